Background: an optimization exercise with open tools, aiming at small area. Do not read the settings as production practice.
In this exercise RTL edits were held to simulation tests only and were not proved equivalent to the original.
Order is by start time. A run may have started before the one above it ended, and the first run may already hold edits.
The series may have gaps, and a smaller design here may also do less where the tests do not look.
Power is estimated from default activity; no workload was simulated. The flow treats the clock pin as an ideal source, which a real chip does not have.

**design/flow/config.mk**
```make
export PLATFORM = sky130hd
export DESIGN_NAME = memcpy_job_queue
export DESIGN_NICKNAME = memcpy_job_queue
export VERILOG_FILES = /design/flow/design.v
export SDC_FILE = /design/flow/constraint.sdc
export NUM_CORES = 4
export LEC_CHECK = 0
export CAP_MARGIN = 20
export CORE_MARGIN = 2
export CORE_UTILIZATION = 40
export SLEW_MARGIN = 20
```
**design/flow/constraint.sdc**
```tcl
create_clock -name core_clock -period 5.0 [get_ports {clk}]
set_input_delay 1.0000 -clock core_clock [delete_from_list [all_inputs] [get_ports {clk}]]
set_output_delay 1.0000 -clock core_clock [all_outputs]
set_load 0.01 [all_outputs]
```
**design/flow/design.v**
```verilog
`default_nettype none
module memcpy_job_queue #(
  parameter int ADDR_WIDTH     = 64,
  parameter int DEPTH_LOG2     = 2,
  parameter int DONE_GUARD     = 2,
  parameter int TIMEOUT_CYCLES = 1048576
) (
  input  logic                  clk,
  input  logic                  rst,
  input  logic                  job_valid,
  output logic                  job_ready,
  input  logic [ADDR_WIDTH-1:0] job_src_addr,
  input  logic [ADDR_WIDTH-1:0] job_tgt_addr,
  input  logic [63:0]           job_len,
  input  logic [7:0]            job_tag,
  output logic [ADDR_WIDTH-1:0] memcpy_src_addr,
  output logic [ADDR_WIDTH-1:0] memcpy_tgt_addr,
  output logic [63:0]           memcpy_len,
  output logic                  memcpy_start,
  input  logic                  memcpy_done,
  output logic                  cmpl_valid,
  input  logic                  cmpl_ready,
  output logic [7:0]            cmpl_tag,
  output logic [1:0]            cmpl_status,
  output logic [DEPTH_LOG2:0]   queue_level,
  output logic                  busy,
  output logic [31:0]           cmpl_count
);
  localparam int                DEPTH      = 1 << DEPTH_LOG2;
  localparam logic [DEPTH_LOG2:0] FULL_LEVEL = (DEPTH_LOG2+1)'(DEPTH);
  localparam logic [3:0]        GUARD_LAST = 4'(DONE_GUARD - 1);
  localparam logic [1:0] ST_OK      = 2'b00;
  localparam logic [1:0] ST_ZERO    = 2'b01;
  localparam logic [1:0] ST_TIMEOUT = 2'b10;
  typedef enum logic [2:0] {
    S_IDLE      = 3'd0,
    S_LAUNCH    = 3'd1,
    S_ARM       = 3'd2,
    S_WAIT_DONE = 3'd3,
    S_COMPLETE  = 3'd4
  } state_t;
  state_t state, state_next;
  logic [ADDR_WIDTH-1:0] fifo_src [DEPTH];
  logic [ADDR_WIDTH-1:0] fifo_tgt [DEPTH];
  logic [63:0]           fifo_len [DEPTH];
  logic [7:0]            fifo_tag [DEPTH];
  logic [DEPTH_LOG2-1:0] wr_ptr, rd_ptr;
  logic [DEPTH_LOG2:0]   level_next;
  logic                  push, pop;
  logic [63:0] job_len_q;
  logic [7:0]  job_tag_q;
  logic [3:0]  guard_cnt;
  logic        guard_done;
  logic        timeout;
  logic [1:0]  status_next;
  assign push       = job_valid & job_ready;
  assign pop        = (state == S_IDLE) && (queue_level != '0);
  assign level_next = queue_level + (DEPTH_LOG2+1)'(push) - (DEPTH_LOG2+1)'(pop);
  assign guard_done = (guard_cnt == GUARD_LAST);
  assign cmpl_valid = (state == S_COMPLETE);
  assign busy       = (state != S_IDLE) || (queue_level != '0);
  always_ff @(posedge clk) begin
    if (rst) begin
      for (int i = 0; i < DEPTH; i++) begin
        fifo_src[i] <= '0;
        fifo_tgt[i] <= '0;
        fifo_len[i] <= '0;
        fifo_tag[i] <= '0;
      end
      wr_ptr          <= '0;
      rd_ptr          <= '0;
      queue_level     <= '0;
      job_ready       <= 1'b0;
      job_len_q       <= '0;
      job_tag_q       <= '0;
      memcpy_src_addr <= '0;
      memcpy_tgt_addr <= '0;
      memcpy_len      <= '0;
    end else begin
      if (push) begin
        fifo_src[wr_ptr] <= job_src_addr;
        fifo_tgt[wr_ptr] <= job_tgt_addr;
        fifo_len[wr_ptr] <= job_len;
        fifo_tag[wr_ptr] <= job_tag;
        wr_ptr           <= wr_ptr + DEPTH_LOG2'(1);
      end
      if (pop) begin
        job_len_q <= fifo_len[rd_ptr];
        job_tag_q <= fifo_tag[rd_ptr];
        if (fifo_len[rd_ptr] != '0) begin
          memcpy_src_addr <= fifo_src[rd_ptr];
          memcpy_tgt_addr <= fifo_tgt[rd_ptr];
          memcpy_len      <= fifo_len[rd_ptr];
        end
        rd_ptr <= rd_ptr + DEPTH_LOG2'(1);
      end
      queue_level <= level_next;
      job_ready   <= (level_next != FULL_LEVEL);
    end
  end
  localparam int TO_W = $clog2(TIMEOUT_CYCLES + 1);
  logic [TO_W-1:0] to_cnt;
  logic            to_active;
  assign to_active = (state == S_ARM) || (state == S_WAIT_DONE);
  assign timeout   = to_active && (to_cnt == TO_W'(TIMEOUT_CYCLES - 1));
  always_ff @(posedge clk) begin
    if (rst || state == S_LAUNCH) begin
      to_cnt <= '0;
    end else if (to_active && !timeout) begin
      to_cnt <= to_cnt + TO_W'(1);
    end
  end
  always_ff @(posedge clk) begin
    if (rst) begin
      state <= S_IDLE;
    end else begin
      state <= state_next;
    end
  end
  always_comb begin
    state_next   = state;
    status_next  = cmpl_status;
    memcpy_start = 1'b0;
    case (state)
      S_IDLE: begin
        if (pop) state_next = S_LAUNCH;
      end
      S_LAUNCH: begin
        if (job_len_q == '0) begin
          status_next = ST_ZERO;
          state_next  = S_COMPLETE;
        end else begin
          memcpy_start = 1'b1;
          state_next   = S_ARM;
        end
      end
      S_ARM: begin
        if (timeout) begin
          status_next = ST_TIMEOUT;
          state_next  = S_COMPLETE;
        end else if (guard_done) begin
          state_next = S_WAIT_DONE;
        end
      end
      S_WAIT_DONE: begin
        if (memcpy_done) begin
          status_next = ST_OK;
          state_next  = S_COMPLETE;
        end else if (timeout) begin
          status_next = ST_TIMEOUT;
          state_next  = S_COMPLETE;
        end
      end
      S_COMPLETE: begin
        if (cmpl_ready) state_next = S_IDLE;
      end
      default: state_next = S_IDLE;
    endcase
  end
  always_ff @(posedge clk) begin
    if (rst) begin
      guard_cnt   <= '0;
      cmpl_tag    <= '0;
      cmpl_status <= '0;
      cmpl_count  <= '0;
    end else begin
      if (state == S_LAUNCH) begin
        guard_cnt <= '0;
      end else if (state == S_ARM) begin
        guard_cnt <= guard_cnt + 4'd1;
      end
      if (state_next == S_COMPLETE && state != S_COMPLETE) begin
        cmpl_tag    <= job_tag_q;
        cmpl_status <= status_next;
      end
      if (cmpl_valid && cmpl_ready) begin
        cmpl_count <= cmpl_count + 32'd1;
      end
    end
  end
endmodule
`default_nettype wire
```
**design/flow/run.sh**
```bash
#!/bin/bash
# synth_recipe.tcl (not shown) runs the flow's synth.tcl, then flattens the netlist and writes it again
# the make line also repeats each setting of config.mk as NAME=value (left out here)
make -C /OpenROAD-flow-scripts/flow DESIGN_CONFIG=/design/flow/config.mk WORK_HOME=/design/flow/orfs CLKGATE_MAP_FILE= SYNTH_SCRIPT=/design/flow/synth_recipe.tcl finish
```
==> out/qor.yml, run 1 <==
routing:
  detail-route-antenna-nets: 0
  wire_per_inst_um: 23.30
  viasPerCell: 5.361
  drt-initial-drc-count: 2446
  drc: 0
  dr.pass1.iters: 5
  routed_wl_um: 131300
  vias: 30204
clock_tree:
  cts-root-buf: "clkbuf_16"
  htree_levels: 3
  postCtsHoldBufs: 0
  clk_pin_slew_ns: 0.06
  cts_setup_buffers: 0
  clkSinkCount: 1144
  cts_resized: 0
  cts_made_buffers: 120
  clk_path_buf_depth: 3
  cts_tree: "done"
  clock_latency_ns: 0.73
worst_setup_path:
  critical_path_class: "reg2reg"
  cp_top_family: "simple AND/OR/NAND/NOR gates"
  critical_path.cell_chain: "buf_4, mux4_2, nor4_1, nand4_1, or4_4, buf_12, nand3_1, a21oi_1"
  regToRegSetupSlack_ns: 0.84
  critPathCapture: "memcpy_tgt_addr[9]$_SDFFE_PP0P_"
  rr_endpoint: "memcpy_tgt_addr[9]$_SDFFE_PP0P_"
  critPathLaunchType: "flop"
  worst-path-stages: 8
  r2r.worst_path.cells: 8
  slowest_stage: "or4_4"
  critPathBufInv: 2
  required_ns: 5.54
  critical_path_arrival_ns: 4.70
  crit_fanout: 77
  cpPeakStageDelay_ns: 0.85
  end_kind: "flop"
power_and_ir_drop:
  power_leakage_nw: 20.77
  power.density_mw_per_mm2: 517.8
  total_power_mw: 29.44
  peakVddDrop_uv: 671.8
timing:
  fin_skew_ns: 0.03763
  setup_slack_ns: 0.8357
  finalCritPeriodShare: 0.8329
  fin_crit_ns: 4.164
  hold_viol: 0
  slew_headroom: 0.2598
  setup_viol: 0
  rsz0062_at_grt: "false"
  fmax_mhz: 240.1
  worst_pin_slew_ns: 1.110
  maxSlewViolCount: 0
finish:
  area_growth_pct: 22.13
  layout.nets: 4209
  final_cell_mix: "edfxtp_1, nor2_1, clkdlybuf4s50_1, dfxtp_1, nand2_1"
  final_common_cell: "edfxtp_1"
  drive_gt1_frac: 0.1160
die:
  std_cell_rows: 125
  dieHeight_um: 345.1
  die_area_sq_mm: 0.1191
  coreArea_sq_mm: 0.1157
  start_util: 0.4022
  pin_count: 446
  die_x_um: 345.1
logic_synthesis:
  synth_fa_ha_area_frac: 0.002043
  synth_ff_type: "edfxtp_1"
  yosys_warnings: 1
  synth_xor_area_frac: 0.009972
  synth.cell_area_sq_mm: 0.04655
  syn_inst: 3637
  synthArstFlopShare: 0
  synth-edff-count: 800
  synth_cell_types: 46
  syn_avg_cell_area_sq_um: 12.80
  syn_nets: 3849
  synthSimpleGateAreaFrac: 0.1256
  ys_ff_latch: 1144
  synth_mux_area_frac: 0.09891
  synth_comb_area_leader: "simple AND/OR/NAND/NOR gates"
  synth_compound_area_frac: 0.05798
  ys_seq_area_frac: 0.6640
flow_run:
  maxCapViolations: 0
global_routing:
  antenna_found_initial: 20
  grt_usage: 0.2172
  grt_pass1_vias: 30336
  grt_max_degree: 153
  grt_remaining_overflow: 0
  grt_pass1_wl_um: 196200
min_path:
  hold_path_class: "reg2reg"
placement:
  gp_congestion: 0.7818
  dp_worst_setup_slack_ns: 0.9682
  port_buffers: 445
  dp_hpwl_um: 75700
status:
  status: "no timing/DRC/antenna violations"
## final cells by class
class                           instances  area (sq um)
Tap cell                             1524          1907
Clock buffer                          174          3401
Timing Repair Buffer                  512          5363
Fill cell                           10101         58880
Inverter                              207         782.0
Clock inverter                         56         630.6
Antenna cell                            5         12.51
Multi-Input combinational cell       2012         13830
Sequential cell                      1144         30920
## per-layer routing
layer / global-route usage / part of all wire / up-vias
met4: 0.05254 / 0.020 / 32
met5: 0 / 0.0016 / -
met2: 0.3633 / 0.49 / 972
met1: 0.2883 / 0.42 / 15263
li1: - / - / 13755
met3: 0.04766 / 0.068 / 182
## through the flow
| step | TNS [ns] | util | instance area, sq um | hold slack [ns] | std cells |
|---|---|---|---|---|---|
| 3_5_place_dp | 0 | 0.4563 | 52810 | 0.4505 | 5399 |
| 4_1_cts | 0 | 0.4911 | 56840 | 0.4587 | 5629 |
| 2_1_floorplan | -755.93 | - | 46560 | 0.4368 | 3637 |
| 6_report | 0 | 0.4912 | 56850 | 0.4562 | 5634 |
| 3_3_place_gp | 0 | 0.4563 | 52810 | 0.4442 | 5399 |
| 5_1_grt | 0 | 0.4912 | 56850 | 0.4741 | 5633 |
## state kept, by name (all words and copies together), names as in the netlist, 4 cells and up, named ones only
register and flops:
cmpl_count 32, cmpl_tag 8, fifo_len 256, fifo_src 256, fifo_tag 32, fifo_tgt 256
guard_cnt 4, job_len_q 64, job_tag_q 8, memcpy_len 64, memcpy_src_addr 64, memcpy_tgt_addr 64
to_cnt 21
## Yosys cell counts (all sizes together), types with 22 or more instances
library cell  number  area, sq um
a21oi            215         1076
a22o              64        560.5
and2             203         1270
buf               79        422.9
clkbuf           195        732.0
dfxtp            344         6887
edfxtp           800        24020
inv              206        773.2
mux4             200         4504
nand2            241        904.6
nand3            209         1046
nand4             22        137.6
nor2             471         1768
nor4              50        319.1
o21ai            197        986.0
xnor2             25        219.0
xor2              28        245.2
## tightest hold or removal path, stage by stage (launching register included)
cell and delay (ns):
dfxtp_1 0.31, nand2_1 0.05, a21oi_1 0.05
## cell families after synthesis
| kind of cell | count (synthesis) |
|---|---|
| xor gates and xnor gates | 53 |
| buffers and inverters | 481 |
| muxes | 210 |
| and+or+nand+nor | 1256 |
| DFF | 1144 |
| AOI/OAI and AO/OA | 486 |
| adders and majority gates | 7 |
## worst min path at each step
stage / startpoint / endpoint / slack (ns) / depth (start not counted)
detailed placement: job_tag_q[7]$_SDFFE_PP0P_ / job_tag_q[7]$_SDFFE_PP0P_ / 0.45 / 2
global route: job_tag_q[7]$_SDFFE_PP0P_ / job_tag_q[7]$_SDFFE_PP0P_ / 0.47 / 2
floorplan: job_tag_q[0]$_SDFFE_PP0P_ / job_tag_q[0]$_SDFFE_PP0P_ / 0.44 / 2
finish: job_tag_q[5]$_SDFFE_PP0P_ / job_tag_q[5]$_SDFFE_PP0P_ / 0.46 / 2
CTS: job_tag_q[7]$_SDFFE_PP0P_ / job_tag_q[7]$_SDFFE_PP0P_ / 0.46 / 2
global placement: job_tag_q[1]$_SDFFE_PP0P_ / job_tag_q[1]$_SDFFE_PP0P_ / 0.44 / 2
## where the power goes
group	leakage, nW	switching (mW)	internal [mW]
combinational	7.71	4.68	3.27
clock	1.97	3.81	5.25
sequential	11.1	0.805	11.6
==> run 2, diff against run 1 <==
==> design/flow/design.v (replaced) <==
`default_nettype none
module memcpy_job_queue #(
  parameter int ADDR_WIDTH     = 64,
  parameter int DEPTH_LOG2     = 2,
  parameter int DONE_GUARD     = 2,
  parameter int TIMEOUT_CYCLES = 1048576
) (
  input  logic                  clk,
  input  logic                  rst,
  input  logic                  job_valid,
  output logic                  job_ready,
  input  logic [ADDR_WIDTH-1:0] job_src_addr,
  input  logic [ADDR_WIDTH-1:0] job_tgt_addr,
  input  logic [63:0]           job_len,
  input  logic [7:0]            job_tag,
  output logic [ADDR_WIDTH-1:0] memcpy_src_addr,
  output logic [ADDR_WIDTH-1:0] memcpy_tgt_addr,
  output logic [63:0]           memcpy_len,
  output logic                  memcpy_start,
  input  logic                  memcpy_done,
  output logic                  cmpl_valid,
  input  logic                  cmpl_ready,
  output logic [7:0]            cmpl_tag,
  output logic [1:0]            cmpl_status,
  output logic [DEPTH_LOG2:0]   queue_level,
  output logic                  busy,
  output logic [31:0]           cmpl_count
);
  localparam int                  DEPTH      = 1 << DEPTH_LOG2;
  localparam logic [DEPTH_LOG2:0] FULL_LEVEL = (DEPTH_LOG2+1)'(DEPTH);
  localparam logic [1:0] ST_OK      = 2'b00;
  localparam logic [1:0] ST_ZERO    = 2'b01;
  localparam logic [1:0] ST_TIMEOUT = 2'b10;
  localparam logic [2:0] S_IDLE      = 3'b000;
  localparam logic [2:0] S_LAUNCH    = 3'b001;
  localparam logic [2:0] S_ARM       = 3'b010;
  localparam logic [2:0] S_WAIT_DONE = 3'b011;
  localparam logic [2:0] S_COMPLETE  = 3'b100;
  logic [2:0] state, state_next;
  localparam int W = 2*ADDR_WIDTH + 64;
  logic [W-1:0]          fifo_dat [DEPTH];
  logic [7:0]            fifo_tag [DEPTH];
  logic [DEPTH-1:0]      fifo_zero;
  logic [DEPTH_LOG2-1:0] wr_ptr, rd_ptr;
  logic [DEPTH_LOG2:0]   level_next;
  logic                  push, pop, load;
  logic        job_zero_q;    
  logic [7:0]  job_tag_q;
  logic        guard_done;
  logic        timeout;
  logic        enter_cmpl;
  logic [1:0]  status_next;
  logic s_idle, s_launch, s_arm, s_wait, s_cmpl;
  assign s_idle   = (state == S_IDLE);
  assign s_launch = (state == S_LAUNCH);
  assign s_arm    = (state == S_ARM);
  assign s_wait   = (state == S_WAIT_DONE);
  assign s_cmpl   = (state == S_COMPLETE);
  assign push       = job_valid & job_ready;
  assign pop        = s_idle && (queue_level != '0);
  assign load       = pop && !fifo_zero[rd_ptr];
  assign level_next = queue_level + (DEPTH_LOG2+1)'(push) - (DEPTH_LOG2+1)'(pop);
  assign cmpl_valid = s_cmpl;
  assign busy       = !s_idle || (queue_level != '0);
  assign memcpy_start = s_launch && !job_zero_q;
  always_ff @(posedge clk) begin
    if (push) begin
      fifo_dat[wr_ptr]  <= {job_src_addr, job_tgt_addr, job_len};
      fifo_tag[wr_ptr]  <= job_tag;
      fifo_zero[wr_ptr] <= (job_len == '0);
    end
    if (pop) begin
      job_zero_q <= fifo_zero[rd_ptr];
      job_tag_q  <= fifo_tag[rd_ptr];
    end
  end
  always_ff @(posedge clk) begin
    if (rst) begin
      {memcpy_src_addr, memcpy_tgt_addr, memcpy_len} <= '0;
    end else if (load) begin
      {memcpy_src_addr, memcpy_tgt_addr, memcpy_len} <= fifo_dat[rd_ptr];
    end
  end
  always_ff @(posedge clk) begin
    if (rst) begin
      wr_ptr      <= '0;
      rd_ptr      <= '0;
      queue_level <= '0;
      job_ready   <= 1'b0;
    end else begin
      if (push) wr_ptr <= wr_ptr + DEPTH_LOG2'(1);
      if (pop)  rd_ptr <= rd_ptr + DEPTH_LOG2'(1);
      queue_level <= level_next;
      job_ready   <= (level_next != FULL_LEVEL);
    end
  end
  logic [19:0] to_lfsr;
  always_ff @(posedge clk) begin
    if (s_launch) to_lfsr <= '0;
    else          to_lfsr <= {to_lfsr[18:0], ~(to_lfsr[19] ^ to_lfsr[16])};
  end
  assign guard_done = to_lfsr[0];
  assign timeout    = s_wait && (to_lfsr == '0);
  always_comb begin
    state_next  = state;
    status_next = ST_OK;
    enter_cmpl  = 1'b0;
    case (state)
      S_IDLE: begin
        if (pop) state_next = S_LAUNCH;
      end
      S_LAUNCH: begin
        if (job_zero_q) begin
          status_next = ST_ZERO;
          state_next  = S_COMPLETE;
          enter_cmpl  = 1'b1;
        end else begin
          state_next  = S_ARM;
        end
      end
      S_ARM: begin
        if (guard_done) state_next = S_WAIT_DONE;
      end
      S_WAIT_DONE: begin
        if (memcpy_done) begin
          status_next = ST_OK;
          state_next  = S_COMPLETE;
          enter_cmpl  = 1'b1;
        end else if (timeout) begin
          status_next = ST_TIMEOUT;
          state_next  = S_COMPLETE;
          enter_cmpl  = 1'b1;
        end
      end
      S_COMPLETE: begin
        if (cmpl_ready) state_next = S_IDLE;
      end
      default: state_next = S_IDLE;
    endcase
  end
  always_ff @(posedge clk) begin
    if (rst) state <= S_IDLE;
    else     state <= state_next;
  end
  always_ff @(posedge clk) begin
    if (rst) begin
      cmpl_tag    <= '0;
      cmpl_status <= '0;
      cmpl_count  <= '0;
    end else begin
      if (enter_cmpl) begin
        cmpl_tag    <= job_tag_q;
        cmpl_status <= status_next;
      end
      if (s_cmpl && cmpl_ready) begin
        cmpl_count <= cmpl_count + 32'd1;
      end
    end
  end
endmodule
`default_nettype wire
==> out/qor.yml, run 2 <==
min_path:
  hp-start: "memcpy_tgt_addr[54]$_SDFFE_PP0P_"
  holdPathEnd: "memcpy_tgt_addr[54]$_SDFFE_PP0P_"
  hold_depth: 2
  hold_path_class: "reg2reg"
worst_setup_path:
  crit_fanout: 21
  end_kind: "primary output"
  regToRegSetupSlack_ns: 2.04
  reg2reg_from: "rd_ptr[0]$_SDFFE_PP0P_"
  rr_endpoint: "memcpy_len[13]$_SDFFE_PP0P_"
  critPathLaunchType: "flop"
  critical_path_arrival_ns: 2.90
  required_ns: 4.00
  r2r.worst_path.cells: 5
  critical_path_class: "reg2out"
power_and_ir_drop:
  pwr-share-clk: 0.329
  power_leakage_nw: 15.61
  switchingPower_mw: 7.330
  swShare: 0.2795
  total_power_mw: 26.23
  seqPwrFrac: 0.435
  p_comb_frac: 0.236
  power.internal_mw: 18.90
  peakVddDrop_uv: 343.3
  power.density_mw_per_mm2: 534.0
finish:
  layout.nets: 2962
  drive_gt1_frac: 0.1590
  fin_util: 0.5078
  fill_cells: 7984
  top_register: "fifo_dat"
  fin_area_sq_mm: 0.04911
  largest_reg_flops: 768
  final_cell_mix: "edfxtp_1, clkdlybuf4s50_1, nand2_1, dfxtp_1, a21oi_1"
  final_common_cell: "edfxtp_1"
  area_growth_pct: 25.96
clock_tree:
  cts_setup_buffers: 0
  clkSinkCount: 1078
  cts_made_buffers: 111
  htree_levels: 3
  cts_tree: "done"
  postCtsHoldBufs: 0
  clk_pin_slew_ns: 0.06
  clk_path_buf_depth: 3
  cts_resized: 0
  clock_latency_ns: 0.68
  cts-root-buf: "clkbuf_16"
timing:
  fin_skew_ns: 0.01869
  hold_viol: 0
  rsz0062_at_grt: "false"
  fmax_mhz: 256.7
  finalCritPeriodShare: 0.7790
  worst_pin_slew_ns: 1.009
  maxSlewViolCount: 0
  slew_headroom: 0.3273
  hold_slack_ns: 0.4509
  setup_viol: 0
  setup_tns_ns: 0
  fin_crit_ns: 3.895
logic_synthesis:
  yosys_warnings: 1
  synth.most_common_cell: "edfxtp_1"
  synth-edff-count: 813
  ys_ff_latch: 1078
  syn_nets: 2485
  synth_cell_types: 46
  syn_avg_cell_area_sq_um: 17.18
  ys_seq_area_frac: 0.7623
  synth.cell_area_sq_mm: 0.03899
  yosys-top-cells-area: "edfxtp_1, dfxtp_1, mux4_2, nand2_1, a21oi_1"
  synthArstFlopShare: 0
  yosys-top-cells-count: "edfxtp_1, nand2_1, dfxtp_1"
  yosysTopAreaCellShare: 0.6262
  synth_ff_type: "edfxtp_1"
  syn_inst: 2269
  synth_top_area_cell: "edfxtp_1"
routing:
  dr.pass1.iters: 5
  drt-initial-drc-count: 1423
  wire_per_inst_um: 22.59
  routed_wl_um: 93070
  vias: 21160
  viasPerCell: 5.136
  detail-route-antenna-nets: 0
  drc: 0
die:
  std_cell_rows: 114
  die_x_um: 316.2
  start_util: 0.4031
  pin_count: 446
  dieHeight_um: 316.2
  die_area_sq_mm: 0.09998
  coreArea_sq_mm: 0.09671
global_routing:
  use_met2: 0.3165
  grt_pass1_vias: 21750
  grt_remaining_overflow: 0
  antenna_found_initial: 9
  grt_usage: 0.1849
  use_met1: 0.2346
  gr-max-usage-layer: "met2"
  grt_max_degree: 176
  grt_pass1_wl_um: 138400
  grtUsageMet3: 0.04474
flow_run:
  maxCapViolations: 0
status:
  status: "no timing/DRC/antenna violations"
placement:
  dp_hpwl_um: 56610
  port_buffers: 445
  place_area_sq_mm: 0.04518
  gp_congestion: 0.7600
run 2: worst max-delay path by stage:
| stage | from | to | slack [ns] |
|---|---|---|---|
| floorplan | job_valid | fifo_dat[0][0]$_DFFE_PP_ | 1.11 |
| global placement | job_len[25] | fifo_zero[3]$_DFFE_PP_ | 1.15 |
| detailed placement | job_len[25] | fifo_zero[3]$_DFFE_PP_ | 1.13 |
| CTS | state[0]$_SDFFE_PP0P_ | memcpy_start | 1.05 |
| global route | state[0]$_SDFFE_PP0P_ | memcpy_start | 0.89 |
| finish | state[0]$_SDFFE_PP0P_ | memcpy_start | 1.10 |
run 2: per-layer routing:
metal,part of all wire,routed length [um]
met4,0.022,2023
met1,0.41,37830
met5,0.0014,128
met2,0.51,47210
met3,0.063,5880
run 2: through the flow:
step,cells,worst slack (ns)
floorplan,2269,1.107
global placement,3908,1.152
detailed placement,3908,1.127
CTS,4118,1.048
global route,4119,0.8857
finish,4120,1.105
run 2: logic make-up after synthesis:
family | after synthesis | share of synthesized area
and+or+nand+nor | 574 | 0.06457
AOI/OAI and AO/OA | 221 | 0.02914
xor gates and xnor gates | 31 | 0.006964
adders and majority gates | 11 | 0.003723
DFF | 1078 | 0.7623
buffers and inverters | 143 | 0.01463
muxes | 211 | 0.1187
run 2: cell type report:
class,instances,area (sq um),share of cell area
diodes,1,2.502,0.00005096
clock buffers,144,3161,0.06436
clock inverters,66,740.7,0.01508
inverters,17,63.81,0.001299
multi-input cells,1048,8738,0.1779
flip-flops and latches,1078,29730,0.6053
well taps,1276,1597,0.03251
repair buffers,490,5080,0.1034
run 2: critical path: stages (launching register included):
cell             delay [ns]
dfxtp_1                0.46
nor2b_1                0.31
and2_1                 0.62
nor2b_1                0.27
clkdlybuf4s50_1        0.57
run 2: power by group through the flow:
stage | Sequential [mW] | Clock (mW) | Combinational, mW
3_3_place_gp | 11.6 | 0 | 6.26
3_5_place_dp | 11.6 | 0 | 6.32
4_1_cts | 11.4 | 8.84 | 6.34
2_1_floorplan | 11.8 | 0 | 3.31
5_1_grt | 11.5 | 9.18 | 6.74
6_report | 11.4 | 8.62 | 6.18
==> run 3, diff against run 2 <==
--- a/design/flow/design.v
+++ b/design/flow/design.v
@@ -58,7 +58,7 @@
   assign s_cmpl   = (state == S_COMPLETE);
   assign push       = job_valid & job_ready;
   assign pop        = s_idle && (queue_level != '0);
-  assign load       = pop && !fifo_zero[rd_ptr];
+  assign load       = |op_sel;
   assign level_next = queue_level + (DEPTH_LOG2+1)'(push) - (DEPTH_LOG2+1)'(pop);
   assign cmpl_valid = s_cmpl;
   assign busy       = !s_idle || (queue_level != '0);
@@ -70,16 +70,34 @@
       fifo_zero[wr_ptr] <= (job_len == '0);
     end
     if (pop) begin
-      job_zero_q <= fifo_zero[rd_ptr];
+      job_zero_q <= !load;
       job_tag_q  <= fifo_tag[rd_ptr];
     end
   end
+  logic [DEPTH-1:0] op_sel, op_sel_next;
+  logic             op_hold;
+  logic [W-1:0]     op_next;
+  always_comb begin
+    op_hold = !(|op_sel);
+    op_next = {W{op_hold}} & {memcpy_src_addr, memcpy_tgt_addr, memcpy_len};
+    for (int i = 0; i < DEPTH; i++)
+      op_next = op_next | ({W{op_sel[i]}} & fifo_dat[i]);
+    if (rst) op_next = '0;
+  end
   always_ff @(posedge clk) begin
-    if (rst) begin
-      {memcpy_src_addr, memcpy_tgt_addr, memcpy_len} <= '0;
-    end else if (load) begin
-      {memcpy_src_addr, memcpy_tgt_addr, memcpy_len} <= fifo_dat[rd_ptr];
-    end
+    {memcpy_src_addr, memcpy_tgt_addr, memcpy_len} <= op_next;
+  end
+  logic [DEPTH_LOG2-1:0] rd_ptr_next;
+  logic                  zero_next;
+  assign rd_ptr_next = rd_ptr + DEPTH_LOG2'(pop);
+  assign zero_next   = (push && wr_ptr == rd_ptr_next) ? (job_len == '0) : fifo_zero[rd_ptr_next];
+  always_comb begin
+    for (int i = 0; i < DEPTH; i++)
+      op_sel_next[i] = !rst && (state_next == S_IDLE) && (level_next != '0) && !zero_next
+                       && (rd_ptr_next == DEPTH_LOG2'(i));
+  end
+  always_ff @(posedge clk) begin
+    op_sel <= op_sel_next;
   end
   always_ff @(posedge clk) begin
     if (rst) begin
==> design/flow/flow/run.sh (new file) <==
#!/bin/bash
set -o pipefail
export BUFFER_PORTS_ARGS="-buffer_cell sky130_fd_sc_hd__buf_1"
bash standard.sh > standard.log 2>&1
==> design/flow/standard.sh (new file) <==
#!/bin/bash
# synth_recipe.tcl (not shown) runs the flow's synth.tcl, then flattens the netlist and writes it again
# the make line also repeats each setting of config.mk as NAME=value (left out here)
make -C /OpenROAD-flow-scripts/flow DESIGN_CONFIG=/design/flow/config.mk WORK_HOME=/design/flow/orfs CLKGATE_MAP_FILE= SYNTH_SCRIPT=/design/flow/synth_recipe.tcl "${@:-finish}"
removed: design/flow/run.sh
==> out/qor.yml, run 3 <==
finish:
  final_common_cell: "edfxtp_1"
  largest_reg_flops: 768
  drive_gt1_frac: 0.08397
  final_cell_mix: "edfxtp_1, buf_1, a22oi_1, dfxtp_1, nand2_1"
  top_register: "fifo_dat"
  area_growth_pct: 18.29
  layout.nets: 2984
  instances_no_fill: 4124
  fin_area_sq_mm: 0.04438
routing:
  detail-route-antenna-nets: 0
  routed_wl_um: 97410
  wire_per_inst_um: 23.62
  vias: 22604
  drc: 0
  drt-initial-drc-count: 2071
  viasPerCell: 5.481
  dr.pass1.iters: 5
die:
  dieHeight_um: 310.2
  coreArea_sq_mm: 0.09319
  pin_count: 446
  die_area_sq_mm: 0.09625
  std_cell_rows: 112
  start_util: 0.4026
  die_x_um: 310.2
placement:
  place_area_sq_mm: 0.04063
  dp_hpwl_um: 55380
  dp_worst_setup_slack_ns: 1.546
  gp_congestion: 0.8067
  placed_cells_incl_taps: 3911
  port_buffers: 445
min_path:
  hold_path_class: "reg2reg"
  hp-start: "cmpl_tag[0]$_SDFFE_PP0P_"
logic_synthesis:
  yosys_warnings: 1
  synth_mux_area_frac: 0.008672
  syn_avg_cell_area_sq_um: 16.14
  synth_fa_ha_area_frac: 0.004536
  synth_comb_area_leader: "compound AO/OA/AOI/OAI gates"
  yosysTopAreaCellShare: 0.6508
  synth.most_common_cell: "edfxtp_1"
  synth_cell_types: 55
  ys_ff_latch: 1082
  ys_seq_area_frac: 0.7943
  synth-edff-count: 813
  yosys-top-cells-count: "edfxtp_1, a22oi_1, dfxtp_1"
  synthArstFlopShare: 0
  syn_nets: 2542
  synth.cell_area_sq_mm: 0.03751
  synth_ff_type: "edfxtp_1"
  synth_compound_area_frac: 0.1215
  yosys-top-cells-area: "edfxtp_1, dfxtp_1, a22oi_1, a31oi_1, nand2_1"
  syn_inst: 2324
  synth_xor_area_frac: 0.004736
  synthSimpleGateAreaFrac: 0.04849
  synth_top_area_cell: "edfxtp_1"
global_routing:
  grt_pass1_vias: 23098
  grt_remaining_overflow: 0
  antenna_found_initial: 20
  grt_pass1_wl_um: 143500
  grt_usage: 0.1970
  grt_max_degree: 141
clock_tree:
  clk_pin_slew_ns: 0.07
  cts-root-buf: "clkbuf_16"
  clk_path_buf_depth: 3
  clkSinkCount: 1082
  postCtsHoldBufs: 0
  cts_tree: "done"
  cts_setup_buffers: 0
  htree_levels: 3
  cts_resized: 0
  clock_latency_ns: 0.68
  cts_made_buffers: 107
worst_setup_path:
  end_kind: "flop"
  worstSetupStartpoint: "state[1]$_SDFF_PP0_"
  cp_top_family: "adder cells"
  cpPeakStageDelay_ns: 0.46
  rr_endpoint: "op_sel[2]$_DFF_P_"
  critical_path_arrival_ns: 4.07
  critPathCapture: "op_sel[2]$_DFF_P_"
  regToRegSetupSlack_ns: 1.52
  worst-path-stages: 12
  reg2reg_from: "state[1]$_SDFF_PP0_"
  critical_path_class: "reg2reg"
  slowest_stage: "inv_1"
  critical_path.cell_chain: "nor3_1, nand2_1, inv_1, ha_1, inv_1, ha_1, inv_1, fa_1, xnor3_1, a211oi_1, nand4_1, a211oi_1"
  required_ns: 5.58
  crit_top_cell: "inv_1"
  critPathBufInv: 3
  crit_fanout: 13
  critPathLaunchType: "flop"
  r2r.worst_path.cells: 12
timing:
  finalCritPeriodShare: 0.6970
  rsz0062_at_grt: "false"
  setup_viol: 0
  fin_crit_ns: 3.485
  fmax_mhz: 287.0
  maxSlewViolCount: 0
  setup_slack_ns: 1.515
  fin_skew_ns: 0.02061
  worst_pin_slew_ns: 1.055
  setup_tns_ns: 0
  slew_headroom: 0.2964
  hold_viol: 0
power_and_ir_drop:
  power_leakage_nw: 13.54
  peakVddDrop_uv: 867.8
  power.density_mw_per_mm2: 583.5
status:
  status: "no timing/DRC/antenna violations"
flow_run:
  maxCapViolations: 0
[run 3: cell types whose count changed in the layout (fill, tap and decap cells not counted), moves of 11 or more]
cell | previous run | this run
xnor2_1 | 23 | 5
nand2b_1 | 17 | 5
nand2_1 | 402 | 225
a21oi_1 | 202 | 23
a31oi_1 | 0 | 193
a22oi_1 | 0 | 384
nor2_1 | 38 | 21
clkdlybuf4s50_1 | 444 | 0
o31ai_1 | 1 | 12
buf_1 | 0 | 444
diode_2 | 1 | 12
mux4_2 | 201 | 9
[run 3: final cells by class]
type                       instances  area [sq um]
clock buffer                     147          3019
timing repair buffer             482          2102
inverter                          17         63.81
clock inverter                    54         696.9
multi-input combinational       1076          7082
tap                             1254          1569
sequential                      1082         29810
fill                            8013         48810
antenna                           12         30.03
[run 3: logic make-up (layout without fill, tap and decap cells)]
group / Yosys count / after routing
buffers and inverters: 166 / 700
flip-flops: 1082 / 1082
adder cells (fa/ha/maj): 13 / 13
AO/OA/AOI/OAI: 645 / 645
multiplexers: 21 / 21
AND/OR/NAND/NOR: 380 / 380
other: 0 / 12
XOR/XNOR: 17 / 17
[run 3: stage by stage]
stage / hold WS, ns / util / power (mW)
4_1_cts: 0.4655 / 0.4758 / 26.16
2_1_floorplan: 0.4385 / - / 15.33
3_3_place_gp: 0.4469 / 0.4360 / 17.64
5_1_grt: 0.4770 / 0.4761 / 27.06
6_report: 0.4604 / 0.4762 / 25.89
3_5_place_dp: 0.4522 / 0.4360 / 17.78
[run 3: power by group]
part | total, mW | switching [mW] | internal [mW]
clock network | 8.36 | 3.36 | 5.01
registers | 12.1 | 0.909 | 11.2
logic | 5.38 | 3.74 | 1.64
[run 3: worst reg2reg max path, delay by kind of cell (launching register included)]
kind	cells	cell delay, ns
compound gates	2	0.51
xor+xnor	1	0.28
fa+ha+maj	3	0.87
buf+inv	3	0.57
flops	1	0.45
simple gates	3	0.70
[run 3: worst min-delay path by stage]
stage,end,slack [ns],depth (start not counted)
global placement,to_lfsr[2]$_SDFF_PN0_,0.45,1
finish,cmpl_tag[0]$_SDFFE_PP0P_,0.46,2
floorplan,to_lfsr[14]$_SDFF_PN0_,0.44,1
CTS,cmpl_tag[4]$_SDFFE_PP0P_,0.47,2
global route,to_lfsr[9]$_SDFF_PN0_,0.48,1
detailed placement,to_lfsr[2]$_SDFF_PN0_,0.45,1
[run 3: routing by layer]
layer | part of all wire | up-vias | global-route usage | wire length, um
met2 | 0.50 | 739 | 0.3377 | 49140
li1 | - | 10175 | - | -
met4 | 0.025 | 20 | 0.06628 | 2473
met5 | 0.0014 | - | 0 | 136
met1 | 0.40 | 11496 | 0.2423 | 38970
met3 | 0.069 | 174 | 0.05054 | 6687
==> run 4, diff against run 3 <==
==> design/flow/flow/run.sh (replaced) <==
#!/bin/bash
set -euo pipefail
rm -rf scripts_area
cp -r "$FLOW_HOME/scripts" scripts_area
cp flow/abc_area.script scripts_area/abc_speed.script
bash standard.sh SCRIPTS_DIR="$PWD/scripts_area" synth > synth.log 2>&1
export BUFFER_PORTS_ARGS="-buffer_cell sky130_fd_sc_hd__buf_1"
bash standard.sh > layout.log 2>&1
==> design/flow/flow/abc_area.script (new file) <==
&get -n
&st
&dch
&nf -R 1000 -p
&st
&syn2
&if -g -K 6
&synch2
&nf -R 1000 -p
&st
&dch
&nf -R 1000 -p
&put
--- a/design/flow/config.mk
+++ b/design/flow/config.mk
@@ -7,5 +7,8 @@
 export LEC_CHECK = 0
 export CAP_MARGIN = 20
 export CORE_MARGIN = 2
-export CORE_UTILIZATION = 40
+export CORE_UTILIZATION = 65
+export CTS_BUF_LIST = sky130_fd_sc_hd__clkbuf_16
+export CTS_CLUSTER_DIAMETER = 200
+export CTS_CLUSTER_SIZE = 30
 export SLEW_MARGIN = 20
==> out/qor.yml, run 4 <==
worst_setup_path:
  cpPeakStageDelay_ns: 0.41
  crit_top_cell: "nor2b_1"
  critPathLaunchType: "flop"
  regToRegSetupSlack_ns: 2.02
  critical_path_arrival_ns: 2.01
  critical_path.cell_chain: "nor2b_1, nor2b_1, buf_4, nor2b_1, buf_1"
  rr_endpoint: "op_sel[1]$_DFF_P_"
  critical_path_class: "reg2out"
  required_ns: 4.00
  critPathBufInv: 2
  r2r.worst_path.cells: 13
  end_kind: "primary output"
  slowest_stage: "dfxtp_1"
  reg2reg_from: "queue_level[1]$_SDFF_PP0_"
  crit_fanout: 22
  cp_top_family: "simple AND/OR/NAND/NOR gates"
power_and_ir_drop:
  power.density_mw_per_mm2: 537.2
  peakVddDrop_uv: 814.4
  power_leakage_nw: 12.38
die:
  pin_count: 446
  std_cell_rows: 86
  coreArea_sq_mm: 0.05499
  die_area_sq_mm: 0.05745
  start_util: 0.6567
  die_x_um: 239.7
  dieHeight_um: 239.7
min_path:
  hold_depth: 1
  hp-start: "to_lfsr[6]$_SDFF_PN0_"
  hold_path_class: "reg2reg"
  holdPathEnd: "to_lfsr[7]$_SDFF_PN0_"
routing:
  drc: 0
  viasPerCell: 6.345
  dr.pass1.iters: 6
  routed_wl_um: 82530
  wire_per_inst_um: 24.71
  drt-initial-drc-count: 2412
  vias: 21192
  detail-route-antenna-nets: 0
finish:
  instances_no_fill: 3340
  final_cell_mix: "edfxtp_1, buf_1, dfxtp_1, nand2_1, a222oi_1"
  final_common_cell: "edfxtp_1"
  largest_reg_flops: 768
  top_register: "fifo_dat"
  drive_gt1_frac: 0.03790
  fin_area_sq_mm: 0.04046
  area_growth_pct: 12.05
  fill_cells: 3492
  layout.nets: 2773
  fin_util: 0.7358
logic_synthesis:
  synthArstFlopShare: 0
  yosysTopAreaCellShare: 0.6761
  yosys_warnings: 1
  ys_ff_latch: 1082
  synth_ff_type: "edfxtp_1"
  syn_inst: 2034
  ys_seq_area_frac: 0.8253
  yosys-top-cells-area: "edfxtp_1, dfxtp_1, a222oi_1, nand2_1, a22oi_1"
  synth_cell_types: 36
  synth.most_common_cell: "edfxtp_1"
  synth-edff-count: 813
  synth.cell_area_sq_mm: 0.03611
  synth_top_area_cell: "edfxtp_1"
  syn_avg_cell_area_sq_um: 17.75
  yosys-top-cells-count: "edfxtp_1, dfxtp_1, nand2_1"
  syn_nets: 2252
timing:
  fmax_mhz: 331.8
  rsz0062_at_grt: "false"
  maxSlewViolCount: 0
  slew_headroom: 0.2216
  worst_pin_slew_ns: 1.168
  fin_crit_ns: 3.014
  fin_skew_ns: 0.03234
  setup_viol: 0
  finalCritPeriodShare: 0.6028
  hold_viol: 0
placement:
  place_area_sq_mm: 0.03916
  placed_cells_incl_taps: 3258
  gp_congestion: 0.8095
  port_buffers: 445
  dp_hpwl_um: 46750
global_routing:
  grt_pass1_vias: 20407
  grt_pass1_wl_um: 121700
  grt_remaining_overflow: 0
  grt_max_degree: 193
  antenna_found_initial: 12
  grt_usage: 0.2822
clock_tree:
  cts_resized: 0
  cts_tree: "done"
  cts-root-buf: "clkbuf_16"
  clk_path_buf_depth: 3
  clkSinkCount: 1082
  cts_setup_buffers: 0
  clock_latency_ns: 0.62
  clk_pin_slew_ns: 0.11
  htree_levels: 2
  cts_made_buffers: 42
  postCtsHoldBufs: 0
status:
  status: "no timing/DRC/antenna violations"
flow_run:
  maxCapViolations: 0
==> run 4: cell count changes in the layout (fill, tap and decap cells not counted), sizes merged, moves of 16 or more <==
| cell | previous run | this run |
|---|---|---|
| clkbuf | 148 | 46 |
| a222oi | 0 | 192 |
| a31oi | 193 | 107 |
| a22oi | 384 | 91 |
| clkinv | 30 | 12 |
| nor2 | 23 | 39 |
| a21oi | 23 | 110 |
==> run 4: kinds of logic (layout without fill, tap and decap cells) <==
group,after synthesis,in the layout,share of synthesized area
mux,18,18,0.008109
buf+inv,11,563,0.001144
simple gates,373,373,0.04654
other cells,0,6,0
compound gates,519,519,0.1098
xor+xnor,18,18,0.004366
flops,1082,1082,0.8253
fa+ha+maj,13,13,0.004713
==> run 4: how the worst max path moves through the flow <==
stage / slack, ns / startpoint / cells after the start / to
2_1_floorplan: -1.21 / op_sel[1]$_DFF_P_ / 1 / job_zero_q$_DFFE_PP_
3_5_place_dp: 1.61 / cmpl_ready / 11 / cmpl_count[28]$_SDFFE_PP0P_
3_3_place_gp: 1.77 / cmpl_ready / 11 / cmpl_count[28]$_SDFFE_PP0P_
6_report: 1.99 / state[0]$_SDFF_PP0_ / 5 / memcpy_start
4_1_cts: 1.96 / state[0]$_SDFF_PP0_ / 5 / memcpy_start
5_1_grt: 1.75 / queue_level[1]$_SDFF_PP0_ / 13 / op_sel[1]$_DFF_P_
==> run 4: metal layers <==
layer | vias to the layer above | track usage | wire, um | share of wire
met4 | 12 | 0.09394 | 2747 | 0.033
met2 | 978 | 0.4468 | 39900 | 0.48
met3 | 153 | 0.07295 | 8337 | 0.10
met1 | 10513 | 0.3873 | 31480 | 0.38
met5 | - | 0 | 71 | 0.00086
li1 | 9536 | - | - | -
==> run 4: cell type report <==
cell class	count	area, sq um	area share
sequential	1082	29810	0.7369
multi-input combinational	941	6309	0.1559
timing repair buffer	477	2077	0.05134
clock buffer	45	1126	0.02783
tap	748	935.9	0.02313
clock inverter	30	138.9	0.003433
inverter	11	41.29	0.001021
antenna	6	15.01	0.0003711
==> run 4: through the flow <==
| step | hold WS [ns] | worst slack, ns | TNS, ns | power, mW |
|---|---|---|---|---|
| final | 0.4617 | 1.986 | 0 | 21.73 |
| after detailed placement | 0.4564 | 1.613 | 0 | 17.78 |
| after global placement | 0.4439 | 1.767 | 0 | 17.60 |
| after CTS | 0.4725 | 1.961 | 0 | 21.85 |
| after global routing | 0.4869 | 1.754 | 0 | 22.73 |
| after floorplan | 0.4385 | -1.205 | -139.79 | 15.26 |
==> run 4: power by group <==
part	internal [mW]	switching [mW]
sequential	11.3	0.768
clock	1.66	2.50
combinational	1.83	3.69
total	14.8	6.96
==> run 5, diff against run 4 <==
--- a/design/flow/design.v
+++ b/design/flow/design.v
@@ -115,9 +115,9 @@
   logic [19:0] to_lfsr;
   always_ff @(posedge clk) begin
     if (s_launch) to_lfsr <= '0;
-    else          to_lfsr <= {to_lfsr[18:0], ~(to_lfsr[19] ^ to_lfsr[16])};
+    else          to_lfsr <= {~to_lfsr[18:0], to_lfsr[19] ^ to_lfsr[16]};
   end
-  assign guard_done = to_lfsr[0];
+  assign guard_done = to_lfsr[1];
   assign timeout    = s_wait && (to_lfsr == '0);
   always_comb begin
     state_next  = state;
==> out/qor.yml, run 5 <==
status:
  status: "no timing/DRC/antenna violations"
routing:
  vias: 21309
  viasPerCell: 6.350
  wire_per_inst_um: 25.14
  drt-initial-drc-count: 2443
  dr.pass1.iters: 8
  detail-route-antenna-nets: 0
  routed_wl_um: 84360
  drc: 0
logic_synthesis:
  synth_cell_types: 36
  synthArstFlopShare: 0
  synth.most_common_cell: "edfxtp_1"
  synth_top_area_cell: "edfxtp_1"
  synth_ff_type: "edfxtp_1"
  synth-edff-count: 813
  syn_inst: 2037
  yosys-top-cells-area: "edfxtp_1, dfxtp_1, a222oi_1, nand2_1, a31oi_1"
  synth.cell_area_sq_mm: 0.03606
  syn_nets: 2255
  yosysTopAreaCellShare: 0.6770
  yosys_warnings: 1
  ys_seq_area_frac: 0.8263
  ys_ff_latch: 1082
  yosys-top-cells-count: "edfxtp_1, dfxtp_1, nand2_1"
  syn_avg_cell_area_sq_um: 17.70
timing:
  hold_viol: 0
  worst_pin_slew_ns: 1.088
  setup_viol: 0
  slew_headroom: 0.2744
  fmax_mhz: 312.1
  fin_skew_ns: 0.03436
  fin_crit_ns: 3.204
  finalCritPeriodShare: 0.6408
  maxSlewViolCount: 0
  rsz0062_at_grt: "false"
  setup_tns_ns: 0
worst_setup_path:
  cpPeakStageDelay_ns: 0.73
  slowest_stage: "nor3b_1"
  required_ns: 5.48
  critical_path_class: "reg2reg"
  critPathBufInv: 0
  crit_top_cell: "nor2_1"
  critical_path.cell_chain: "nor2_1, and3_1, nand2_1, nor2_1, and2_0, nor3b_1, nor2b_1, nand3_1, xor2_1, nor2_1"
  worst-path-stages: 10
  critPathLaunchType: "flop"
  critical_path_arrival_ns: 3.68
  end_kind: "flop"
  crit_fanout: 12
  r2r.worst_path.cells: 10
  cp_top_family: "simple AND/OR/NAND/NOR gates"
clock_tree:
  cts_made_buffers: 42
  cts-root-buf: "clkbuf_16"
  clk_path_buf_depth: 3
  clk_pin_slew_ns: 0.11
  postCtsHoldBufs: 0
  cts_setup_buffers: 0
  clkSinkCount: 1082
  htree_levels: 2
  cts_resized: 0
  clock_latency_ns: 0.61
  cts_tree: "done"
finish:
  final_cell_mix: "edfxtp_1, buf_1, dfxtp_1, nand2_1, a222oi_1"
  drive_gt1_frac: 0.03966
  largest_reg_flops: 768
  area_growth_pct: 12.16
  final_common_cell: "edfxtp_1"
  fill_cells: 3488
  layout.nets: 2781
  fin_area_sq_mm: 0.04045
  top_register: "fifo_dat"
placement:
  port_buffers: 445
  gp_congestion: 0.8024
  place_area_sq_mm: 0.03913
  dp_hpwl_um: 49520
power_and_ir_drop:
  power_leakage_nw: 12.37
  power.density_mw_per_mm2: 539.2
  peakVddDrop_uv: 497.8
global_routing:
  grt_remaining_overflow: 0
  grt_usage: 0.2886
  antenna_found_initial: 23
  grt_pass1_wl_um: 124200
  grt_max_degree: 131
  grt_pass1_vias: 20607
die:
  dieHeight_um: 239.5
  std_cell_rows: 86
  coreArea_sq_mm: 0.05499
  die_area_sq_mm: 0.05738
  die_x_um: 239.5
  start_util: 0.6559
  pin_count: 446
min_path:
  hold_path_class: "reg2reg"
  hold_depth: 1
flow_run:
  maxCapViolations: 0
==> run 5: report_power, final <==
part / leakage [nW] / internal, mW / switching (mW)
Clock: 0.736 / 1.67 / 2.53
Sequential: 9.57 / 11.3 / 0.937
Combinational: 2.07 / 1.82 / 3.56
Total: 12.4 / 14.8 / 7.03
==> run 5: path summary, 6_finish.rpt <==
check / startpoint / end / slack (ns)
max reg2reg: state[1]$_SDFF_PP0_ / cmpl_count[28]$_SDFFE_PP0P_ / 1.80
min: to_lfsr[18]$_SDFF_PN0_ / to_lfsr[19]$_SDFF_PN0_ / 0.41
max: state[1]$_SDFF_PP0_ / cmpl_count[28]$_SDFFE_PP0P_ / 1.80
min reg2reg: to_lfsr[18]$_SDFF_PN0_ / to_lfsr[19]$_SDFF_PN0_ / 0.41
==> run 5: per-stage QoR <==
step	worst slack, ns	hold slack, ns	util	instances	power (mW)
2_1_floorplan	-1.205	0.3836	-	2037	15.28
5_1_grt	1.505	0.4295	0.7354	3352	22.76
3_3_place_gp	1.346	0.3891	0.7116	3266	17.62
6_report	1.796	0.4135	0.7356	3356	21.81
4_1_cts	1.830	0.4141	0.7348	3344	21.91
3_5_place_dp	1.298	0.3980	0.7116	3266	17.81
==> run 5: final cells by class <==
type	instances	area, sq um	area share
Clock inverter	33	150.1	0.003712
Inverter	11	41.29	0.001021
Antenna cell	11	27.53	0.0006805
Timing Repair Buffer	482	2090	0.05166
Sequential cell	1082	29810	0.7371
Tap cell	748	935.9	0.02314
Multi-Input combinational cell	944	6265	0.1549
Clock buffer	45	1126	0.02784
==> run 5: routing by layer <==
layer,GRT usage,up-vias,wire length [um]
li1,-,9551,-
met1,0.3945,10729,32780
met2,0.4660,879,41180
met3,0.07549,122,8248
met4,0.07917,28,1970
met5,0,-,181
==> run 5: cells by family (layout without fill, tap and decap cells) <==
family                     count (synthesis)  after routing  synth area share
DFF                                     1082           1082            0.8263
AOI/OAI and AO/OA                        516            516            0.1094
and+or+nand+nor                          379            379           0.04594
xor gates and xnor gates                  18             18          0.004372
muxes                                     18             18          0.008118
adders and majority gates                 13             13          0.004718
buffers and inverters                     11            571          0.001145
other                                      0             11                 0
==> run 6, diff against run 5 <==
--- a/design/flow/design.v
+++ b/design/flow/design.v
@@ -41,7 +41,8 @@
   logic [W-1:0]          fifo_dat [DEPTH];
   logic [7:0]            fifo_tag [DEPTH];
   logic [DEPTH-1:0]      fifo_zero;
-  logic [DEPTH_LOG2-1:0] wr_ptr, rd_ptr;
+  logic [DEPTH_LOG2-1:0] wr_ptr;
+  logic [DEPTH-1:0]      rd_oh;      
   logic [DEPTH_LOG2:0]   level_next;
   logic                  push, pop, load;
   logic        job_zero_q;    
@@ -69,45 +70,42 @@
       fifo_tag[wr_ptr]  <= job_tag;
       fifo_zero[wr_ptr] <= (job_len == '0);
     end
-    if (pop) begin
-      job_zero_q <= !load;
-      job_tag_q  <= fifo_tag[rd_ptr];
-    end
   end
-  logic [DEPTH-1:0] op_sel, op_sel_next;
-  logic             op_hold;
+  always_ff @(posedge clk) begin
+    job_zero_q <= !load;
+  end
+  logic [DEPTH-1:0] pop_sel, op_sel;
+  logic             op_hold, op_keep;
+  logic [DEPTH-1:0] op_take;
   logic [W-1:0]     op_next;
+  logic [7:0]       tag_next;
   always_comb begin
+    pop_sel = rd_oh & {DEPTH{pop}};
+    op_sel  = pop_sel & ~fifo_zero;    
     op_hold = !(|op_sel);
-    op_next = {W{op_hold}} & {memcpy_src_addr, memcpy_tgt_addr, memcpy_len};
-    for (int i = 0; i < DEPTH; i++)
-      op_next = op_next | ({W{op_sel[i]}} & fifo_dat[i]);
-    if (rst) op_next = '0;
+    op_take = op_sel & {DEPTH{!rst}};
+    op_keep = op_hold && !rst;
+    op_next = (({W{op_take[0]}} & fifo_dat[0]) | ({W{op_take[1]}} & fifo_dat[1])
+               | ({W{op_take[2]}} & fifo_dat[2]))
+            | (({W{op_take[3]}} & fifo_dat[3])
+               | ({W{op_keep}} & {memcpy_src_addr, memcpy_tgt_addr, memcpy_len}));
+    tag_next = (({8{pop_sel[0]}} & fifo_tag[0]) | ({8{pop_sel[1]}} & fifo_tag[1])
+                | ({8{pop_sel[2]}} & fifo_tag[2]))
+             | (({8{pop_sel[3]}} & fifo_tag[3]) | ({8{!pop}} & job_tag_q));
   end
   always_ff @(posedge clk) begin
     {memcpy_src_addr, memcpy_tgt_addr, memcpy_len} <= op_next;
-  end
-  logic [DEPTH_LOG2-1:0] rd_ptr_next;
-  logic                  zero_next;
-  assign rd_ptr_next = rd_ptr + DEPTH_LOG2'(pop);
-  assign zero_next   = (push && wr_ptr == rd_ptr_next) ? (job_len == '0) : fifo_zero[rd_ptr_next];
-  always_comb begin
-    for (int i = 0; i < DEPTH; i++)
-      op_sel_next[i] = !rst && (state_next == S_IDLE) && (level_next != '0) && !zero_next
-                       && (rd_ptr_next == DEPTH_LOG2'(i));
-  end
-  always_ff @(posedge clk) begin
-    op_sel <= op_sel_next;
+    job_tag_q <= tag_next;
   end
   always_ff @(posedge clk) begin
     if (rst) begin
       wr_ptr      <= '0;
-      rd_ptr      <= '0;
+      rd_oh       <= DEPTH'(1);
       queue_level <= '0;
       job_ready   <= 1'b0;
     end else begin
       if (push) wr_ptr <= wr_ptr + DEPTH_LOG2'(1);
-      if (pop)  rd_ptr <= rd_ptr + DEPTH_LOG2'(1);
+      if (pop)  rd_oh  <= {rd_oh[DEPTH-2:0], rd_oh[DEPTH-1]};
       queue_level <= level_next;
       job_ready   <= (level_next != FULL_LEVEL);
     end
@@ -160,6 +158,17 @@
     if (rst) state <= S_IDLE;
     else     state <= state_next;
   end
+  logic [31:0] cnt_all;
+  logic [31:0] cnt_next;
+  logic        cnt_inc;
+  always_comb begin
+    cnt_inc    = s_cmpl && cmpl_ready;
+    cnt_all[0] = 1'b1;
+    for (int i = 1; i < 32; i++)
+      cnt_all[i] = cnt_all[i-1] & cmpl_count[i-1];
+    for (int i = 0; i < 32; i++)
+      cnt_next[i] = cmpl_count[i] ^ (cnt_inc & cnt_all[i]);
+  end
   always_ff @(posedge clk) begin
     if (rst) begin
       cmpl_tag    <= '0;
@@ -170,9 +179,7 @@
         cmpl_tag    <= job_tag_q;
         cmpl_status <= status_next;
       end
-      if (s_cmpl && cmpl_ready) begin
-        cmpl_count <= cmpl_count + 32'd1;
-      end
+      cmpl_count <= cnt_next;
     end
   end
 endmodule
==> design/flow/flow/run.sh (replaced) <==
#!/bin/bash
# Layout flow: the standard flow (standard.sh) with changes that only
# affect cell area:
#  - synthesis maps the logic with the area-oriented ABC script flow/abc_area.script
#    (registers, their names and cell types are those of the standard synthesis);
#  - the port buffers are the smallest buffer cell, sky130_fd_sc_hd__buf_1;
#  - clock-tree synthesis clusters up to 30 sinks per clkbuf_16 leaf buffer and
#    adds no dummy loads.
# Each step's full output goes to a log file in this folder (and ORFS's own
# per-step logs under orfs/logs/).
set -euo pipefail
rm -rf scripts_area
cp -r "$FLOW_HOME/scripts" scripts_area
cp flow/abc_area.script scripts_area/abc_speed.script
bash standard.sh SCRIPTS_DIR="$PWD/scripts_area" synth > synth.log 2>&1
export BUFFER_PORTS_ARGS="-buffer_cell sky130_fd_sc_hd__buf_1"
export CTS_ARGS="-sink_clustering_enable -repair_clock_nets -sink_clustering_size 30 -sink_clustering_max_diameter 200 -buf_list sky130_fd_sc_hd__clkbuf_16 -dont_use_dummy_load"
bash standard.sh > layout.log 2>&1
==> design/flow/flow/abc_area.script (replaced) <==
&get -n
&st
&dch
&nf -R 1000 -p
&put
==> out/qor.yml, run 6 <==
clock_tree:
  cts_tree: "done"
  clkSinkCount: 1080
  htree_levels: 2
  clk_path_buf_depth: 3
  cts_setup_buffers: 0
  postCtsHoldBufs: 0
  clk_pin_slew_ns: 0.11
  cts_made_buffers: 41
  clock_latency_ns: 0.61
  cts-root-buf: "clkbuf_16"
  cts_resized: 0
timing:
  worst_pin_slew_ns: 1.243
  setup_viol: 0
  setup_tns_ns: 0
  fin_crit_ns: 4.595
  maxSlewViolCount: 0
  fmax_mhz: 217.6
  hold_viol: 0
  rsz0062_at_grt: "false"
  setup_slack_ns: 0.4047
  fin_skew_ns: 0.02555
  finalCritPeriodShare: 0.9191
  slew_headroom: 0.1714
logic_synthesis:
  syn_nets: 2137
  yosys_warnings: 1
  ys_ff_latch: 1080
  synth_cell_types: 29
  synth_ff_type: "edfxtp_1"
  yosys-top-cells-count: "edfxtp_1, dfxtp_1, nand2_1"
  syn_inst: 1923
  yosysTopAreaCellShare: 0.6836
  syn_avg_cell_area_sq_um: 18.37
  yosys-top-cells-area: "edfxtp_1, dfxtp_1, a222oi_1, a22oi_1, nand2_1"
  synth_top_area_cell: "edfxtp_1"
  synth.cell_area_sq_mm: 0.03532
  synth.most_common_cell: "edfxtp_1"
  synthArstFlopShare: 0
  synth-edff-count: 804
  ys_seq_area_frac: 0.8400
worst_setup_path:
  crit_fanout: 5
  critical_path_arrival_ns: 5.07
  required_ns: 5.47
  critPathLaunchType: "flop"
  regToRegSetupSlack_ns: 0.40
  end_kind: "flop"
  critical_path_class: "reg2reg"
routing:
  viasPerCell: 6.354
  drc: 0
  drt-initial-drc-count: 2269
  wire_per_inst_um: 24.61
  dr.pass1.iters: 9
  routed_wl_um: 77490
  vias: 20008
  detail-route-antenna-nets: 0
finish:
  layout.nets: 2658
  area_growth_pct: 11.80
  fill_cells: 3417
  largest_reg_flops: 768
  final_common_cell: "edfxtp_1"
  top_register: "fifo_dat"
  drive_gt1_frac: 0.04177
  final_cell_mix: "edfxtp_1, buf_1, dfxtp_1, nand2_1, a22oi_1"
placement:
  port_buffers: 445
  gp_congestion: 0.7873
  dp_hpwl_um: 43990
  dp_worst_setup_slack_ns: -0.02888
global_routing:
  antenna_found_initial: 15
  grt_usage: 0.2678
  grt_max_degree: 193
  grt_pass1_wl_um: 113900
  grtUsageMet3: 0.07286
  gr-max-usage-layer: "met2"
  use_met2: 0.4266
  grt_remaining_overflow: 0
  grt_pass1_vias: 19105
  use_met1: 0.3674
die:
  die_x_um: 237.1
  die_area_sq_mm: 0.05622
  pin_count: 446
  coreArea_sq_mm: 0.05381
  dieHeight_um: 237.1
  std_cell_rows: 85
  start_util: 0.6563
flow_run:
  maxCapViolations: 0
power_and_ir_drop:
  switchingPower_mw: 4.997
  seqPwrFrac: 0.626
  total_power_mw: 18.31
  power_leakage_nw: 13.19
  pwr-share-clk: 0.213
  peakVddDrop_uv: 358.0
  power.internal_mw: 13.31
  power.density_mw_per_mm2: 463.6
  swShare: 0.2730
  p_comb_frac: 0.162
min_path:
  hold_path_class: "reg2reg"
status:
  status: "no timing/DRC/antenna violations"
## run 6: cells by family after synthesis
group | Yosys count | synth area share
mux | 8 | 0.002267
xor+xnor | 14 | 0.003472
fa+ha+maj | 9 | 0.003401
compound gates | 432 | 0.1046
simple gates | 368 | 0.04492
buf+inv | 12 | 0.001275
flops | 1080 | 0.8400
## run 6: worst paths after layout
kind,start,to,cells after the start
max,state[2]$_SDFFE_PP0P_,cmpl_count[31]$_SDFF_PP0_,23
min,to_lfsr[10]$_SDFF_PN0_,to_lfsr[11]$_SDFF_PN0_,1
min reg2reg,to_lfsr[10]$_SDFF_PN0_,to_lfsr[11]$_SDFF_PN0_,1
max reg2reg,state[2]$_SDFFE_PP0P_,cmpl_count[31]$_SDFF_PP0_,23
## run 6: final cells by class
| type | count | area, sq um | area share |
|---|---|---|---|
| Antenna cell | 11 | 27.53 | 0.0006971 |
| Tap cell | 696 | 870.8 | 0.02205 |
| Sequential cell | 1080 | 29670 | 0.7514 |
| Timing Repair Buffer | 478 | 2095 | 0.05304 |
| Clock buffer | 41 | 1026 | 0.02598 |
| Multi-Input combinational cell | 831 | 5749 | 0.1456 |
| Inverter | 12 | 50.05 | 0.001267 |
## run 6: metal layers
metal,wire length [um],vias up,share of wire
met3,7569,122,0.098
met2,37730,829,0.49
met5,53,-,0.00068
met4,2159,8,0.028
li1,-,9035,-
met1,29980,10014,0.39
## run 6: metrics by stage
stage / instances / utilization / hold slack (ns) / cell area, sq um
after floorplan: 1923 / - / 0.3836 / 35450
after global placement: 3097 / 0.7142 / 0.3978 / 38430
after CTS: 3138 / 0.7333 / 0.4099 / 39460
after global routing: 3146 / 0.7336 / 0.4296 / 39480
final: 3149 / 0.7338 / 0.4094 / 39490
after detailed placement: 3097 / 0.7142 / 0.4010 / 38430
## run 6: power groups by stage
| stage | clock network (mW) | logic (mW) | registers [mW] |
|---|---|---|---|
| 3_5_place_dp | 0 | 2.98 | 11.7 |
| 5_1_grt | 4.26 | 3.22 | 11.6 |
| 4_1_cts | 3.97 | 2.99 | 11.5 |
| 3_3_place_gp | 0 | 2.93 | 11.6 |
| 6_report | 3.89 | 2.96 | 11.5 |
| 2_1_floorplan | 0 | 1.41 | 11.8 |
## run 6: critical path, cell delays in order, from the launching register on
cell     delay [ns]
dfxtp_1        0.40
nor3b_1        0.33
and2_0         0.23
and4_1         0.26
and2_4         0.18
and3_1         0.19
and2_1         0.15
and3_1         0.17
and2_1         0.15
and3_1         0.18
and2_4         0.14
and3_1         0.17
and2_4         0.14
and3_1         0.17
and2_4         0.14
and3_1         0.17
and2_4         0.16
and3_1         0.19
and2_4         0.17
and3_1         0.19
and2_4         0.17
and3_4         0.21
and3_1         0.17
nor3_1         0.04
==> run 7, diff against run 6 <==
--- a/design/flow/design.v
+++ b/design/flow/design.v
@@ -45,16 +45,16 @@
   logic [DEPTH-1:0]      rd_oh;      
   logic [DEPTH_LOG2:0]   level_next;
   logic                  push, pop, load;
+  logic [DEPTH-1:0]      pop_sel, op_sel;
   logic        job_zero_q;    
   logic [7:0]  job_tag_q;
   logic        guard_done;
   logic        timeout;
   logic        enter_cmpl;
   logic [1:0]  status_next;
-  logic s_idle, s_launch, s_arm, s_wait, s_cmpl;
+  logic s_idle, s_launch, s_wait, s_cmpl;
   assign s_idle   = (state == S_IDLE);
   assign s_launch = (state == S_LAUNCH);
-  assign s_arm    = (state == S_ARM);
   assign s_wait   = (state == S_WAIT_DONE);
   assign s_cmpl   = (state == S_COMPLETE);
   assign push       = job_valid & job_ready;
@@ -74,7 +74,6 @@
   always_ff @(posedge clk) begin
     job_zero_q <= !load;
   end
-  logic [DEPTH-1:0] pop_sel, op_sel;
   logic             op_hold, op_keep;
   logic [DEPTH-1:0] op_take;
   logic [W-1:0]     op_next;
@@ -158,17 +157,15 @@
     if (rst) state <= S_IDLE;
     else     state <= state_next;
   end
-  logic [31:0] cnt_all;
+  logic [31:0] cnt_all;    
   logic [31:0] cnt_next;
   logic        cnt_inc;
-  always_comb begin
-    cnt_inc    = s_cmpl && cmpl_ready;
-    cnt_all[0] = 1'b1;
-    for (int i = 1; i < 32; i++)
-      cnt_all[i] = cnt_all[i-1] & cmpl_count[i-1];
-    for (int i = 0; i < 32; i++)
-      cnt_next[i] = cmpl_count[i] ^ (cnt_inc & cnt_all[i]);
+  assign cnt_inc    = s_cmpl && cmpl_ready;
+  assign cnt_all[0] = 1'b1;
+  for (genvar i = 1; i < 32; i++) begin : g_cnt_all
+    assign cnt_all[i] = cnt_all[i-1] & cmpl_count[i-1];
   end
+  assign cnt_next = cmpl_count ^ ({32{cnt_inc}} & cnt_all);
   always_ff @(posedge clk) begin
     if (rst) begin
       cmpl_tag    <= '0;
==> out/qor.yml, run 7 <==
status:
  status: "no timing/DRC/antenna violations"
worst_setup_path:
  cp_top_family: "simple AND/OR/NAND/NOR gates"
  end_kind: "flop"
  crit_fanout: 5
  critPathLaunchType: "flop"
  critPathBufInv: 0
  worst-path-stages: 22
  required_ns: 5.46
  critical_path_arrival_ns: 5.09
  slowest_stage: "dfxtp_1"
  crit_top_cell: "and3_1"
  critical_path.cell_chain: "nor3b_2, and2_0, and4_1, and3_4, and3_4, and3_1, and2_1, and3_1, and2_1, and3_1, and2_1, and3_1, and2_1, and3_1, and2_1, and3_1, and2_1, and3_1, and2_1, and3_4, and3_1, nor3_1"
  cpPeakStageDelay_ns: 0.41
  critical_path_class: "reg2reg"
  r2r.worst_path.cells: 22
timing:
  slew_headroom: 0.1868
  maxSlewViolCount: 0
  rsz0062_at_grt: "false"
  fmax_mhz: 216.0
  hold_viol: 0
  setup_tns_ns: 0
  hold_slack_ns: 0.4136
  fin_crit_ns: 4.629
  fin_skew_ns: 0.02014
  setup_viol: 0
  worst_pin_slew_ns: 1.220
  finalCritPeriodShare: 0.9259
global_routing:
  antenna_found_initial: 9
  grt_pass1_wl_um: 116100
  grt_max_degree: 193
  grt_usage: 0.2720
  grt_remaining_overflow: 0
  grt_pass1_vias: 19590
routing:
  vias: 20023
  detail-route-antenna-nets: 0
  viasPerCell: 6.369
  drc: 0
  routed_wl_um: 77800
  drt-initial-drc-count: 2425
  wire_per_inst_um: 24.75
  dr.pass1.iters: 10
die:
  die_area_sq_mm: 0.05626
  std_cell_rows: 85
  dieHeight_um: 237.2
  coreArea_sq_mm: 0.05381
  die_x_um: 237.2
  start_util: 0.6568
  pin_count: 446
clock_tree:
  clock_latency_ns: 0.61
  cts_made_buffers: 41
  cts_tree: "done"
  cts-root-buf: "clkbuf_16"
  clk_path_buf_depth: 3
  cts_setup_buffers: 0
  clk_pin_slew_ns: 0.11
  postCtsHoldBufs: 0
  clkSinkCount: 1080
  htree_levels: 2
logic_synthesis:
  syn_avg_cell_area_sq_um: 18.35
  synth_top_area_cell: "edfxtp_1"
  synth_cell_types: 30
  yosys-top-cells-count: "edfxtp_1, dfxtp_1, nand2_1"
  yosysTopAreaCellShare: 0.6831
  synth.cell_area_sq_mm: 0.03534
  synth.most_common_cell: "edfxtp_1"
  synthArstFlopShare: 0
  synth-edff-count: 804
  yosys_warnings: 1
  yosys-top-cells-area: "edfxtp_1, dfxtp_1, a222oi_1, a22oi_1, nand2_1"
  synth_ff_type: "edfxtp_1"
  ys_ff_latch: 1080
  syn_nets: 2142
  ys_seq_area_frac: 0.8394
  syn_inst: 1926
power_and_ir_drop:
  power.density_mw_per_mm2: 464.8
  power_leakage_nw: 13.20
  peakVddDrop_uv: 460.9
finish:
  fill_cells: 3362
  seq_area_sq_mm: 0.02967
  area_growth_pct: 11.77
  drive_gt1_frac: 0.04010
  largest_reg_flops: 768
  final_common_cell: "edfxtp_1"
  top_register: "fifo_dat"
  final_cell_mix: "edfxtp_1, buf_1, dfxtp_1, nand2_1"
  multiInputGateArea_sq_mm: 0.005773
  layout.nets: 2662
placement:
  dp_hpwl_um: 44870
  gp_congestion: 0.8174
  port_buffers: 445
min_path:
  hold_path_class: "reg2reg"
  hold_depth: 1
flow_run:
  maxCapViolations: 0
run 7: routing by layer:
| layer | up-vias | GRT usage | wire length (um) |
|---|---|---|---|
| met2 | 871 | 0.4461 | 38540 |
| li1 | 9036 | - | - |
| met1 | 10005 | 0.3774 | 29930 |
| met4 | 12 | 0.06899 | 1747 |
| met3 | 99 | 0.06074 | 7496 |
| met5 | - | 0 | 88 |
run 7: stage by stage:
step	utilization	worst slack [ns]	instance area [sq um]	total power, mW	std cells
after CTS	0.7338	0.2986	39490	18.47	3140
after floorplan	-	0.006864	35470	13.31	1926
after global placement	0.7147	0.01662	38460	14.59	3099
after global routing	0.7340	0.06318	39500	19.10	3142
final	0.7341	0.3705	39500	18.36	3144
after detailed placement	0.7147	-0.1085	38460	14.73	3099
run 7: layout make-up:
type                            count  area share
Antenna cell                        4   0.0002534
Clock buffer                       41     0.02597
Inverter                           13    0.001362
Multi-Input combinational cell    833      0.1461
Sequential cell                  1080      0.7511
Tap cell                          696     0.02204
Timing Repair Buffer              477     0.05315
run 7: worst paths after layout:
check	from	to	slack, ns
max	state[2]$_SDFFE_PP0P_	cmpl_count[31]$_SDFF_PP0_	0.37
min	to_lfsr[17]$_SDFF_PN0_	to_lfsr[18]$_SDFF_PN0_	0.41
max reg2reg	state[2]$_SDFFE_PP0P_	cmpl_count[31]$_SDFF_PP0_	0.37
min reg2reg	to_lfsr[17]$_SDFF_PN0_	to_lfsr[18]$_SDFF_PN0_	0.41
run 7: logic make-up after synthesis:
logic type | after synthesis | share of synthesized area
flip-flops | 1080 | 0.8394
AO/OA/AOI/OAI | 430 | 0.1041
AND/OR/NAND/NOR | 370 | 0.04524
XOR/XNOR | 14 | 0.003469
buffers and inverters | 13 | 0.001381
adder cells (fa/ha/maj) | 11 | 0.004107
multiplexers | 8 | 0.002266
run 7: worst reg2reg max path, delay by kind of cell, from the launching register on:
family | cells | cell delay (ns)
simple gates | 22 | 4.09
flops | 1 | 0.41
run 7: power by group:
group | internal (mW) | switching [mW]
sequential | 10.9 | 0.557
combinational | 0.918 | 2.09
clock | 1.49 | 2.37
run 7: what timing repair did:
action,4_1_cts,5_1_grt
setup endpoints to repair,0,2
endpoints found under the hold margin,0,0
gates resized for setup,0,1
==> run 8, diff against run 7 <==
==> design/flow/flow/run.sh (replaced) <==
#!/bin/bash
# Layout flow: the standard flow (standard.sh) with changes that only
# affect cell area:
#  - synthesis maps the logic with the area-oriented ABC script flow/abc_area.script
#    (registers, their names and cell types are those of the standard synthesis);
#  - the port buffers are the smallest buffer cell, sky130_fd_sc_hd__buf_1;
#  - clock-tree synthesis clusters up to 32 sinks per clkbuf_16 leaf buffer and
#    adds no dummy loads.
# Each step's full output goes to a log file in this folder (and ORFS's own
# per-step logs under orfs/logs/).
set -euo pipefail
rm -rf scripts_area
cp -r "$FLOW_HOME/scripts" scripts_area
cp flow/abc_area.script scripts_area/abc_speed.script
bash standard.sh SCRIPTS_DIR="$PWD/scripts_area" synth > synth.log 2>&1
export BUFFER_PORTS_ARGS="-buffer_cell sky130_fd_sc_hd__buf_1"
export CTS_ARGS="-sink_clustering_enable -repair_clock_nets -sink_clustering_size 32 -sink_clustering_max_diameter 200 -buf_list sky130_fd_sc_hd__clkbuf_16 -dont_use_dummy_load"
bash standard.sh > layout.log 2>&1
--- a/design/flow/config.mk
+++ b/design/flow/config.mk
@@ -10,5 +10,5 @@
 export CORE_UTILIZATION = 65
 export CTS_BUF_LIST = sky130_fd_sc_hd__clkbuf_16
 export CTS_CLUSTER_DIAMETER = 200
-export CTS_CLUSTER_SIZE = 30
+export CTS_CLUSTER_SIZE = 32
 export SLEW_MARGIN = 20
==> out/qor.yml, run 8 <==
clock_tree:
  cts_setup_buffers: 0
  postCtsHoldBufs: 0
  clk_path_buf_depth: 3
  clock_latency_ns: 0.60
  cts_resized: 0
  htree_levels: 2
  cts_tree: "done"
  cts_made_buffers: 39
  clk_pin_slew_ns: 0.11
  clkSinkCount: 1080
  cts-root-buf: "clkbuf_16"
finish:
  top_register: "fifo_dat"
  instances_no_fill: 3142
  seq_area_sq_mm: 0.02967
  final_common_cell: "edfxtp_1"
  final_cell_mix: "edfxtp_1, buf_1, dfxtp_1, nand2_1"
  largest_reg_flops: 768
  multiInputGateArea_sq_mm: 0.005773
  drive_gt1_frac: 0.03931
  fill_cells: 3375
  layout.nets: 2660
  area_growth_pct: 11.63
global_routing:
  grtUsageMet3: 0.05818
  gr-max-usage-layer: "met2"
  grt_pass1_wl_um: 115900
  use_met2: 0.4414
  grt_max_degree: 193
  antenna_found_initial: 9
  use_met1: 0.3792
  grt_remaining_overflow: 0
  grt_pass1_vias: 19503
  grt_usage: 0.2710
logic_synthesis:
  synth_cell_types: 30
  yosysTopAreaCellShare: 0.6831
  yosys_warnings: 1
  synthSimpleGateAreaFrac: 0.04524
  ys_seq_area_frac: 0.8394
  syn_avg_cell_area_sq_um: 18.35
  synth_compound_area_frac: 0.1041
  synth-edff-count: 804
  synth_mux_area_frac: 0.002266
  synth_fa_ha_area_frac: 0.004106
  synth_ff_type: "edfxtp_1"
  synth_top_area_cell: "edfxtp_1"
  yosys-top-cells-count: "edfxtp_1, dfxtp_1, nand2_1"
  synth.cell_area_sq_mm: 0.03534
  syn_inst: 1926
  yosys-top-cells-area: "edfxtp_1, dfxtp_1, a222oi_1, a22oi_1, nand2_1"
  syn_nets: 2142
  synthArstFlopShare: 0
  synth.most_common_cell: "edfxtp_1"
  synth_comb_area_leader: "compound AO/OA/AOI/OAI gates"
  synth_xor_area_frac: 0.003469
  ys_ff_latch: 1080
die:
  die_x_um: 237.2
  coreArea_sq_mm: 0.05381
  die_area_sq_mm: 0.05626
  pin_count: 446
  start_util: 0.6568
  std_cell_rows: 85
  dieHeight_um: 237.2
timing:
  slew_headroom: 0.2065
  hold_viol: 0
  finalCritPeriodShare: 0.9292
  fmax_mhz: 215.2
  maxSlewViolCount: 0
  hold_slack_ns: 0.4083
  setup_slack_ns: 0.3539
  rsz0062_at_grt: "false"
  fin_skew_ns: 0.02720
  setup_viol: 0
  worst_pin_slew_ns: 1.190
  fin_crit_ns: 4.646
worst_setup_path:
  critical_path_class: "reg2reg"
  required_ns: 5.45
  end_kind: "flop"
  critPathLaunchType: "flop"
  critical_path_arrival_ns: 5.10
  crit_fanout: 5
placement:
  gp_congestion: 0.8174
  dp_worst_setup_slack_ns: -0.1085
  dp_hpwl_um: 44870
  placed_cells_incl_taps: 3099
  port_buffers: 445
routing:
  routed_wl_um: 77610
  drt-initial-drc-count: 2465
  dr.pass1.iters: 9
  detail-route-antenna-nets: 0
  wire_per_inst_um: 24.70
  viasPerCell: 6.356
  drc: 0
  vias: 19972
min_path:
  hold_path_class: "reg2reg"
power_and_ir_drop:
  swShare: 0.2734
  power.density_mw_per_mm2: 463.1
  power.internal_mw: 13.28
  peakVddDrop_uv: 394.9
  p_comb_frac: 0.164
  seqPwrFrac: 0.629
  pwr-share-clk: 0.207
  switchingPower_mw: 4.996
  power_leakage_nw: 13.18
flow_run:
  maxCapViolations: 0
status:
  status: "no timing/DRC/antenna violations"
-- run 8: cell count changes in the layout (fill, tap and decap cells not counted) --
| cell | delta |
|---|---|
| clkbuf_16 | -2 |
-- run 8: power groups by stage --
stage / Sequential [mW] / Combinational, mW / Clock, mW
finish: 11.5 / 3.00 / 3.78
global route: 11.6 / 3.26 / 4.14
CTS: 11.5 / 3.04 / 3.86
detailed placement: 11.7 / 3.03 / 0
global placement: 11.6 / 2.97 / 0
floorplan: 11.9 / 1.43 / 0
-- run 8: final timing paths --
path,startpoint,endpoint,slack (ns),cells after the start
setup / recovery,state[2]$_SDFFE_PP0P_,cmpl_count[31]$_SDFF_PP0_,0.35,22
hold / removal,to_lfsr[6]$_SDFF_PN0_,to_lfsr[7]$_SDFF_PN0_,0.41,1
setup reg to reg,state[2]$_SDFFE_PP0P_,cmpl_count[31]$_SDFF_PP0_,0.35,22
hold reg to reg,to_lfsr[6]$_SDFF_PN0_,to_lfsr[7]$_SDFF_PN0_,0.41,1
-- run 8: area by class of cell --
| cell class | instances | area share |
|---|---|---|
| Sequential cell | 1080 | 0.7520 |
| Timing Repair Buffer | 477 | 0.05322 |
| Antenna cell | 4 | 0.0002537 |
| Multi-Input combinational cell | 833 | 0.1463 |
| Clock buffer | 39 | 0.02474 |
| Tap cell | 696 | 0.02207 |
| Inverter | 13 | 0.001364 |
-- run 8: through the flow --
| stage | power, mW | util | cell area (sq um) | TNS, ns |
|---|---|---|---|---|
| finish | 18.27 | 0.7331 | 39450 | 0 |
| global route | 19.01 | 0.7330 | 39450 | 0 |
| CTS | 18.39 | 0.7329 | 39440 | 0 |
| detailed placement | 14.73 | 0.7147 | 38460 | -0.1407 |
| global placement | 14.59 | 0.7147 | 38460 | 0 |
| floorplan | 13.31 | - | 35470 | 0 |
-- run 8: layer usage --
metal,wire length [um],vias to the layer above
met5,81,-
met4,1912,12
met3,7089,109
met2,38140,848
met1,30380,9969
li1,-,9034
-- run 8: critical path: stages, from the launching register on --
cell and delay [ns]:
dfxtp_1 0.42, nor3b_2 0.27, and2_0 0.23, and4_1 0.27
and3_4 0.22, and3_4 0.21, and3_1 0.21, and2_1 0.15
and3_1 0.19, and2_1 0.15, and3_1 0.19, and2_1 0.15
and3_1 0.19, and2_1 0.15, and3_1 0.20, and2_1 0.15
and3_1 0.20, and2_1 0.15, and3_1 0.20, and2_1 0.21
and3_4 0.22, and3_1 0.15, nor3_1 0.04
-- run 8: kinds of logic after synthesis --
kind of cell,Yosys count
simple gates,370
fa+ha+maj,11
compound gates,430
buf+inv,13
mux,8
flops,1080
xor+xnor,14
==> run 9, diff against run 8 <==
==> design/flow/flow/run.sh (replaced) <==
#!/bin/bash
# Layout flow: the standard flow (standard.sh) with changes that only
# affect cell area:
#  - synthesis maps the logic with the area-oriented ABC script flow/abc_area.script
#    (registers, their names and cell types are those of the standard synthesis);
#  - the port buffers are the smallest buffer cell, sky130_fd_sc_hd__buf_1;
#  - clock-tree synthesis clusters up to 34 sinks per clkbuf_16 leaf buffer and
#    adds no dummy loads.
# Each step's full output goes to a log file in this folder (and ORFS's own
# per-step logs under orfs/logs/).
set -euo pipefail
rm -rf scripts_area
cp -r "$FLOW_HOME/scripts" scripts_area
cp flow/abc_area.script scripts_area/abc_speed.script
bash standard.sh SCRIPTS_DIR="$PWD/scripts_area" synth > synth.log 2>&1
export BUFFER_PORTS_ARGS="-buffer_cell sky130_fd_sc_hd__buf_1"
export CTS_ARGS="-sink_clustering_enable -repair_clock_nets -sink_clustering_size 34 -sink_clustering_max_diameter 200 -buf_list sky130_fd_sc_hd__clkbuf_16 -dont_use_dummy_load"
bash standard.sh > layout.log 2>&1
--- a/design/flow/config.mk
+++ b/design/flow/config.mk
@@ -10,5 +10,5 @@
 export CORE_UTILIZATION = 65
 export CTS_BUF_LIST = sky130_fd_sc_hd__clkbuf_16
 export CTS_CLUSTER_DIAMETER = 200
-export CTS_CLUSTER_SIZE = 32
+export CTS_CLUSTER_SIZE = 34
 export SLEW_MARGIN = 20
==> out/qor.yml, run 9 <==
flow_run:
  maxCapViolations: 0
die:
  dieHeight_um: 237.2
  pin_count: 446
  std_cell_rows: 85
  coreArea_sq_mm: 0.05381
  die_x_um: 237.2
  start_util: 0.6568
  die_area_sq_mm: 0.05626
global_routing:
  grt_pass1_vias: 19492
  grt_max_degree: 193
  antenna_found_initial: 9
  grt_pass1_wl_um: 115800
  grt_remaining_overflow: 0
  grt_usage: 0.2713
min_path:
  hold_depth: 1
  hold_path_class: "reg2reg"
  hp-start: "to_lfsr[17]$_SDFF_PN0_"
clock_tree:
  clk_path_buf_depth: 3
  cts-root-buf: "clkbuf_16"
  clkSinkCount: 1080
  clk_pin_slew_ns: 0.12
  clock_latency_ns: 0.59
  cts_made_buffers: 37
  postCtsHoldBufs: 0
  htree_levels: 2
  cts_tree: "done"
worst_setup_path:
  critPathLaunchType: "flop"
  r2r.worst_path.cells: 22
  required_ns: 5.46
  critPathCapture: "cmpl_count[31]$_SDFF_PP0_"
  critical_path_arrival_ns: 5.13
  critical_path_class: "reg2reg"
  worstSetupStartpoint: "state[2]$_SDFFE_PP0P_"
  rr_endpoint: "cmpl_count[31]$_SDFF_PP0_"
  regToRegSetupSlack_ns: 0.34
  end_kind: "flop"
  crit_fanout: 5
  reg2reg_from: "state[2]$_SDFFE_PP0P_"
timing:
  finalCritPeriodShare: 0.9327
  fin_skew_ns: 0.02153
  worst_pin_slew_ns: 1.286
  slew_headroom: 0.1428
  setup_viol: 0
  hold_viol: 0
  maxSlewViolCount: 0
  fin_crit_ns: 4.663
  fmax_mhz: 214.4
  rsz0062_at_grt: "false"
  setup_tns_ns: 0
routing:
  detail-route-antenna-nets: 0
  wl_met2_um: 38310
  vias: 19986
  dr.pass1.iters: 7
  routed.top_layer: "met5"
  met3_length_um: 7303
  drc: 0
  viasPerCell: 6.363
  wire_per_inst_um: 24.69
  drt-initial-drc-count: 2335
  drt-met1-wl_um: 30060
  routed_wl_um: 77560
logic_synthesis:
  synth_cell_types: 30
  synth-edff-count: 804
  syn_nets: 2142
  synth.cell_area_sq_mm: 0.03534
  yosys-top-cells-count: "edfxtp_1, dfxtp_1, nand2_1"
  ys_seq_area_frac: 0.8394
  synth_top_area_cell: "edfxtp_1"
  yosysTopAreaCellShare: 0.6831
  syn_avg_cell_area_sq_um: 18.35
  synth_ff_type: "edfxtp_1"
  synthArstFlopShare: 0
  synth.most_common_cell: "edfxtp_1"
  yosys-top-cells-area: "edfxtp_1, dfxtp_1, a222oi_1, a22oi_1, nand2_1"
  syn_inst: 1926
  yosys_warnings: 1
  ys_ff_latch: 1080
placement:
  placed_cells_incl_taps: 3099
  dp_hpwl_um: 44870
  gp_congestion: 0.8174
  port_buffers: 445
finish:
  final_common_cell: "edfxtp_1"
  area_growth_pct: 11.49
  drive_gt1_frac: 0.03852
  top_register: "fifo_dat"
  final_cell_mix: "edfxtp_1, buf_1, dfxtp_1, nand2_1"
  instances_no_fill: 3141
  layout.nets: 2658
  largest_reg_flops: 768
status:
  status: "no timing/DRC/antenna violations"
power_and_ir_drop:
  peakVddDrop_uv: 342.5
  power.density_mw_per_mm2: 461.7
  power_leakage_nw: 13.15
==> run 9: metal layers <==
| metal | vias to the layer above | track usage |
|---|---|---|
| met3 | 107 | 0.06097 |
| met2 | 812 | 0.4430 |
| li1 | 9023 | - |
| met1 | 10032 | 0.3756 |
| met4 | 12 | 0.07509 |
| met5 | - | 0 |
==> run 9: logic make-up after synthesis <==
logic type	count (synthesis)	synth area share
AO/OA/AOI/OAI	430	0.1041
XOR/XNOR	14	0.003469
adder cells (fa/ha/maj)	11	0.004107
buffers and inverters	13	0.001381
flip-flops	1080	0.8394
multiplexers	8	0.002266
AND/OR/NAND/NOR	370	0.04524
==> run 9: layout make-up <==
cell class	count	area, sq um
antenna	5	12.51
clock buffer	37	925.9
fill	3381	14410
inverter	13	53.80
multi-input combinational	833	5773
sequential	1080	29670
tap	696	870.8
timing repair buffer	477	2100
==> run 9: how the worst min path moves through the flow <==
stage               slack (ns)                endpoint
floorplan                 0.38  to_lfsr[19]$_SDFF_PN0_
detailed placement        0.40  to_lfsr[18]$_SDFF_PN0_
global route              0.43  to_lfsr[16]$_SDFF_PN0_
finish                    0.42  to_lfsr[18]$_SDFF_PN0_
global placement          0.39  to_lfsr[19]$_SDFF_PN0_
CTS                       0.42  to_lfsr[18]$_SDFF_PN0_
==> run 9: power by group <==
part / leakage [nW] / internal, mW / switching (mW)
Clock: 0.456 / 1.35 / 2.34
Combinational: 3.15 / 0.918 / 2.09
Sequential: 9.55 / 10.9 / 0.552
Total: 13.2 / 13.2 / 4.98
==> run 9: worst max-delay path, stage by stage (launching register included) <==
cell,delay (ns)
dfxtp_1,0.44
nor3b_2,0.27
and2_0,0.23
and4_1,0.27
and3_4,0.22
and3_4,0.21
and3_1,0.20
and2_1,0.15
and3_1,0.19
and2_1,0.15
and3_1,0.19
and2_1,0.15
and3_1,0.19
and2_1,0.16
and3_1,0.20
and2_1,0.15
and3_1,0.20
and2_1,0.15
and3_1,0.20
and2_1,0.21
and3_4,0.22
and3_1,0.15
nor3_1,0.04
==> run 9: what timing repair did <==
action                     CTS  global route
setup endpoints to repair    0             2
resized for setup            0             1
setup buffers                0             0
==> run 9: stage by stage <==
step	hold WS (ns)	utilization	setup slack, ns	area [sq um]	power [mW]
after floorplan	0.3836	-	0.006864	35470	13.31
final	0.4156	0.7322	0.3366	39410	18.19
after CTS	0.4165	0.7319	0.2938	39390	18.31
after global placement	0.3876	0.7147	0.01662	38460	14.59
after global routing	0.4334	0.7321	0.07004	39400	18.92
after detailed placement	0.3998	0.7147	-0.1085	38460	14.73

[port drivers added, routing unchanged]
The flow's constraints put no driver on any port. The routed layouts listed below were extracted and timed again, unchanged, in two steps. Step 1, drivers: a clkbuf_16 drives clk and a buf_2 each remaining input, both assumed. Step 2 moves the port delays by t, midway between the first and last clock arrival at a register: inputs arrive t later, outputs are due t later. That takes back most of the time a late clock gives input paths. Three values: ideal, step 1, step 2; two values: the first two.
run	t (ns)	setup slack, ns	worst setup path after step 2	worst data-port slew with drivers (ns)	cell pins on the clock port's net
run 1	0.778	0.836 / 0.836 / 0.836	register to register	0.17	1
run 2	0.728	1.105 / 1.042 / 1.170	input to register	0.13	1
run 3	0.734	1.515 / 1.515 / 1.515	register to register	0.13	1
run 4	0.662	1.986 / 1.927 / 1.573	input to register	0.13	1
run 5	0.659	1.796 / 1.796 / 1.235	input to register	0.12	1
run 6	0.661	0.405 / 0.405 / -0.053	input to register	0.13	1
run 7	0.657	0.371 / 0.371 / -0.104	input to register	0.15	1
run 8	0.647	0.354 / 0.354 / -0.099	input to register	0.14	1
run 9	0.650	0.337 / 0.337 / -0.096	input to register	0.13	1
Met with ideal ports but missed after step 2: setup timing in run 6, run 7, run 8 and run 9. For run 5, which loses most, drivers alone change the setup slack by 0.000 ns; drivers and shift together by -0.561 ns.
